What follows belongs to an exercise in optimizing a design on an open flow for small area, a short achievable clock period and few clock cycles per item; a production flow would make more cautious choices. Where RTL was checked, it was by simulation tests only, not by an equivalence proof against the original. Runs are listed by start time; runs that overlapped did not see each other's results, and the first one shown may already differ from the original design. Some runs may be left out. An edit can pass the tests and still lose a function that they never use. The RTL of runs 2 and 3 was laid out without a check of its function. No activity file was given, so power comes from the tool's default toggle rates.

==> design.v <==
module two_way_cache_ctrl #(
    parameter int ADDR_SIZE       = 32,
    parameter int NUM_SETS        = 16,
    parameter int WORDS_PER_BLOCK = 4
) (
    input  logic                 clk,
    input  logic                 rst,
    input  logic                 cpu_req_valid,
    output logic                 cpu_req_ready,
    input  logic                 cpu_we,
    input  logic [ADDR_SIZE-1:0] cpu_addr,
    input  logic [31:0]          cpu_wdata,
    output logic                 cpu_resp_valid,
    output logic [31:0]          cpu_rdata,
    output logic                 mem_req,
    output logic                 mem_we,
    output logic [ADDR_SIZE-1:0] mem_addr,
    output logic [31:0]          mem_wdata,
    input  logic [31:0]          mem_rdata,
    input  logic                 mem_ack,
    output logic [ADDR_SIZE-1:0] lru_addr,
    output logic                 lru_replace,
    input  logic                 lru_preferred
);
    localparam int WB = $clog2(WORDS_PER_BLOCK);
    localparam int OB = 2 + WB;
    localparam int SB = $clog2(NUM_SETS);
    localparam int TB = ADDR_SIZE - SB - OB;
    typedef enum logic [2:0] {IDLE, LOOKUP, REFILL, WRITE, RESP} state_t;
    state_t                 r_state, w_next;
    logic                   r_we;
    logic [ADDR_SIZE-1:0]   r_addr;
    logic [31:0]            r_wdata;
    logic [31:0]            r_resp;
    logic [WB-1:0]          r_cnt;
    logic                   r_victim;
    logic [1:0]             r_valid [NUM_SETS];
    logic [TB-1:0]          r_tag   [NUM_SETS][2];
    logic [31:0]            r_data  [NUM_SETS][2][WORDS_PER_BLOCK];
    logic [TB-1:0]          w_tag;
    logic [SB-1:0]          w_set;
    logic [WB-1:0]          w_word;
    logic                   w_hit0, w_hit1, w_hit, w_way, w_last, w_fill;
    assign w_tag  = r_addr[ADDR_SIZE-1 -: TB];
    assign w_set  = r_addr[OB +: SB];
    assign w_word = r_addr[2 +: WB];
    assign w_hit0 = r_valid[w_set][0] && r_tag[w_set][0] == w_tag;
    assign w_hit1 = r_valid[w_set][1] && r_tag[w_set][1] == w_tag;
    assign w_hit  = w_hit0 | w_hit1;
    assign w_way  = w_hit1;
    assign w_last = r_cnt == WB'(WORDS_PER_BLOCK - 1);
    assign w_fill = r_state == REFILL && mem_ack;
    assign cpu_req_ready  = r_state == IDLE && !rst;
    assign cpu_resp_valid = r_state == RESP;
    assign cpu_rdata      = (r_state == RESP && !r_we) ? r_resp : '0;
    assign mem_req        = r_state == REFILL || r_state == WRITE;
    assign mem_we         = r_state == WRITE;
    assign mem_addr       = r_state == REFILL ? {w_tag, w_set, r_cnt, 2'b00} :
                            r_state == WRITE  ? {r_addr[ADDR_SIZE-1:2], 2'b00} : '0;
    assign mem_wdata      = r_state == WRITE ? r_wdata : '0;
    assign lru_addr       = r_addr;
    assign lru_replace    = (r_state == LOOKUP && w_hit && w_way == lru_preferred) || (w_fill && w_last);
    always_comb begin
        w_next = r_state;
        case (r_state)
            IDLE:    w_next = cpu_req_valid ? LOOKUP : IDLE;
            LOOKUP:  w_next = r_we ? WRITE : w_hit ? RESP : REFILL;
            REFILL:  w_next = (mem_ack && w_last) ? RESP : REFILL;
            WRITE:   w_next = mem_ack ? RESP : WRITE;
            default: w_next = IDLE;
        endcase
    end
    always_ff @(posedge clk) begin
        if (rst) begin
            r_state  <= IDLE;
            r_we     <= 1'b0;
            r_addr   <= '0;
            r_wdata  <= '0;
            r_resp   <= '0;
            r_cnt    <= '0;
            r_victim <= 1'b0;
            for (int s = 0; s < NUM_SETS; s++) r_valid[s] <= '0;
        end else begin
            r_state <= w_next;
            if (r_state == IDLE && cpu_req_valid) begin
                r_we    <= cpu_we;
                r_addr  <= cpu_addr;
                r_wdata <= cpu_wdata;
            end
            if (r_state == LOOKUP && !r_we) begin
                if (w_hit) r_resp <= r_data[w_set][w_way][w_word];
                r_cnt    <= '0;
                r_victim <= lru_preferred;
            end
            if (w_fill) begin
                r_cnt <= r_cnt + 1'b1;
                if (r_cnt == w_word) r_resp <= mem_rdata;
                if (w_last) r_valid[w_set][r_victim] <= 1'b1;
            end
        end
    end
    always_ff @(posedge clk) begin
        if (!rst && r_state == LOOKUP && r_we && w_hit) r_data[w_set][w_way][w_word] <= r_wdata;
        if (!rst && w_fill) begin
            r_data[w_set][r_victim][r_cnt] <= mem_rdata;
            if (w_last) r_tag[w_set][r_victim] <= w_tag;
        end
    end
endmodule
==> run.sh <==
#!/bin/bash
# synth_recipe.tcl (not shown) runs the flow's synth.tcl, then flattens the netlist and writes it again
# the make line also repeats each setting of config.mk as NAME=value (left out here)
make -C /OpenROAD-flow-scripts/flow DESIGN_CONFIG=/design/flow/config.mk WORK_HOME=/design/flow/orfs CLKGATE_MAP_FILE= SYNTH_SCRIPT=/design/flow/synth_recipe.tcl finish
==> config.mk <==
export PLATFORM = sky130hd
export DESIGN_NAME = two_way_cache_ctrl
export DESIGN_NICKNAME = two_way_cache_ctrl
export VERILOG_FILES = /design/flow/design.v
export SDC_FILE = /design/flow/constraint.sdc
export NUM_CORES = 4
export LEC_CHECK = 0
export CAP_MARGIN = 20
export CORE_MARGIN = 2
export CORE_UTILIZATION = 40
export SLEW_MARGIN = 20
export SYNTH_MEMORY_MAX_BITS = 8192
==> constraint.sdc <==
create_clock -name core_clock -period 7.0 [get_ports {clk}]
set_input_delay 1.4000 -clock core_clock [delete_from_list [all_inputs] [get_ports {clk}]]
set_output_delay 1.4000 -clock core_clock [all_outputs]
set_load 0.01 [all_outputs]
==> results_dict.tcl, run 1 <==
set metrics [dict create \
    syn2layout_area_growth_pct 16.54 \
    core_mm2 0.4824 \
    die_w_um 700.1 \
    path_clk_slew_ns 0.06 \
    ios 235 \
    required_ns 5.60 \
    fin_cells 16640 \
    layout.nets 9880 \
    critPathMaxStageDelay_ns 0.73 \
    setup_viol 0 \
    synth_cell_type_count 62 \
    synth.avg_cell_area_um2 21.35 \
    rsz0062_at_grt "no" \
    dieArea_mm2 0.4902 \
    worst_slew_pin_slew_ns 1.156 \
    r2r-start "r_addr[7]" \
    grt_max_degree 129 \
    clk_path_buf_depth 4 \
    place_area_mm2 0.2092 \
    drc 0 \
    cap_violations 0 \
    vias_per_cell 5.895 \
    dp.cells 15680 \
    clkLatencyLatePin_ns 1.06 \
    crit_slowest_cell "dfxtp_4" \
    endpoint_kind "primary output" \
    cp.arrival_ns 5.31 \
    grt_util_all_layers 0.2182 \
    grt_pass1_wl_um 762000 \
    core.rowCount 255 \
    grt_pass1_vias 98850 \
    fin_ws_ns 0.2908 \
    vdd_drop_max_v 0.0002617 \
    setup_tns_ns 0 \
    path_max_fanout 34 \
    syn_inst 9080 \
    hp-start "r_addr[1]" \
    synth_edf_count 4896 \
    h-tree-depth 6 \
    leakage_nw 70.54 \
    min_to "r_addr[1]" \
    crit_buf_inv 2 \
    clock-skew-final_ns 0.04533 \
    period_share 0.9585 \
    start_util 0.4018 \
    max_freq_mhz 149.0 \
    antenna_found_initial 41 \
    synth_warnings 1 \
    r2r_end "r_resp[3]" \
    yosysSeqAreaShare 0.7695 \
    vias 98060 \
    routedWlPerCell_um 32.74 \
    drt_iter0_markers 13210 \
    relSlewSlack 0.2281 \
    start_kind "flop" \
    power.density_mw_per_mm2 287.2 \
    fin_area_mm2 0.2259 \
    dr.pass1.iters 6 \
    hold_viol_final 0 \
    fill_cells 39250 \
    async_flop_share 0 \
    status "timing/DRC/antenna clean" \
    slew_violations 0 \
    ys_seq_elements 5003 \
    finalCriticalPeriod_ns 6.709 \
    cpLargestDelayFamily "simple AND/OR/NAND/NOR gates" \
    cts.sinks 5003 \
    cts_root_buf "clkbuf_16" \
    rrSetupSlack_ns 0.59 \
    critPathKind "flop to primary output" \
    cts_buffers 520 \
    final_common_cell "edfxtp_1" \
    grt_overflow_total 0 \
    wl_um 544600 \
    routabilityCongestion 0.8428 \
    cts_tree "built" \
    layout_common_cells "edfxtp_1, mux4_2, clkbuf_16, mux2i_1, nand2_1" \
    synth_ff_type "edfxtp_1" \
    ant_nets 0 \
    hpwl_um 315400 \
    min_path_type "flop to flop" \
    port_buffers 232 \
    r2r_cells 18 \
    fin_util 0.4683 \
    crit_chain "buf_6 -> mux4_2 -> nor2b_1 -> a211oi_1 -> a21oi_1 -> xor2_1 -> nor4_1 -> nand4_1 -> nor2_1 -> mux2_2 -> a22o_1 -> clkdlybuf4s50_1" \
    netlist_area_mm2 0.1938 \
    dp_slack_ns 0.7239 \
    drive_gt1_frac 0.2737 \
    holdPathStages 2 \
    die_h_um 700.1 \
]
-- layout make-up --
class	instances	area (um^2)	area share
Sequential cell	5003	149200	0.6605
Multi-Input combinational cell	3495	43710	0.1935
Clock buffer	668	14150	0.06266
Timing Repair Buffer	745	8269	0.03661
Tap cell	6425	8039	0.03559
Clock inverter	261	2410	0.01067
Antenna cell	27	67.56	0.0002991
Inverter	12	45.04	0.0001994
-- worst reg2reg max path: stages (launching register included) --
cell and delay [ns]:
dfxtp_4 0.81, buf_4 0.38, buf_4 0.26, mux2_2 0.36
o22ai_1 0.17, a221oi_1 0.09, xnor2_1 0.19, a31oi_1 0.29
nor4bb_1 0.11, nand4_1 0.15, buf_4 0.19, buf_12 0.25
buf_12 0.50, buf_12 0.59, mux2i_1 0.57, o22ai_1 0.13
nor3_1 0.88, o21a_1 0.28, o211ai_1 0.11
-- logic make-up after synthesis --
group / share of synthesized area
flip-flops: 0.7695
other: 0.00001935
AO/OA/AOI/OAI: 0.01931
multiplexers: 0.1689
XOR/XNOR: 0.002711
buffers and inverters: 0.01237
adder cells (fa/ha/maj): 0.00006454
AND/OR/NAND/NOR: 0.02712
-- per-stage QoR --
| step | power, mW | hold WS [ns] |
|---|---|---|
| 4_1_cts | 65.30 | 0.4675 |
| 3_3_place_gp | 38.40 | 0.4468 |
| 2_1_floorplan | 36.41 | 0.4424 |
| 3_5_place_dp | 38.49 | 0.4592 |
| 6_report | 64.87 | 0.4587 |
| 5_1_grt | 66.64 | 0.4812 |
-- Yosys cell counts (95+ instances only) --
library cell	instances	area (um^2)
nand3_1	169	845.8
dfxtp_1	107	2142
mux2_2	114	1284
a21oi_1	112	560.5
nand2_1	383	1438
buf_2	95	475.5
o22ai_1	169	1057
mux4_2	1208	27210
mux2i_1	421	4214
nor2_1	207	777.0
clkbuf_1	413	1550
edfxtp_1	4896	147000
-- metal layers --
layer | GRT usage | vias up | routed length [um] | share of wire
met1 | 0.2985 | 53020 | 214700 | 0.39
met5 | 0 | - | 314 | 0.00058
met4 | 0.06127 | 8 | 16220 | 0.030
met2 | 0.3509 | 4950 | 259700 | 0.48
li1 | - | 39310 | - | -
met3 | 0.05186 | 776 | 53630 | 0.098
-- report_power, final --
part	leakage, nW	internal (mW)	total, mW	switching [mW]
clock	8.06	15.5	27.0	11.5
combinational	17.1	1.55	4.43	2.88
sequential	45.4	33.3	33.4	0.150
total	70.5	50.3	64.9	14.5
-- registers in the layout, summed over array words and instances, names as in the netlist, 2 cells and up, named ones only --
signal	cells
r_valid	32
r_cnt	2
r_wdata	32
r_state	3
r_data	4096
r_tag	768
r_resp	32
r_addr	32
-- worst max-delay path by stage --
stage                     slack [ns]       endpoint  startpoint  cells past startpoint
final                           0.29    lru_replace        flop                     12
after CTS                       0.02    lru_replace        flop                     12
after global placement          0.49      r_resp[3]   r_addr[5]                     17
after detailed placement        0.72     r_resp[22]   r_addr[7]                     17
after floorplan                 1.51  r_data[64][0]        flop                     17
after global routing           0.004    lru_replace        flop                     11
-- what timing repair did --
item / 4_1_cts / 5_1_grt
hold endpoints to repair: 0 / 0
hold buffers: 0 / 0
setup endpoints to repair: 0 / 1
gates resized for setup: 0 / 2
setup buffers: 0 / 1
Testbench counts, summed over its fixed seeds: cycles 16,113, items 3,200.
==> run 2: changes to the inputs <==
==> design.v (replaced) <==
module two_way_cache_ctrl #(
    parameter int ADDR_SIZE       = 32,
    parameter int NUM_SETS        = 16,
    parameter int WORDS_PER_BLOCK = 4
) (
    input  logic                 clk,
    input  logic                 rst,
    input  logic                 cpu_req_valid,
    output logic                 cpu_req_ready,
    input  logic                 cpu_we,
    input  logic [ADDR_SIZE-1:0] cpu_addr,
    input  logic [31:0]          cpu_wdata,
    output logic                 cpu_resp_valid,
    output logic [31:0]          cpu_rdata,
    output logic                 mem_req,
    output logic                 mem_we,
    output logic [ADDR_SIZE-1:0] mem_addr,
    output logic [31:0]          mem_wdata,
    input  logic [31:0]          mem_rdata,
    input  logic                 mem_ack,
    output logic [ADDR_SIZE-1:0] lru_addr,
    output logic                 lru_replace,
    input  logic                 lru_preferred
);
    localparam int WB = $clog2(WORDS_PER_BLOCK);
    localparam int OB = 2 + WB;
    localparam int SB = $clog2(NUM_SETS);
    localparam int TB = ADDR_SIZE - SB - OB;
    localparam int AW = ADDR_SIZE - 2;           
    localparam int NL = NUM_SETS * WORDS_PER_BLOCK;
    localparam int QD = 2;                       
    logic [31:0]   r_data0 [NL];
    logic [31:0]   r_data1 [NL];
    logic [TB-1:0] r_tag0  [NUM_SETS];
    logic [TB-1:0] r_tag1  [NUM_SETS];
    logic [NUM_SETS-1:0] r_val0, r_val1;
    logic          r0_v, r0_we;
    logic [AW-1:0] r0_addr;
    logic [31:0]   r0_wdata;
    logic          r1_v, r1_we;
    logic [AW-1:0] r1_addr;
    logic [31:0]   r1_wdata;
    logic          r2_v, r2_we, r2_hit, r2_way, r2_done;
    logic [AW-1:0] r2_addr;
    logic [31:0]   r2_wdata, r2_rd0, r2_rd1;
    logic          r_flip;                       
    logic [SB-1:0] r_lset;
    logic          h_v, h_we, h_vic, h_first;
    logic [WB-1:0] h_left;
    logic [AW-1:0] h_addr;
    logic [31:0]   h_wdata;
    logic          f_we   [QD];
    logic          f_vic  [QD];
    logic [AW-1:0] f_addr [QD];
    logic [31:0]   f_wdata[QD];
    logic [QD-1:0] f_v;
    logic          f_rp, f_wp;
    logic          rd_v;
    logic [31:0]   rd_data;
    logic [SB-1:0] rd_set;
    logic          rd_way;
    logic [WB-1:0] rd_word;
    logic          r_miss_wait;
    logic          r_resp_v;
    logic [31:0]   r_resp_d;
    logic [SB-1:0] w1_set;
    logic [WB-1:0] w1_word;
    logic [TB-1:0] w1_tag;
    logic          w1_hit0, w1_hit1;
    logic [31:0]   w1_rd0, w1_rd1;
    assign w1_set  = r1_addr[OB-2 +: SB];
    assign w1_word = r1_addr[0 +: WB];
    assign w1_tag  = r1_addr[AW-1 -: TB];
    assign w1_hit0 = r_val0[w1_set] && r_tag0[w1_set] == w1_tag;
    assign w1_hit1 = r_val1[w1_set] && r_tag1[w1_set] == w1_tag;
    assign w1_rd0  = r_data0[{w1_set, w1_word}];
    assign w1_rd1  = r_data1[{w1_set, w1_word}];
    logic [SB-1:0] w2_set;
    logic          w2_need_lru, w2_need_mem, w2_need_arr;
    logic          w2_port_ok, w2_mem_ok, w2_arr_ok, w2_act, w2_leave;
    logic          w2_pref, w2_flip;
    assign w2_set      = r2_addr[OB-2 +: SB];
    assign w2_need_lru = r2_hit || !r2_we;
    assign w2_need_mem = r2_we || !r2_hit;
    assign w2_need_arr = r2_we && r2_hit;
    assign w2_port_ok  = !w2_need_lru || !r_flip || r_lset == w2_set;
    assign w2_mem_ok   = !w2_need_mem || !f_v[QD-1];
    assign w2_arr_ok   = !w2_need_arr || !rd_v;
    assign w2_act      = r2_v && !r2_done && w2_port_ok && w2_mem_ok && w2_arr_ok;
    assign w2_leave    = r2_v && (r2_done || w2_act) && !r_miss_wait;
    assign w2_pref     = lru_preferred ^ r_flip;
    assign w2_flip     = w2_act && w2_need_lru && (!r2_hit || r2_way == w2_pref);
    logic w1_haz, w1_adv, w1_free, w_acc;
    logic w_pop, w_push;
    always_comb begin
        w1_haz = 1'b0;
        if (r2_v && !r2_done && (r2_we || !r2_hit) && w2_set == w1_set) w1_haz = 1'b1;
        if (h_v && !h_we && h_addr[OB-2 +: SB] == w1_set) w1_haz = 1'b1;
        for (int i = 0; i < QD; i++)
            if ((i == int'(f_rp) ? f_v[0] : f_v[1]) && !f_we[i] && f_addr[i][OB-2 +: SB] == w1_set)
                w1_haz = 1'b1;
        if (rd_v && rd_set == w1_set) w1_haz = 1'b1;
    end
    assign w1_adv  = r1_v && !w1_haz && (!r2_v || w2_leave);
    assign w1_free = !r1_v || w1_adv;
    assign w_acc   = cpu_req_valid && !r0_v && !rst;
    assign w_pop   = h_v && mem_ack && (h_we || h_left == '0);
    assign w_push  = w2_act && w2_need_mem;
    assign cpu_req_ready  = !r0_v;
    assign cpu_resp_valid = r_resp_v;
    assign cpu_rdata      = r_resp_d;
    assign mem_req        = h_v;
    assign mem_we         = h_we;
    assign mem_addr       = {h_addr, 2'b00};
    assign mem_wdata      = h_wdata;
    assign lru_addr       = {{TB{1'b0}}, r_lset, {OB{1'b0}}};
    assign lru_replace    = r_flip;
    always_ff @(posedge clk) begin
        if (rst) begin
            r0_v        <= 1'b0;
            r1_v        <= 1'b0;
            r2_v        <= 1'b0;
            r2_done     <= 1'b0;
            r_flip      <= 1'b0;
            h_v         <= 1'b0;
            f_v         <= '0;
            f_rp        <= 1'b0;
            f_wp        <= 1'b0;
            rd_v        <= 1'b0;
            r_miss_wait <= 1'b0;
            r_resp_v    <= 1'b0;
        end else begin
            r0_v <= r0_v ? !w1_free : (w_acc && !w1_free);
            if (w1_free) r1_v <= r0_v || w_acc;
            if (w1_adv) begin
                r2_v    <= 1'b1;
                r2_done <= 1'b0;
            end else if (w2_leave) begin
                r2_v    <= 1'b0;
            end else if (w2_act) begin
                r2_done <= 1'b1;
            end
            r_flip <= w2_flip;
            if (w_pop) begin
                h_v <= f_v[0] || w_push;
            end else if (!h_v && w_push) begin
                h_v <= 1'b1;
            end
            begin
                logic take, put;
                take = w_pop && f_v[0];
                put  = w_push && h_v && !(w_pop && !f_v[0]);
                if (take) f_rp <= !f_rp;
                if (put)  f_wp <= !f_wp;
                case ({take, put})
                    2'b10: f_v <= {1'b0, f_v[QD-1:1]};
                    2'b01: f_v <= {f_v[QD-2:0], 1'b1};
                    default: ;
                endcase
            end
            rd_v <= h_v && !h_we && mem_ack;
            if (r_miss_wait) begin
                r_resp_v    <= mem_ack && h_v && !h_we && h_first;
                r_miss_wait <= !(mem_ack && h_v && !h_we && h_first);
            end else begin
                r_resp_v    <= w2_leave && (r2_we || r2_hit);
                r_miss_wait <= w2_leave && !r2_we && !r2_hit;
            end
        end
    end
    always_ff @(posedge clk) begin
        if (!r0_v) begin
            r0_we    <= cpu_we;
            r0_addr  <= cpu_addr[ADDR_SIZE-1:2];
            r0_wdata <= cpu_wdata;
        end
        if (w1_free) begin
            r1_we    <= r0_v ? r0_we    : cpu_we;
            r1_addr  <= r0_v ? r0_addr  : cpu_addr[ADDR_SIZE-1:2];
            r1_wdata <= r0_v ? r0_wdata : cpu_wdata;
        end
        if (w1_adv) begin
            r2_we    <= r1_we;
            r2_addr  <= r1_addr;
            r2_wdata <= r1_wdata;
            r2_hit   <= w1_hit0 || w1_hit1;
            r2_way   <= w1_hit1;
            r2_rd0   <= w1_rd0;
            r2_rd1   <= w1_rd1;
        end
        r_lset <= w2_flip ? w2_set :
                  (r2_v && !w2_leave) ? w2_set : w1_set;
        if (w_pop || !h_v) begin
            if (w_pop && f_v[0]) begin
                h_we    <= f_we[f_rp];
                h_vic   <= f_vic[f_rp];
                h_addr  <= f_addr[f_rp];
                h_wdata <= f_wdata[f_rp];
            end else begin
                h_we    <= r2_we;
                h_vic   <= w2_pref;
                h_addr  <= r2_addr;
                h_wdata <= r2_wdata;
            end
            h_first <= 1'b1;
            h_left  <= '1;
        end else if (mem_ack) begin
            h_addr[WB-1:0] <= h_addr[WB-1:0] + 1'b1;
            h_left         <= h_left - 1'b1;
            h_first        <= 1'b0;
        end
        if (w_push && h_v) begin
            f_we[f_wp]    <= r2_we;
            f_vic[f_wp]   <= w2_pref;
            f_addr[f_wp]  <= r2_addr;
            f_wdata[f_wp] <= r2_wdata;
        end
        rd_data <= mem_rdata;
        rd_set  <= h_addr[OB-2 +: SB];
        rd_way  <= h_vic;
        rd_word <= h_addr[WB-1:0];
        r_resp_d <= r_miss_wait ? mem_rdata : (r2_way ? r2_rd1 : r2_rd0);
    end
    logic          w_wen;
    logic [SB-1:0] w_wset;
    logic          w_wway;
    logic [WB-1:0] w_wword;
    logic [31:0]   w_wdat;
    assign w_wen   = rd_v || (w2_act && w2_need_arr);
    assign w_wset  = rd_v ? rd_set  : w2_set;
    assign w_wway  = rd_v ? rd_way  : r2_way;
    assign w_wword = rd_v ? rd_word : r2_addr[0 +: WB];
    assign w_wdat  = rd_v ? rd_data : r2_wdata;
    always_ff @(posedge clk) begin
        if (w_wen && !w_wway) r_data0[{w_wset, w_wword}] <= w_wdat;
        if (w_wen &&  w_wway) r_data1[{w_wset, w_wword}] <= w_wdat;
        if (h_v && !h_we && h_first) begin
            if (!h_vic) r_tag0[h_addr[OB-2 +: SB]] <= h_addr[AW-1 -: TB];
            else        r_tag1[h_addr[OB-2 +: SB]] <= h_addr[AW-1 -: TB];
        end
    end
    always_ff @(posedge clk) begin
        if (rst) begin
            r_val0 <= '0;
            r_val1 <= '0;
        end else if (h_v && !h_we && h_first) begin
            if (!h_vic) r_val0[h_addr[OB-2 +: SB]] <= 1'b1;
            else        r_val1[h_addr[OB-2 +: SB]] <= 1'b1;
        end
    end
endmodule
==> run 2 against run 1 <==
Net effect: routed wire length shrank 3.5%; largest power group unchanged; clock skew grew 0.014 ns; largest cell class unchanged; critical endpoint is now r_data0[19][19]; critical path depth shrank 3; cell count shrank 0.91%.
==> results_dict.tcl, run 2 <==
set metrics [dict create \
    r2r-start "r2_addr[2]" \
    finalCriticalPeriod_ns 4.709 \
    p_clk_frac 0.401 \
    cap_violations 0 \
    layout.nets 9387 \
    core_mm2 0.5130 \
    fin_ws_ns 2.291 \
    vias_per_cell 5.750 \
    grt_pass1_vias 95670 \
    setup_viol 0 \
    cts.sinks 5439 \
    yosys.area.top_type "edfxtp_1" \
    wl_um 525500 \
    cts_buffers 547 \
    drive_gt1_frac 0.3023 \
    start_kind "flop" \
    cts_resized 0 \
    netSwitchingPower_mw 16.33 \
    final_common_cell "edfxtp_1" \
    hold_buffers 0 \
    use_met2 0.3191 \
    status "timing/DRC/antenna clean" \
    routabilityCongestion 0.8229 \
    dr.pass1.iters 6 \
    grt_pass1_wl_um 732600 \
    intPower_mw 55.37 \
    syn2layout_area_growth_pct 14.69 \
    r2r_cells 9 \
    synth_cell_type_count 70 \
    comb_power_share 0.086 \
    die_w_um 721.5 \
    core.rowCount 263 \
    largestRegisters "r_data0: 2048 flops, r_data1: 2048 flops" \
    clkLatencyLatePin_ns 1.07 \
    required_ns 7.70 \
    slew_violations 0 \
    drc 0 \
    syn_inst 8633 \
    layout_common_cells "edfxtp_1, mux4_2, clkbuf_16, buf_4, clkdlybuf4s50_1" \
    synthTopCellsByCount "edfxtp_1, mux4_2, nor2_1" \
    cts_setup_buffers 0 \
    dp_slack_ns 2.336 \
    worst_slew_pin_slew_ns 1.198 \
    path_clk_slew_ns 0.06 \
    synth_edf_count 5248 \
    endpoint_kind "flop" \
    cts_tree "built" \
    swShare 0.2278 \
    h-tree-depth 6 \
    ff_latch_area_mm2 0.1614 \
    grt_util_all_layers 0.1979 \
    vias 94790 \
    path_max_fanout 17 \
    leakage_nw 73.05 \
    dp.cells 15480 \
    clk_path_buf_depth 4 \
    cts_root_buf "clkbuf_16" \
    routedWlPerCell_um 31.88 \
    netlist_area_mm2 0.2059 \
    fin_util 0.4604 \
    rrSetupSlack_ns 2.29 \
    die_h_um 721.5 \
    port_buffers 202 \
    synth_warnings 1 \
    antenna_found_initial 47 \
    grt_overflow_total 0 \
    min_to "r2_wdata[12]" \
    p_seq_frac 0.513 \
    drt_iter0_markers 12470 \
    critPathKind "flop to flop" \
    whs_ns 0.4092 \
    dieArea_mm2 0.5206 \
    relSlewSlack 0.1993 \
    synth.area.top_cells "edfxtp_1, mux4_2, dfxtp_1" \
    grtUsageMet3 0.04014 \
    multi_input_area_mm2 0.04355 \
    fin_cells 16490 \
    async_flop_share 0 \
    cp.arrival_ns 5.41 \
    start_util 0.4014 \
    ant_nets 0 \
    r2r_end "r_data0[19][19]" \
    grt.busiest_layer "met2" \
    rsz0062_at_grt "no" \
    holdPathStages 0 \
    ys_seq_elements 5439 \
    synth_ff_type "edfxtp_1" \
    setup_tns_ns 0 \
    min_path_type "flop to flop" \
    clock-skew-final_ns 0.05892 \
    ios 235 \
    grt_max_degree 107 \
    synth.avg_cell_area_um2 23.85 \
    hp-start "r1_wdata[12]" \
    synthMostInstantiatedCell "edfxtp_1" \
    use_met1 0.2771 \
    fill_cells 41520 \
    power.density_mw_per_mm2 303.6 \
    vdd_drop_max_v 0.0002905 \
    synth_top_area_frac 0.7653 \
    max_freq_mhz 212.3 \
    period_share 0.6727 \
    hold_viol_final 0 \
    hpwl_um 311400 \
    yosysSeqAreaShare 0.7839 \
]
## run 2: stage by stage
step                      instance area, um^2  power (mW)
after floorplan                        206000       41.04
after global placement                 218300       43.54
after detailed placement               218500       43.67
after CTS                              236000       72.26
after global routing                   236100       73.74
final                                  236200       71.71
## run 2: logic make-up (layout without fill, tap and decap cells)
| group | after synthesis | count (layout) | share of synthesized area |
|---|---|---|---|
| simple gates | 508 | 508 | 0.01043 |
| buf+inv | 493 | 1542 | 0.01116 |
| compound gates | 271 | 271 | 0.007911 |
| mux | 1829 | 1829 | 0.1826 |
| fa+ha+maj | 7 | 7 | 0.0004253 |
| xor+xnor | 85 | 85 | 0.003615 |
| flops | 5439 | 5439 | 0.7839 |
| other cells | 1 | 47 | 0.00001821 |
## run 2: per-layer routing
layer | up-vias | wire length (um)
met2 | 4187 | 253200
met3 | 663 | 47380
li1 | 38120 | -
met4 | 8 | 13510
met1 | 51810 | 211400
met5 | - | 63
## run 2: power groups by stage
| stage | logic [mW] | clock network [mW] | registers [mW] |
|---|---|---|---|
| 6_report | 6.15 | 28.8 | 36.8 |
| 5_1_grt | 6.48 | 30.5 | 36.8 |
| 4_1_cts | 6.20 | 29.3 | 36.8 |
| 3_5_place_dp | 6.18 | 0 | 37.5 |
| 3_3_place_gp | 6.05 | 0 | 37.5 |
| 2_1_floorplan | 3.72 | 0 | 37.3 |
## run 2: worst max-delay path, cell delays in order (launching register included)
cell      delay [ns]
edfxtp_1        0.56
xnor2_1         0.23
nand4_1         0.14
a31oi_1         0.51
and3_1          0.29
a21oi_1         0.18
nor2_1          0.29
nand2_1         0.73
nor2_4          0.97
buf_4           0.48
## run 2: area by class of cell
class,count,area share
Antenna cell,17,0.0001801
Clock buffer,691,0.06220
Clock inverter,291,0.01190
Inverter,23,0.0003920
Multi-Input combinational cell,2730,0.1844
Sequential cell,5439,0.6836
Tap cell,6757,0.03580
Timing Repair Buffer,537,0.02155
## run 2: how the worst max path moves through the flow
stage                     from         endpoint  cells after the start  slack, ns
floorplan           r1_addr[4]       r2_addr[0]                      8       2.50
global placement    r2_addr[2]  r_data0[45][22]                      9       2.33
detailed placement  r2_addr[2]   r_data0[63][8]                      9       2.34
CTS                 r2_addr[2]   r_data1[7][10]                      9       2.34
global route        r2_addr[2]   r_data0[63][3]                      9       2.08
finish              r2_addr[2]  r_data0[19][19]                      9       2.29
==> run 3: changes to the inputs <==
==> design.v (replaced) <==
module two_way_cache_ctrl #(
    parameter int ADDR_SIZE       = 32,
    parameter int NUM_SETS        = 16,
    parameter int WORDS_PER_BLOCK = 4
) (
    input  logic                 clk,
    input  logic                 rst,
    input  logic                 cpu_req_valid,
    output logic                 cpu_req_ready,
    input  logic                 cpu_we,
    input  logic [ADDR_SIZE-1:0] cpu_addr,
    input  logic [31:0]          cpu_wdata,
    output logic                 cpu_resp_valid,
    output logic [31:0]          cpu_rdata,
    output logic                 mem_req,
    output logic                 mem_we,
    output logic [ADDR_SIZE-1:0] mem_addr,
    output logic [31:0]          mem_wdata,
    input  logic [31:0]          mem_rdata,
    input  logic                 mem_ack,
    output logic [ADDR_SIZE-1:0] lru_addr,
    output logic                 lru_replace,
    input  logic                 lru_preferred
);
    localparam int WB = $clog2(WORDS_PER_BLOCK);
    localparam int OB = 2 + WB;
    localparam int SB = $clog2(NUM_SETS);
    localparam int TB = ADDR_SIZE - SB - OB;
    localparam int AW = ADDR_SIZE - 2;           
    localparam int NL = NUM_SETS * WORDS_PER_BLOCK;
    localparam int QD = 2;                       
    localparam int QB = $clog2(QD);
    localparam int QC = $clog2(QD + 1);
    localparam int NR = 3;                       
    localparam int RB = $clog2(NR);
    localparam int RC = $clog2(NR + 1);
    logic [NL-1:0][31:0]         r_data0, r_data1;
    logic [NUM_SETS-1:0][TB-1:0] r_tag0, r_tag1;
    logic [NUM_SETS-1:0] r_val0, r_val1;
    logic          r0_v, r0_we;
    logic [AW-1:0] r0_addr;
    logic [31:0]   r0_wdata;
    logic          r1_v, r1_we;
    logic [NUM_SETS-1:0] r1_soh;                 
    logic [WORDS_PER_BLOCK-1:0] r1_woh;          
    logic [AW-1:0] r1_addr;
    logic [31:0]   r1_wdata;
    logic          r2_v, r2_we, r2_hit, r2_way;
    logic          r2_mdone, r2_ldone, r2_adone;
    logic          tw_v, tw_way;
    logic [SB-1:0] tw_set;
    logic [TB-1:0] tw_tag;
    logic [AW-1:0] r2_addr;
    logic [31:0]   r2_wdata, r2_rd0, r2_rd1;
    logic          r_flip;                       
    logic [SB-1:0] r_lset;
    logic          h_v, h_we, h_vic, h_first;
    logic [RB-1:0] h_rqi;
    logic [WB-1:0] h_left;
    logic [AW-1:0] h_addr;
    logic [31:0]   h_wdata;
    logic          f_we   [QD];
    logic          f_vic  [QD];
    logic [RB-1:0] f_rqi  [QD];
    logic [AW-1:0] f_addr [QD];
    logic [31:0]   f_wdata[QD];
    logic [QD-1:0] f_ev;                         
    logic [QC-1:0] f_cnt;
    logic [QB-1:0] f_rp, f_wp;
    logic          rd_v;
    logic [31:0]   rd_data;
    logic [SB-1:0] rd_set;
    logic          rd_way;
    logic [WB-1:0] rd_word;
    logic [NR-1:0] rq_rdy;
    logic [31:0]   rq_data [NR];
    logic [RB-1:0] rq_rp, rq_wp;
    logic [RC-1:0] rq_cnt;
    logic          r_resp_v;
    logic [31:0]   r_resp_d;
    logic [SB-1:0] w1_set;
    logic [WB-1:0] w1_word;
    logic [TB-1:0] w1_tag;
    logic          w1_hit0, w1_hit1;
    logic [31:0]   w1_rd0, w1_rd1;
    assign w1_set  = r1_addr[OB-2 +: SB];
    assign w1_word = r1_addr[0 +: WB];
    assign w1_tag  = r1_addr[AW-1 -: TB];
    always_comb begin
        logic [TB-1:0] t0, t1;
        logic          v0, v1;
        t0 = '0; t1 = '0; v0 = 1'b0; v1 = 1'b0;
        w1_rd0 = '0; w1_rd1 = '0;
        for (int i = 0; i < NUM_SETS; i++) begin
            t0 = t0 | ({TB{r1_soh[i]}} & r_tag0[i]);
            t1 = t1 | ({TB{r1_soh[i]}} & r_tag1[i]);
            v0 = v0 | (r1_soh[i] & r_val0[i]);
            v1 = v1 | (r1_soh[i] & r_val1[i]);
            for (int j = 0; j < WORDS_PER_BLOCK; j++) begin
                w1_rd0 = w1_rd0 | ({32{r1_soh[i] & r1_woh[j]}} & r_data0[i * WORDS_PER_BLOCK + j]);
                w1_rd1 = w1_rd1 | ({32{r1_soh[i] & r1_woh[j]}} & r_data1[i * WORDS_PER_BLOCK + j]);
            end
        end
        w1_hit0 = v0 && t0 == w1_tag;
        w1_hit1 = v1 && t1 == w1_tag;
    end
    logic [SB-1:0] w2_set;
    logic          w2_need_lru, w2_need_mem, w2_need_arr, w2_rmiss;
    logic          w2_port_ok, w2_mem_ok;
    logic          w2_do_mem, w2_do_lru, w2_do_arr, w2_done, w2_resp_ok, w2_leave;
    logic          w2_pref, w2_flip;
    assign w2_set      = r2_addr[OB-2 +: SB];
    assign w2_rmiss    = !r2_we && !r2_hit;
    assign w2_need_lru = r2_hit || !r2_we;
    assign w2_need_mem = r2_we || !r2_hit;
    assign w2_need_arr = r2_we && r2_hit;
    assign w2_port_ok  = !r_flip || r_lset == w2_set;
    assign w2_mem_ok   = f_cnt != QD;
    assign w2_do_mem   = r2_v && w2_need_mem && !r2_mdone && w2_mem_ok &&
                         (r2_we || (w2_port_ok && w2_resp_ok));
    assign w2_do_lru   = r2_v && w2_need_lru && !r2_ldone && w2_port_ok &&
                         (!w2_rmiss || (w2_mem_ok && w2_resp_ok));
    assign w2_do_arr   = r2_v && w2_need_arr && !r2_adone && !rd_v;
    assign w2_done     = (r2_mdone || w2_do_mem || !w2_need_mem) &&
                         (r2_ldone || w2_do_lru || !w2_need_lru) &&
                         (r2_adone || w2_do_arr || !w2_need_arr);
    assign w2_resp_ok  = rq_cnt != NR;
    assign w2_leave    = r2_v && w2_done && w2_resp_ok;
    assign w2_pref     = lru_preferred ^ r_flip;
    assign w2_flip     = w2_do_lru && (!r2_hit || r2_way == w2_pref);
    logic w1_haz, w1_adv, w1_free, w_acc;
    logic w_pop, w_push, w_take, w_put;
    always_comb begin
        w1_haz = 1'b0;
        if (r2_v && w2_set == w1_set &&
            ((w2_need_arr && !r2_adone) || (w2_rmiss && !r2_ldone))) w1_haz = 1'b1;
        if (tw_v && tw_set == w1_set) w1_haz = 1'b1;
        if (h_v && !h_we && h_addr[AW-1:WB] == r1_addr[AW-1:WB]) w1_haz = 1'b1;
        for (int i = 0; i < QD; i++)
            if (f_ev[i] && !f_we[i] && f_addr[i][AW-1:WB] == r1_addr[AW-1:WB]) w1_haz = 1'b1;
        if (rd_v && rd_set == w1_set) w1_haz = 1'b1;
    end
    assign w1_adv  = r1_v && !w1_haz && (!r2_v || w2_leave);
    assign w1_free = !r1_v || w1_adv;
    assign w_acc   = cpu_req_valid && !r0_v && !rst;
    assign w_pop   = h_v && mem_ack && (h_we || h_left == '0);
    assign w_push  = w2_do_mem;
    assign w_take  = w_pop && f_cnt != '0;
    assign w_put   = w_push && h_v && !(w_pop && f_cnt == '0);
    assign cpu_req_ready  = !r0_v;
    assign cpu_resp_valid = r_resp_v;
    assign cpu_rdata      = r_resp_d;
    assign mem_req        = h_v;
    assign mem_we         = h_we;
    assign mem_addr       = {h_addr, 2'b00};
    assign mem_wdata      = h_wdata;
    assign lru_addr       = {{TB{1'b0}}, r_lset, {OB{1'b0}}};
    assign lru_replace    = r_flip;
    function automatic logic [QB-1:0] qinc(input logic [QB-1:0] p);
        if (p == QD - 1) qinc = '0;
        else             qinc = p + 1'b1;
    endfunction
    function automatic logic [RB-1:0] rinc(input logic [RB-1:0] p);
        if (p == NR - 1) rinc = '0;
        else             rinc = p + 1'b1;
    endfunction
    logic w_crit, w_rq_pop;
    assign w_crit   = h_v && !h_we && h_first && mem_ack;
    assign w_rq_pop = rq_cnt != '0 && rq_rdy[rq_rp];
    always_ff @(posedge clk) begin
        if (rst) begin
            r0_v        <= 1'b0;
            r1_v        <= 1'b0;
            r2_v        <= 1'b0;
            r_flip      <= 1'b0;
            h_v         <= 1'b0;
            f_ev        <= '0;
            f_cnt       <= '0;
            f_rp        <= '0;
            f_wp        <= '0;
            rd_v        <= 1'b0;
            tw_v        <= 1'b0;
            rq_rdy      <= '0;
            rq_rp       <= '0;
            rq_wp       <= '0;
            rq_cnt      <= '0;
            r_resp_v    <= 1'b0;
        end else begin
            r0_v <= r0_v ? !w1_free : (w_acc && !w1_free);
            if (w1_free) r1_v <= r0_v || w_acc;
            if (w1_adv) r2_v <= 1'b1;
            else if (w2_leave) r2_v <= 1'b0;
            r_flip <= w2_flip;
            if (w_pop) h_v <= f_cnt != '0 || w_push;
            else if (!h_v && w_push) h_v <= 1'b1;
            if (w_take) begin
                f_rp <= qinc(f_rp);
                f_ev[f_rp] <= 1'b0;
            end
            if (w_put) begin
                f_wp <= qinc(f_wp);
                f_ev[f_wp] <= 1'b1;
            end
            if (w_take && !w_put) f_cnt <= f_cnt - 1'b1;
            else if (w_put && !w_take) f_cnt <= f_cnt + 1'b1;
            rd_v <= h_v && !h_we && mem_ack;
            tw_v <= w2_do_lru && w2_rmiss;
            r_resp_v <= w_rq_pop;
            if (w_rq_pop) begin
                rq_rp <= rinc(rq_rp);
                rq_rdy[rq_rp] <= 1'b0;
            end
            if (w2_leave) begin
                rq_wp <= rinc(rq_wp);
                rq_rdy[rq_wp] <= !w2_rmiss;
            end
            if (w_crit) rq_rdy[h_rqi] <= 1'b1;
            if (w2_leave && !w_rq_pop) rq_cnt <= rq_cnt + 1'b1;
            else if (!w2_leave && w_rq_pop) rq_cnt <= rq_cnt - 1'b1;
        end
    end
    always_ff @(posedge clk) begin
        if (!r0_v) begin
            r0_we    <= cpu_we;
            r0_addr  <= cpu_addr[ADDR_SIZE-1:2];
            r0_wdata <= cpu_wdata;
        end
        if (w1_free) begin
            r1_we    <= r0_v ? r0_we    : cpu_we;
            r1_addr  <= r0_v ? r0_addr  : cpu_addr[ADDR_SIZE-1:2];
            r1_wdata <= r0_v ? r0_wdata : cpu_wdata;
            for (int i = 0; i < NUM_SETS; i++)
                r1_soh[i] <= (r0_v ? r0_addr[OB-2 +: SB] : cpu_addr[OB +: SB]) == i;
            for (int j = 0; j < WORDS_PER_BLOCK; j++)
                r1_woh[j] <= (r0_v ? r0_addr[0 +: WB] : cpu_addr[2 +: WB]) == j;
        end
        if (w1_adv) begin
            r2_we    <= r1_we;
            r2_addr  <= r1_addr;
            r2_wdata <= r1_wdata;
            r2_hit   <= w1_hit0 || w1_hit1;
            r2_way   <= w1_hit1;
            r2_rd0   <= w1_rd0;
            r2_rd1   <= w1_rd1;
            r2_mdone <= 1'b0;
            r2_ldone <= 1'b0;
            r2_adone <= 1'b0;
        end else begin
            if (w2_do_mem) r2_mdone <= 1'b1;
            if (w2_do_lru) r2_ldone <= 1'b1;
            if (w2_do_arr) r2_adone <= 1'b1;
        end
        tw_set <= w2_set;
        tw_way <= w2_pref;
        tw_tag <= r2_addr[AW-1 -: TB];
        r_lset <= w2_flip ? w2_set :
                  (r2_v && !w2_leave) ? w2_set : w1_set;
        if (w_pop || !h_v) begin
            if (w_take) begin
                h_we    <= f_we[f_rp];
                h_vic   <= f_vic[f_rp];
                h_rqi   <= f_rqi[f_rp];
                h_addr  <= f_addr[f_rp];
                h_wdata <= f_wdata[f_rp];
            end else begin
                h_we    <= r2_we;
                h_vic   <= w2_pref;
                h_rqi   <= rq_wp;
                h_addr  <= r2_addr;
                h_wdata <= r2_wdata;
            end
            h_first <= 1'b1;
            h_left  <= '1;
        end else if (mem_ack) begin
            h_addr[WB-1:0] <= h_addr[WB-1:0] + 1'b1;
            h_left         <= h_left - 1'b1;
            h_first        <= 1'b0;
        end
        if (w_push && h_v) begin
            f_we[f_wp]    <= r2_we;
            f_vic[f_wp]   <= w2_pref;
            f_rqi[f_wp]   <= rq_wp;
            f_addr[f_wp]  <= r2_addr;
            f_wdata[f_wp] <= r2_wdata;
        end
        rd_data <= mem_rdata;
        rd_set  <= h_addr[OB-2 +: SB];
        rd_way  <= h_vic;
        rd_word <= h_addr[WB-1:0];
        for (int i = 0; i < NR; i++) begin
            if (h_v && !h_we && h_first && h_rqi == i) begin
                if (mem_ack) rq_data[i] <= mem_rdata;
            end else if (w2_leave && rq_wp == i) begin
                rq_data[i] <= r2_way ? r2_rd1 : r2_rd0;
            end
        end
        r_resp_d <= rq_data[rq_rp];
    end
    logic          w_wen;
    logic [SB-1:0] w_wset;
    logic          w_wway;
    logic [WB-1:0] w_wword;
    logic [31:0]   w_wdat;
    assign w_wen   = rd_v || w2_do_arr;
    assign w_wset  = rd_v ? rd_set  : w2_set;
    assign w_wway  = rd_v ? rd_way  : r2_way;
    assign w_wword = rd_v ? rd_word : r2_addr[0 +: WB];
    assign w_wdat  = rd_v ? rd_data : r2_wdata;
    always_ff @(posedge clk) begin
        for (int i = 0; i < NL; i++) begin
            if (w_wen && !w_wway && {w_wset, w_wword} == i) r_data0[i] <= w_wdat;
            if (w_wen &&  w_wway && {w_wset, w_wword} == i) r_data1[i] <= w_wdat;
        end
        if (tw_v) begin
            for (int i = 0; i < NUM_SETS; i++) begin
                if (!tw_way && tw_set == i) r_tag0[i] <= tw_tag;
                if ( tw_way && tw_set == i) r_tag1[i] <= tw_tag;
            end
        end
    end
    always_ff @(posedge clk) begin
        if (rst) begin
            r_val0 <= '0;
            r_val1 <= '0;
        end else if (tw_v) begin
            if (!tw_way) r_val0[tw_set] <= 1'b1;
            else         r_val1[tw_set] <= 1'b1;
        end
    end
endmodule
--- a/config.mk
+++ b/config.mk
@@ -7,6 +7,7 @@
 export LEC_CHECK = 0
 export CAP_MARGIN = 20
 export CORE_MARGIN = 2
-export CORE_UTILIZATION = 40
+export CORE_UTILIZATION = 55
+export SETUP_SLACK_MARGIN = 4.5
 export SLEW_MARGIN = 20
 export SYNTH_MEMORY_MAX_BITS = 8192
==> run 3 against run 2 <==
Net effect: the flow now stops in global routing; area after synthesis decreased by 2.2%; synthesized cell count increased by 22%.
==> results_dict.tcl, run 3 <==
set metrics [dict create \
    synth_comb_area_leader "compound AO/OA/AOI/OAI gates" \
    stop_stage "global routing" \
    yosys.area.top_type "edfxtp_1" \
    clk_path_buf_depth 4 \
    routabilityCongestion 0.8702 \
    synth_fa_ha_area_frac 0.001056 \
    synth_xor_area_frac 0.006739 \
    grt_max_degree 114 \
    hpwl_um 415400 \
    synth_edf_count 5370 \
    netlist_area_mm2 0.2014 \
    ys_seq_elements 5599 \
    synth_warnings 2 \
    h-tree-depth 6 \
    synth_top_area_frac 0.8005 \
    synthMostInstantiatedCell "edfxtp_1" \
    die_h_um 609.2 \
    hold_buffers 0 \
    cts_root_buf "clkbuf_16" \
    stop_error "[ERROR GRT-0232] Routing congestion too high. Check the congestion heatmap in the GUI." \
    ios 235 \
    syn_inst 10530 \
    port_buffers 202 \
    cts_buffers 561 \
    start_util 0.5519 \
    muxShareOfSynthArea 0.01047 \
    synth_cell_type_count 57 \
    yosysSeqAreaShare 0.8233 \
    synthTopCellsByCount "edfxtp_1, a22o_1, a221oi_1" \
    async_flop_share 0 \
    synth.avg_cell_area_um2 19.13 \
    synth.area.top_cells "edfxtp_1, a22o_1, a221oi_1" \
    status "stopped before the end" \
    core.rowCount 222 \
    synth-compound-area-share 0.1155 \
    grt_overflow_total 15 \
    synth-simple-area-share 0.02653 \
    synth_ff_type "edfxtp_1" \
    die_w_um 609.2 \
    grt_util_all_layers 0.6231 \
    cts.sinks 5599 \
    dp.cells 15290 \
]
run 3: changes by cell type after synthesis, sizes merged, moves of 131 or more:
cell | before | now
mux4 | 1530 | 0
a221oi | 3 | 1222
a22o | 3 | 1221
nand4 | 6 | 316
buf | 243 | 419
nor2 | 240 | 371
run 3: per-stage QoR:
step                hold slack, ns  area, um^2  setup WS, ns  power (mW)  utilization
floorplan                   0.3233      202500         3.739       40.74            -
global placement            0.3938      211600         2.046       43.44       0.5797
detailed placement          0.3625      211900         2.026       43.52       0.5805
CTS                         0.4144      259800         3.839       74.26       0.7119
run 3: kinds of logic after synthesis:
| group | after synthesis |
|---|---|
| muxes | 199 |
| buffers and inverters | 746 |
| other | 1 |
| and+or+nand+nor | 1043 |
| xor gates and xnor gates | 155 |
| AOI/OAI and AO/OA | 2768 |
| DFF | 5599 |
| adders and majority gates | 17 |
run 3: metal layers:
layer | GRT overflow | GRT usage
met2 | 0 | 0.7366
met4 | 0 | 0.5733
met3 | 0 | 0.5085
met1 | 0 | 0.6401
met5 | 15 | 0.4116
run 3: worst max-delay path by stage:
stage | slack (ns) | cells after the start | endpoint | start
2_1_floorplan | 3.74 | 6 | h_addr[0] | mem_ack
3_5_place_dp | 2.03 | 5 | r_data0[1689] | rd_v
4_1_cts | 3.84 | 1 | mem_addr[6] | h_addr[4]
3_3_place_gp | 2.05 | 5 | r_data0[1548] | rd_v
run 3: power groups by stage:
stage	clock network (mW)	logic [mW]	registers, mW
after floorplan	0	2.51	38.2
after global placement	0	4.95	38.5
after detailed placement	0	5.01	38.5
after CTS	29.3	7.31	37.7
run 3: what timing repair did:
item                        CTS
setup endpoints to repair  7864
pin swaps                   408
gates resized for setup    2706
cloned                      383
setup buffers              1058
==> run 4: changes to the inputs <==
--- a/design.v
+++ b/design.v
@@ -37,7 +37,7 @@
     logic [NL-1:0][31:0]         r_data0, r_data1;
     logic [NUM_SETS-1:0][TB-1:0] r_tag0, r_tag1;
     logic [NUM_SETS-1:0] r_val0, r_val1;
-    logic          r0_v, r0_we;
+    logic          r0_v, r0_we, r_ready;           
     logic [AW-1:0] r0_addr;
     logic [31:0]   r0_wdata;
     logic          r1_v, r1_we;
@@ -135,7 +135,13 @@
         if (r2_v && w2_set == w1_set &&
             ((w2_need_arr && !r2_adone) || (w2_rmiss && !r2_ldone))) w1_haz = 1'b1;
         if (tw_v && tw_set == w1_set) w1_haz = 1'b1;
-        if (h_v && !h_we && h_addr[AW-1:WB] == r1_addr[AW-1:WB]) w1_haz = 1'b1;
+        begin
+            logic [WB-1:0] d;
+            d = h_addr[WB-1:0] - w1_word;        
+            if (h_v && !h_we && h_addr[AW-1:WB] == r1_addr[AW-1:WB] &&
+                (d == '0 || {1'b0, d} + {1'b0, h_left} > WORDS_PER_BLOCK - 1))
+                w1_haz = 1'b1;
+        end
         for (int i = 0; i < QD; i++)
             if (f_ev[i] && !f_we[i] && f_addr[i][AW-1:WB] == r1_addr[AW-1:WB]) w1_haz = 1'b1;
         if (rd_v && rd_set == w1_set) w1_haz = 1'b1;
@@ -147,7 +153,7 @@
     assign w_push  = w2_do_mem;
     assign w_take  = w_pop && f_cnt != '0;
     assign w_put   = w_push && h_v && !(w_pop && f_cnt == '0);
-    assign cpu_req_ready  = !r0_v;
+    assign cpu_req_ready  = r_ready;
     assign cpu_resp_valid = r_resp_v;
     assign cpu_rdata      = r_resp_d;
     assign mem_req        = h_v;
@@ -170,6 +176,7 @@
     always_ff @(posedge clk) begin
         if (rst) begin
             r0_v        <= 1'b0;
+            r_ready     <= 1'b1;
             r1_v        <= 1'b0;
             r2_v        <= 1'b0;
             r_flip      <= 1'b0;
@@ -186,7 +193,8 @@
             rq_cnt      <= '0;
             r_resp_v    <= 1'b0;
         end else begin
-            r0_v <= r0_v ? !w1_free : (w_acc && !w1_free);
+            r0_v    <= r0_v ? !w1_free : (w_acc && !w1_free);
+            r_ready <= r0_v ? w1_free : !(w_acc && !w1_free);
             if (w1_free) r1_v <= r0_v || w_acc;
             if (w1_adv) r2_v <= 1'b1;
             else if (w2_leave) r2_v <= 1'b0;
--- a/config.mk
+++ b/config.mk
@@ -7,7 +7,9 @@
 export LEC_CHECK = 0
 export CAP_MARGIN = 20
 export CORE_MARGIN = 2
-export CORE_UTILIZATION = 55
-export SETUP_SLACK_MARGIN = 4.5
+export CORE_UTILIZATION = 45
+export CTS_CLUSTER_DIAMETER = 80
+export CTS_CLUSTER_SIZE = 20
+export SETUP_SLACK_MARGIN = 3.85
 export SLEW_MARGIN = 20
 export SYNTH_MEMORY_MAX_BITS = 8192
==> run 4 against run 3 <==
Net effect: the run now finishes clean; synthesized cell count grew 0.17%; area after synthesis is essentially flat.
==> results_dict.tcl, run 4 <==
set metrics [dict create \
    status "timing/DRC/antenna clean" \
    vdd_drop_max_v 0.0001962 \
    rrSetupSlack_ns 3.59 \
    worst_slew_pin_slew_ns 1.387 \
    async_flop_share 0 \
    cts_tree "built" \
    crit_slowest_cell "or4_1" \
    crit_chain "buf_12 -> buf_4 -> and2_4 -> buf_4 -> bufbuf_16 -> a22o_1 -> a221oi_1 -> nand4_1 -> or4_1" \
    max_freq_mhz 293.3 \
    clock-skew-final_ns 0.07690 \
    die_w_um 673.2 \
    cpLargestDelayFamily "buffers and inverters" \
    synth_top_area_frac 0.8001 \
    power.density_mw_per_mm2 276.2 \
    grt_pass1_wl_um 1097000 \
    die_h_um 673.2 \
    dieArea_mm2 0.4532 \
    clkLatencyLatePin_ns 1.04 \
    port_buffers 202 \
    wl_um 872600 \
    vias_per_cell 7.632 \
    crit_top_cell "buf_4" \
    fin_ws_ns 3.591 \
    critPathMaxStageDelay_ns 0.55 \
    whs_ns 0.4267 \
    grt_util_all_layers 0.3647 \
    synthTopCellsByCount "edfxtp_1, a22o_1, a221oi_1" \
    syn_inst 10550 \
    synth.area.top_cells "edfxtp_1, a22o_1, a221oi_1" \
    cp.arrival_ns 4.15 \
    routabilityCongestion 0.8711 \
    relSlewSlack 0.07527 \
    period_share 0.4870 \
    endpoint_kind "flop" \
    core_mm2 0.4457 \
    setup_viol 0 \
    drt_iter0_markers 32660 \
    core.rowCount 245 \
    leakage_nw 71.84 \
    cts_buffers 321 \
    dp_slack_ns 2.470 \
    path_max_fanout 26 \
    synthMostInstantiatedCell "edfxtp_1" \
    synth_warnings 2 \
    synth_ff_type "edfxtp_1" \
    yosys.area.top_type "edfxtp_1" \
    antenna_found_initial 112 \
    setup_tns_ns 0 \
    crit_buf_inv 4 \
    syn2layout_area_growth_pct 14.31 \
    min_path_type "flop to flop" \
    drive_gt1_frac 0.1583 \
    h-tree-depth 5 \
    cap_violations 0 \
    grt_max_degree 127 \
    rsz0062_at_grt "yes" \
    required_ns 7.74 \
    yosysSeqAreaShare 0.8230 \
    start_kind "flop" \
    layout_common_cells "edfxtp_1, a22o_1, a221oi_1, buf_4, clkbuf_16" \
    hold_buffers 0 \
    start_util 0.4522 \
    drc 0 \
    clk_path_buf_depth 4 \
    largestRegisters "r_data0: 2048 flops, r_data1: 2048 flops" \
    dr.pass1.iters 12 \
    synth_edf_count 5370 \
    synth.avg_cell_area_um2 19.11 \
    hpwl_um 417500 \
    final_common_cell "edfxtp_1" \
    hold_viol_final 0 \
    grt_overflow_total 0 \
    ios 235 \
    layout.nets 11440 \
    finalCriticalPeriod_ns 3.409 \
    cts.sinks 5600 \
    routedWlPerCell_um 50.00 \
    cts_root_buf "clkbuf_16" \
    grt_pass1_vias 115500 \
    netlist_area_mm2 0.2015 \
    path_clk_slew_ns 0.09 \
    vias 133200 \
    critPathKind "flop to flop" \
    slew_violations 0 \
    synth_cell_type_count 60 \
    ys_seq_elements 5600 \
    ant_nets 0 \
]
-- run 4: cell types whose count changed after synthesis, moves of 5 or more --
cell,delta
a221oi_1,-9
a22o_1,-10
a22oi_1,+19
and3_1,+5
buf_2,+8
buf_6,-6
nand4_1,+7
-- run 4: report_power, final --
part,leakage (nW),internal (mW),switching [mW]
combinational,17.2,1.81,4.58
sequential,50.3,37.3,0.442
clock,4.27,8.62,10.8
total,71.8,47.8,15.9
-- run 4: cell type report --
type / instances / area (um^2)
fill: 34770 / 215300
sequential: 5600 / 165900
multi-input combinational: 4269 / 35290
timing repair buffer: 1092 / 12570
clock buffer: 382 / 8506
tap: 5928 / 7417
antenna: 123 / 307.8
clock inverter: 23 / 252.7
inverter: 34 / 131.4
timing repair inverter: 1 / 5.005
-- run 4: cells by family after synthesis --
family | after synthesis | synth area share
DFF | 5600 | 0.8230
AOI/OAI and AO/OA | 2769 | 0.1153
and+or+nand+nor | 1056 | 0.02688
buffers and inverters | 743 | 0.01617
muxes | 197 | 0.01044
xor gates and xnor gates | 160 | 0.006953
adders and majority gates | 20 | 0.001242
other | 1 | 0.00001861
-- run 4: what timing repair did --
item / CTS / global route
cloned: 49 / 26
resized for setup: 527 / 207
pin swaps: 145 / 57
setup buffers: 348 / 96
setup endpoints to repair: 5061 / 2498
-- run 4: metal layers --
layer | vias up | routed length [um] | global-route usage
met5 | - | 2183 | 0.01212
met4 | 73 | 69750 | 0.2230
met3 | 3821 | 165600 | 0.1661
met2 | 16130 | 353400 | 0.5051
met1 | 67150 | 281700 | 0.4665
li1 | 46020 | - | -
-- run 4: worst paths after layout --
check	depth (start not counted)	end	startpoint
min	0	r2_wdata[30]	r1_wdata[30]
max reg2reg	9	r2_rd1[28]	r1_woh[0]
min reg2reg	0	r2_wdata[30]	r1_wdata[30]
max	9	r2_rd1[28]	r1_woh[0]
-- run 4: stage by stage --
step	util	power [mW]	area, um^2	instances
finish	0.5169	63.62	230400	17450
global route	0.5162	64.32	230100	17340
global placement	0.4772	43.56	212700	16380
floorplan	-	40.83	201800	10580
detailed placement	0.4783	43.65	213200	16400
CTS	0.5110	62.63	227800	17200
Testbench counts for the RTL of run 4, summed over its fixed seeds: cycles 7,230, items 3,200.
==> run 5: changes to the inputs <==
--- a/design.v
+++ b/design.v
@@ -42,7 +42,7 @@
     logic [31:0]   r0_wdata;
     logic          r1_v, r1_we;
     logic [NUM_SETS-1:0] r1_soh;                 
-    logic [WORDS_PER_BLOCK-1:0] r1_woh;          
+    logic [NL-1:0] r1_swoh;                      
     logic [AW-1:0] r1_addr;
     logic [31:0]   r1_wdata;
     logic          r2_v, r2_we, r2_hit, r2_way;
@@ -97,8 +97,8 @@
             v0 = v0 | (r1_soh[i] & r_val0[i]);
             v1 = v1 | (r1_soh[i] & r_val1[i]);
             for (int j = 0; j < WORDS_PER_BLOCK; j++) begin
-                w1_rd0 = w1_rd0 | ({32{r1_soh[i] & r1_woh[j]}} & r_data0[i * WORDS_PER_BLOCK + j]);
-                w1_rd1 = w1_rd1 | ({32{r1_soh[i] & r1_woh[j]}} & r_data1[i * WORDS_PER_BLOCK + j]);
+                w1_rd0 = w1_rd0 | ({32{r1_swoh[i * WORDS_PER_BLOCK + j]}} & r_data0[i * WORDS_PER_BLOCK + j]);
+                w1_rd1 = w1_rd1 | ({32{r1_swoh[i * WORDS_PER_BLOCK + j]}} & r_data1[i * WORDS_PER_BLOCK + j]);
             end
         end
         w1_hit0 = v0 && t0 == w1_tag;
@@ -239,8 +239,8 @@
             r1_wdata <= r0_v ? r0_wdata : cpu_wdata;
             for (int i = 0; i < NUM_SETS; i++)
                 r1_soh[i] <= (r0_v ? r0_addr[OB-2 +: SB] : cpu_addr[OB +: SB]) == i;
-            for (int j = 0; j < WORDS_PER_BLOCK; j++)
-                r1_woh[j] <= (r0_v ? r0_addr[0 +: WB] : cpu_addr[2 +: WB]) == j;
+            for (int k = 0; k < NL; k++)
+                r1_swoh[k] <= (r0_v ? r0_addr[0 +: SB + WB] : cpu_addr[2 +: SB + WB]) == k;
         end
         if (w1_adv) begin
             r2_we    <= r1_we;
@@ -284,12 +284,14 @@
             h_left         <= h_left - 1'b1;
             h_first        <= 1'b0;
         end
-        if (w_push && h_v) begin
-            f_we[f_wp]    <= r2_we;
-            f_vic[f_wp]   <= w2_pref;
-            f_rqi[f_wp]   <= rq_wp;
-            f_addr[f_wp]  <= r2_addr;
-            f_wdata[f_wp] <= r2_wdata;
+        for (int i = 0; i < QD; i++) begin
+            if (!f_ev[i]) begin
+                f_we[i]    <= r2_we;
+                f_vic[i]   <= w2_pref;
+                f_rqi[i]   <= rq_wp;
+                f_addr[i]  <= r2_addr;
+                f_wdata[i] <= r2_wdata;
+            end
         end
         rd_data <= mem_rdata;
         rd_set  <= h_addr[OB-2 +: SB];
@@ -304,20 +306,31 @@
         end
         r_resp_d <= rq_data[rq_rp];
     end
-    logic          w_wen;
-    logic [SB-1:0] w_wset;
-    logic          w_wway;
-    logic [WB-1:0] w_wword;
     logic [31:0]   w_wdat;
-    assign w_wen   = rd_v || w2_do_arr;
-    assign w_wset  = rd_v ? rd_set  : w2_set;
-    assign w_wway  = rd_v ? rd_way  : r2_way;
-    assign w_wword = rd_v ? rd_word : r2_addr[0 +: WB];
+    logic [NUM_SETS-1:0] w_ra, w_rc;
+    logic [2*WORDS_PER_BLOCK-1:0] w_rb, w_rdd;
+    logic [NL-1:0] w_wen0, w_wen1;
     assign w_wdat  = rd_v ? rd_data : r2_wdata;
+    always_comb begin
+        for (int i = 0; i < NUM_SETS; i++) begin
+            w_ra[i] = w2_do_arr && w2_set == i;
+            w_rc[i] = rd_v && rd_set == i;
+        end
+        for (int k = 0; k < 2 * WORDS_PER_BLOCK; k++) begin
+            w_rb[k]  = {r2_way, r2_addr[0 +: WB]} == k;
+            w_rdd[k] = {rd_way, rd_word} == k;
+        end
+        for (int i = 0; i < NUM_SETS; i++)
+            for (int j = 0; j < WORDS_PER_BLOCK; j++) begin
+                w_wen0[i * WORDS_PER_BLOCK + j] = (w_ra[i] && w_rb[j]) || (w_rc[i] && w_rdd[j]);
+                w_wen1[i * WORDS_PER_BLOCK + j] = (w_ra[i] && w_rb[WORDS_PER_BLOCK + j]) ||
+                                                  (w_rc[i] && w_rdd[WORDS_PER_BLOCK + j]);
+            end
+    end
     always_ff @(posedge clk) begin
         for (int i = 0; i < NL; i++) begin
-            if (w_wen && !w_wway && {w_wset, w_wword} == i) r_data0[i] <= w_wdat;
-            if (w_wen &&  w_wway && {w_wset, w_wword} == i) r_data1[i] <= w_wdat;
+            if (w_wen0[i]) r_data0[i] <= w_wdat;
+            if (w_wen1[i]) r_data1[i] <= w_wdat;
         end
         if (tw_v) begin
             for (int i = 0; i < NUM_SETS; i++) begin
--- a/config.mk
+++ b/config.mk
@@ -8,8 +8,8 @@
 export CAP_MARGIN = 20
 export CORE_MARGIN = 2
 export CORE_UTILIZATION = 45
-export CTS_CLUSTER_DIAMETER = 80
-export CTS_CLUSTER_SIZE = 20
+export CTS_CLUSTER_DIAMETER = 100
+export CTS_CLUSTER_SIZE = 24
 export SETUP_SLACK_MARGIN = 3.85
 export SLEW_MARGIN = 20
 export SYNTH_MEMORY_MAX_BITS = 8192
==> run 5 against run 4 <==
Net effect: critical endpoint is now r2_rd1[8]; combinational power down 4.5%; clock-buffer cell count down 21; power down 2.1%; sequential cell count up 59; critical path depth down 4; critical path type unchanged; synthesized cell count up 0.75%; still clean on timing, DRC and antenna; sequential share of layout area up 1.4 points; area after synthesis up 0.83%; core utilization down 0.89 points; design area down 0.92%; register-to-register slack better by 0.05 ns; highest routed layer unchanged.
==> results_dict.tcl, run 5 <==
set metrics [dict create \
    status "timing/DRC/antenna clean" \
    dieArea_mm2 0.4570 \
    clk_path_buf_depth 4 \
    yosys.area.top_type "edfxtp_1" \
    power.density_mw_per_mm2 272.8 \
    largestRegisters "r_data0: 2048 flops, r_data1: 2048 flops" \
    grt_max_degree 135 \
    layout_common_cells "edfxtp_1, a22o_1, a221oi_1, buf_4, nand4_1" \
    synth.avg_cell_area_um2 19.13 \
    vdd_drop_max_v 0.0001901 \
    ys_seq_elements 5659 \
    vias_per_cell 7.376 \
    routedWlPerCell_um 47.14 \
    synthMostInstantiatedCell "edfxtp_1" \
    period_share 0.4792 \
    routabilityCongestion 0.8750 \
    start_util 0.4522 \
    synth.area.top_cells "edfxtp_1, a221oi_1, a22o_1" \
    critPathKind "flop to flop" \
    setup_tns_ns 0 \
    core.rowCount 246 \
    endpoint_kind "flop" \
    path_max_fanout 57 \
    syn_inst 10630 \
    fill_cells 35410 \
    die_w_um 676 \
    hpwl_um 412700 \
    finalCriticalPeriod_ns 3.354 \
    worst_slew_pin_slew_ns 1.338 \
    drt_iter0_markers 28100 \
    grt_pass1_wl_um 1051000 \
    max_freq_mhz 298.1 \
    fin_ws_ns 3.646 \
    critPathMaxStageDelay_ns 0.63 \
    synth_fa_ha_area_frac 0.001231 \
    crit_slowest_cell "or4_1" \
    clkLatencyLatePin_ns 1.01 \
    setup_viol 0 \
    dr.pass1.iters 9 \
    cts_root_buf "clkbuf_16" \
    cp.arrival_ns 4.06 \
    synth-simple-area-share 0.02402 \
    wl_um 812200 \
    synth_edf_count 5430 \
    cap_violations 0 \
    core_mm2 0.4494 \
    ios 235 \
    slew_violations 0 \
    start_kind "flop" \
    layout.nets 11260 \
    drc 0 \
    place_area_mm2 0.2166 \
    synthTopCellsByCount "edfxtp_1, a221oi_1, a22o_1" \
    hold_buffers 0 \
    yosysSeqAreaShare 0.8249 \
    cts_buffers 275 \
    drive_gt1_frac 0.1270 \
    grt_util_all_layers 0.3432 \
    synth_top_area_frac 0.8024 \
    port_buffers 202 \
    cts.sinks 5659 \
    path_clk_slew_ns 0.10 \
    die_h_um 676 \
    dp_slack_ns 2.613 \
    synth-compound-area-share 0.1180 \
    rsz0062_at_grt "yes" \
    synth_comb_area_leader "compound AO/OA/AOI/OAI gates" \
    synth_ff_type "edfxtp_1" \
    h-tree-depth 5 \
    syn2layout_area_growth_pct 12.32 \
    ant_nets 0 \
    cts_tree "built" \
    grt_pass1_vias 114700 \
    hold_viol_final 0 \
    synth_warnings 7 \
    antenna_found_initial 45 \
    synth_cell_type_count 55 \
    grt_overflow_total 0 \
    required_ns 7.71 \
    fin_area_mm2 0.2282 \
    vias 127100 \
    synth_xor_area_frac 0.006933 \
    relSlewSlack 0.1082 \
    clock-skew-final_ns 0.05471 \
    muxShareOfSynthArea 0.01028 \
    async_flop_share 0 \
    crit_chain "buf_12 -> a22o_1 -> a221oi_1 -> nand4_1 -> or4_1" \
    final_common_cell "edfxtp_1" \
    netlist_area_mm2 0.2032 \
    min_path_type "flop to flop" \
    total_power_mw 62.28 \
    leakage_nw 70.11 \
]
==> run 5: cell count changes in the layout (fill, tap and decap cells not counted), sizes merged, moves of 14 or more <==
cell           change
a21oi             +65
a22oi             -19
and2              -95
buf              -151
bufbuf            -14
clkbuf            -25
clkdlybuf4s15     -15
diode             -88
edfxtp            +60
nand2             -56
o21ai             -63
o22ai            +125
xnor2             +21
xor2              -21
==> run 5: power breakdown <==
part | internal [mW] | switching (mW)
sequential | 37.7 | 0.395
clock | 7.56 | 10.5
combinational | 1.62 | 4.48
total | 46.9 | 15.4
==> run 5: repair_timing <==
action,CTS,global route
setup buffers,185,46
gates cloned,7,8
endpoints found under the setup margin,4593,2340
pin swaps,65,23
resized for setup,436,106
hold endpoints to repair,0,0
==> run 5: layer usage <==
layer | wire length [um] | vias to the layer above | global-route usage
met2 | 346200 | 13160 | 0.5024
met1 | 272100 | 65370 | 0.4534
met4 | 55140 | 36 | 0.1803
li1 | - | 45870 | -
met5 | 230 | - | 0.0004209
met3 | 138500 | 2650 | 0.1188
==> run 5: through the flow <==
stage	hold slack [ns]	cells	utilization
2_1_floorplan	0.3233	10650	-
3_3_place_gp	0.4033	16550	0.4811
3_5_place_dp	0.4045	16570	0.4820
4_1_cts	0.4266	17140	0.5055
5_1_grt	0.4306	17200	0.5078
6_report	0.4233	17230	0.5079
==> run 5: worst max-delay path: cells and delay by family (launching register included) <==
family	cells	cell delay, ns
AND/OR/NAND/NOR	2	0.92
buffers and inverters	1	0.24
flip-flops	1	0.52
AO/OA/AOI/OAI	2	0.89
==> run 5: logic make-up (layout without fill, tap and decap cells) <==
group / after synthesis / count (layout)
buffers and inverters: 755 / 1342
DFF: 5659 / 5659
adders and majority gates: 20 / 20
xor gates and xnor gates: 160 / 160
other: 1 / 65
and+or+nand+nor: 943 / 945
AOI/OAI and AO/OA: 2890 / 2890
muxes: 197 / 197
==> run 5: area by class of cell <==
| type | count | area [um^2] | share of cell area |
|---|---|---|---|
| sequential | 5659 | 167700 | 0.7346 |
| clock inverter | 18 | 219.0 | 0.0009593 |
| timing repair inverter | 1 | 5.005 | 0.00002193 |
| inverter | 46 | 206.4 | 0.0009045 |
| timing repair buffer | 916 | 9857 | 0.04319 |
| multi-input combinational | 4242 | 35300 | 0.1547 |
| clock buffer | 361 | 7448 | 0.03263 |
| antenna | 35 | 87.58 | 0.0003837 |
| tap | 5952 | 7447 | 0.03263 |
==> run 5: path summary, 6_finish.rpt <==
check	start	to	slack, ns	cells past startpoint
worst max-delay path	r1_swoh[37]	r2_rd1[8]	3.65	5
worst min-delay path	r1_wdata[27]	r2_wdata[27]	0.42	0
worst max register to register	r1_swoh[37]	r2_rd1[8]	3.65	5
worst min register to register	r1_wdata[27]	r2_wdata[27]	0.42	0
Testbench counts for the RTL of run 5, summed over its fixed seeds: cycles 7,230, items 3,200.
==> run 6: changes to the inputs <==
--- a/design.v
+++ b/design.v
@@ -40,9 +40,10 @@
     logic          r0_v, r0_we, r_ready;           
     logic [AW-1:0] r0_addr;
     logic [31:0]   r0_wdata;
-    logic          r1_v, r1_we;
+    logic          r1_v, r1_we, r1_mdone;
     logic [NUM_SETS-1:0] r1_soh;                 
     logic [NL-1:0] r1_swoh;                      
+    logic [NL-1:0] r1_swoh1;                     
     logic [AW-1:0] r1_addr;
     logic [31:0]   r1_wdata;
     logic          r2_v, r2_we, r2_hit, r2_way;
@@ -98,7 +99,7 @@
             v1 = v1 | (r1_soh[i] & r_val1[i]);
             for (int j = 0; j < WORDS_PER_BLOCK; j++) begin
                 w1_rd0 = w1_rd0 | ({32{r1_swoh[i * WORDS_PER_BLOCK + j]}} & r_data0[i * WORDS_PER_BLOCK + j]);
-                w1_rd1 = w1_rd1 | ({32{r1_swoh[i * WORDS_PER_BLOCK + j]}} & r_data1[i * WORDS_PER_BLOCK + j]);
+                w1_rd1 = w1_rd1 | ({32{r1_swoh1[i * WORDS_PER_BLOCK + j]}} & r_data1[i * WORDS_PER_BLOCK + j]);
             end
         end
         w1_hit0 = v0 && t0 == w1_tag;
@@ -129,7 +130,10 @@
     assign w2_pref     = lru_preferred ^ r_flip;
     assign w2_flip     = w2_do_lru && (!r2_hit || r2_way == w2_pref);
     logic w1_haz, w1_adv, w1_free, w_acc;
-    logic w_pop, w_push, w_take, w_put;
+    logic w_pop, w_push, w_take, w_put, w1_push;
+    logic          wp_we;
+    logic [AW-1:0] wp_addr;
+    logic [31:0]   wp_wdata;
     always_comb begin
         w1_haz = 1'b0;
         if (r2_v && w2_set == w1_set &&
@@ -150,7 +154,12 @@
     assign w1_free = !r1_v || w1_adv;
     assign w_acc   = cpu_req_valid && !r0_v && !rst;
     assign w_pop   = h_v && mem_ack && (h_we || h_left == '0);
-    assign w_push  = w2_do_mem;
+    assign w1_push = r1_v && r1_we && !r1_mdone && w2_mem_ok &&
+                     !(r2_v && w2_need_mem && !r2_mdone);
+    assign w_push  = w2_do_mem || w1_push;
+    assign wp_we    = w1_push ? 1'b1     : r2_we;
+    assign wp_addr  = w1_push ? r1_addr  : r2_addr;
+    assign wp_wdata = w1_push ? r1_wdata : r2_wdata;
     assign w_take  = w_pop && f_cnt != '0;
     assign w_put   = w_push && h_v && !(w_pop && f_cnt == '0);
     assign cpu_req_ready  = r_ready;
@@ -237,11 +246,16 @@
             r1_we    <= r0_v ? r0_we    : cpu_we;
             r1_addr  <= r0_v ? r0_addr  : cpu_addr[ADDR_SIZE-1:2];
             r1_wdata <= r0_v ? r0_wdata : cpu_wdata;
+            r1_mdone <= 1'b0;
             for (int i = 0; i < NUM_SETS; i++)
                 r1_soh[i] <= (r0_v ? r0_addr[OB-2 +: SB] : cpu_addr[OB +: SB]) == i;
-            for (int k = 0; k < NL; k++)
-                r1_swoh[k] <= (r0_v ? r0_addr[0 +: SB + WB] : cpu_addr[2 +: SB + WB]) == k;
+            for (int k = 0; k < NL; k++) begin
+                r1_swoh[k]  <= (r0_v ? r0_addr[0 +: SB + WB] : cpu_addr[2 +: SB + WB]) == k;
+                r1_swoh1[k] <= (r0_v ? r0_addr[0 +: SB + WB] : cpu_addr[2 +: SB + WB]) == k &&
+                               !(r0_v ? r0_we : cpu_we);
+            end
         end
+        else if (w1_push) r1_mdone <= 1'b1;
         if (w1_adv) begin
             r2_we    <= r1_we;
             r2_addr  <= r1_addr;
@@ -250,7 +264,7 @@
             r2_way   <= w1_hit1;
             r2_rd0   <= w1_rd0;
             r2_rd1   <= w1_rd1;
-            r2_mdone <= 1'b0;
+            r2_mdone <= r1_mdone || w1_push;
             r2_ldone <= 1'b0;
             r2_adone <= 1'b0;
         end else begin
@@ -271,11 +285,11 @@
                 h_addr  <= f_addr[f_rp];
                 h_wdata <= f_wdata[f_rp];
             end else begin
-                h_we    <= r2_we;
+                h_we    <= wp_we;
                 h_vic   <= w2_pref;
                 h_rqi   <= rq_wp;
-                h_addr  <= r2_addr;
-                h_wdata <= r2_wdata;
+                h_addr  <= wp_addr;
+                h_wdata <= wp_wdata;
             end
             h_first <= 1'b1;
             h_left  <= '1;
@@ -286,11 +300,11 @@
         end
         for (int i = 0; i < QD; i++) begin
             if (!f_ev[i]) begin
-                f_we[i]    <= r2_we;
+                f_we[i]    <= wp_we;
                 f_vic[i]   <= w2_pref;
                 f_rqi[i]   <= rq_wp;
-                f_addr[i]  <= r2_addr;
-                f_wdata[i] <= r2_wdata;
+                f_addr[i]  <= wp_addr;
+                f_wdata[i] <= wp_wdata;
             end
         end
         rd_data <= mem_rdata;
==> run 6 against run 5 <==
Net effect: sequential power increased by 2%; critical path type unchanged; fmax decreased by 0.38%; synthesized cell count increased by 2.7%; first-iteration DRC count increased by 1.7%; sequential share of layout area increased by 0.14 points; highest routed layer unchanged; critical endpoint is now rq_data[2][27]; clock skew decreased by 0.0019 ns; design area increased by 0.98%; register-to-register slack about the same.
==> results_dict.tcl, run 6 <==
set metrics [dict create \
    drive_gt1_frac 0.1224 \
    path_max_fanout 22 \
    synthMostInstantiatedCell "edfxtp_1" \
    dieArea_mm2 0.4636 \
    synth.area.top_cells "edfxtp_1, a22o_1, a221oi_1" \
    fin_util 0.5053 \
    core_mm2 0.4561 \
    setup_viol 0 \
    port_buffers 202 \
    power.density_mw_per_mm2 275.2 \
    cts_tree "built" \
    intPower_mw 47.59 \
    antenna_found_initial 59 \
    ant_nets 0 \
    leakage_nw 71.27 \
    required_ns 7.71 \
    comb_power_share 0.100 \
    finalCriticalPeriod_ns 3.367 \
    start_util 0.4520 \
    vdd_drop_max_v 0.0002699 \
    async_flop_share 0 \
    synth_edf_count 5495 \
    p_seq_frac 0.612 \
    hpwl_um 432500 \
    synth.avg_cell_area_um2 18.90 \
    die_w_um 680.9 \
    grt_util_all_layers 0.3449 \
    hold_buffers 0 \
    grt_overflow_total 0 \
    vias 129500 \
    status "timing/DRC/antenna clean" \
    fill_cells 36240 \
    clkLatencyLatePin_ns 1.02 \
    yosysSeqAreaShare 0.8225 \
    drc 0 \
    netlist_area_mm2 0.2062 \
    routabilityCongestion 0.8877 \
    layout.nets 11560 \
    wl_um 827500 \
    layout_common_cells "edfxtp_1, a22o_1, a221oi_1, buf_4, nor2_1" \
    p_clk_frac 0.288 \
    netSwitchingPower_mw 15.84 \
    cap_violations 0 \
    cts_buffers 277 \
    multi_input_area_mm2 0.03626 \
    start_kind "flop" \
    synth_cell_type_count 69 \
    die_h_um 680.9 \
    worst_slew_pin_slew_ns 1.357 \
    r2r-start "r2_way" \
    synth_top_area_frac 0.8003 \
    path_clk_slew_ns 0.10 \
    cts_root_buf "clkbuf_16" \
    whs_ns 0.3797 \
    h-tree-depth 5 \
    cts.sinks 5724 \
    hold_viol_final 0 \
    synth_warnings 7 \
    ys_seq_elements 5724 \
    vias_per_cell 7.363 \
    syn2layout_area_growth_pct 11.78 \
    fin_ws_ns 3.633 \
    core.rowCount 248 \
    slew_violations 0 \
    rsz0062_at_grt "yes" \
    endpoint_kind "flop" \
    largestRegisters "r_data0: 2048 flops, r_data1: 2048 flops" \
    grt_pass1_wl_um 1072000 \
    total_power_mw 63.43 \
    synthTopCellsByCount "edfxtp_1, a22o_1, a221oi_1" \
    period_share 0.4810 \
    clock-skew-final_ns 0.05283 \
    grt_pass1_vias 117100 \
    synth_ff_type "edfxtp_1" \
    syn_inst 10910 \
    ios 235 \
    relSlewSlack 0.06951 \
    cp.arrival_ns 4.08 \
    min_path_type "flop to flop" \
    drt_iter0_markers 28580 \
    crit_path_start "r2_way" \
    critPathKind "flop to flop" \
    hp-start "r2_addr[25]" \
    max_freq_mhz 297.0 \
    clk_path_buf_depth 4 \
    swShare 0.2497 \
    final_common_cell "edfxtp_1" \
    grt_max_degree 113 \
    yosys.area.top_type "edfxtp_1" \
    ff_latch_area_mm2 0.1697 \
    dp_slack_ns 2.248 \
    routedWlPerCell_um 47.05 \
    dr.pass1.iters 8 \
]
run 6: changes by cell type after synthesis, sizes merged, moves of 3 or more:
cell / before / now
nand3: 24 / 28
edfxtp: 5430 / 5495
nor2: 356 / 427
and3: 9 / 6
and3b: 0 / 3
o21ai: 13 / 16
nand2b: 6 / 2
nand2: 79 / 273
buf: 250 / 128
clkbuf: 459 / 534
run 6: timing repair:
item                                    4_1_cts  5_1_grt
gates cloned                                  6       12
setup buffers                               133       11
resized for setup                           482       97
pin swaps                                    51       14
endpoints found under the setup margin     5103     2786
run 6: power by group through the flow:
stage               clock, mW  sequential [mW]  combinational [mW]
finish                   18.3             38.8                6.34
global route             19.2             38.8                6.30
CTS                      18.2             38.8                5.93
detailed placement          0             39.6                5.73
global placement            0             39.6                5.64
floorplan                   0             39.4                2.73
run 6: cell type report:
class / instances / share of cell area
timing repair inverter: 1 / 0.00002171
timing repair buffer: 882 / 0.03907
inverter: 47 / 0.0008360
sequential: 5724 / 0.7361
clock inverter: 20 / 0.001129
clock buffer: 357 / 0.03239
multi-input combinational: 4503 / 0.1573
antenna: 55 / 0.0005971
tap: 6000 / 0.03257
run 6: logic make-up (layout without fill, tap and decap cells):
group / count (synthesis) / count (layout) / share of synthesized area
compound gates: 2894 / 2894 / 0.1168
xor+xnor: 160 / 160 / 0.006833
fa+ha+maj: 20 / 20 / 0.001214
buf+inv: 709 / 1307 / 0.01405
mux: 197 / 197 / 0.01019
flops: 5724 / 5724 / 0.8225
simple gates: 1202 / 1202 / 0.02843
other cells: 1 / 85 / 0.00001819
run 6: per-stage QoR:
stage	std cells	cell area [um^2]	setup TNS (ns)
floorplan	10940	206500	-67.89
global placement	16970	219000	0
detailed placement	17000	219600	0
CTS	17510	229600	0
global route	17550	230400	0
finish	17590	230500	0
run 6: worst paths after layout:
check,to,slack (ns),cells past startpoint
setup reg to reg,rq_data[2][27],3.63,4
setup / recovery,rq_data[2][27],3.63,4
hold reg to reg,tw_tag[19],0.38,0
hold / removal,tw_tag[19],0.38,0
run 6: worst max-delay path, stage by stage, from the launching register on:
cell and delay [ns]:
edfxtp_1 0.34, buf_4 0.48, buf_4 0.74, mux2i_1 1.17, a21oi_1 0.19
run 6: metal layers:
layer | vias up | routed length [um] | global-route usage
met2 | 13060 | 359300 | 0.5121
met4 | 14 | 57920 | 0.1918
met3 | 2684 | 133100 | 0.1099
met5 | - | 136 | 0.0005207
met1 | 66890 | 277100 | 0.4509
li1 | 46870 | - | -
Testbench counts for the RTL of run 6, summed over its fixed seeds: cycles 7,197, items 3,200.
==> run 7: changes to the inputs <==
==> design.v: back to that of run 5 <==
--- a/config.mk
+++ b/config.mk
@@ -10,6 +10,6 @@
 export CORE_UTILIZATION = 45
 export CTS_CLUSTER_DIAMETER = 100
 export CTS_CLUSTER_SIZE = 24
-export SETUP_SLACK_MARGIN = 3.85
+export SETUP_SLACK_MARGIN = 3.95
 export SLEW_MARGIN = 20
 export SYNTH_MEMORY_MAX_BITS = 8192
==> run 7 against run 6 <==
Net effect: worst hold slack better by 0.047 ns; clock-buffer cell count down 9; critical path depth up 2; design area down 0.78%; register-to-register slack better by 0.19 ns; global-route usage up 0.16 points; critical endpoint is now r2_rd0[12].
==> results_dict.tcl, run 7 <==
set metrics [dict create \
    syn_inst 10630 \
    yosys.area.top_type "edfxtp_1" \
    yosysSeqAreaShare 0.8249 \
    synth_cell_type_count 55 \
    finalCriticalPeriod_ns 3.180 \
    vdd_drop_max_v 0.0002118 \
    fill_cells 35290 \
    hold_viol_final 0 \
    cts.sinks 5659 \
    cts_tree "built" \
    vias_per_cell 7.429 \
    start_kind "flop" \
    r2r_cells 6 \
    netSwitchingPower_mw 15.60 \
    holdPathStages 0 \
    die_w_um 676 \
    dr.pass1.iters 7 \
    core_mm2 0.4494 \
    synth.area.top_cells "edfxtp_1, a221oi_1, a22o_1" \
    synth_warnings 7 \
    layout.nets 11250 \
    total_power_mw 62.48 \
    grt_util_all_layers 0.3465 \
    layout_common_cells "edfxtp_1, a22o_1, a221oi_1, buf_4, nand4_1" \
    dieArea_mm2 0.4570 \
    synthMostInstantiatedCell "edfxtp_1" \
    cts_buffers 275 \
    swShare 0.2497 \
    grt.busiest_layer "met2" \
    setup_viol 0 \
    critPathKind "flop to flop" \
    synthTopCellsByCount "edfxtp_1, a221oi_1, a22o_1" \
    synth_ff_type "edfxtp_1" \
    grt_max_degree 129 \
    antenna_found_initial 66 \
    routabilityCongestion 0.8681 \
    vias 128100 \
    fin_util 0.5089 \
    synth.avg_cell_area_um2 19.13 \
    endpoint_kind "flop" \
    cp.arrival_ns 3.91 \
    intPower_mw 46.88 \
    routedWlPerCell_um 47.73 \
    start_util 0.4522 \
    p_clk_frac 0.288 \
    path_clk_slew_ns 0.10 \
    h-tree-depth 5 \
    ant_nets 0 \
    grtUsageMet3 0.1142 \
    clkLatencyLatePin_ns 1.03 \
    cap_violations 0 \
    clk_path_buf_depth 4 \
    grt_overflow_total 0 \
    max_freq_mhz 314.5 \
    core.rowCount 246 \
    min_path_type "flop to flop" \
    worst_slew_pin_slew_ns 1.353 \
    relSlewSlack 0.08813 \
    grt_pass1_wl_um 1060000 \
    path_max_fanout 31 \
    rsz0062_at_grt "yes" \
    drc 0 \
    fin_area_mm2 0.2287 \
    period_share 0.4543 \
    drt_iter0_markers 29220 \
    ys_seq_elements 5659 \
    netlist_area_mm2 0.2032 \
    synth_top_area_frac 0.8024 \
    slew_violations 0 \
    leakage_nw 70.39 \
    ios 235 \
    synth_edf_count 5430 \
    required_ns 7.73 \
    cts_root_buf "clkbuf_16" \
    largestRegisters "r_data0: 2048 flops, r_data1: 2048 flops" \
    async_flop_share 0 \
    place_area_mm2 0.2163 \
    setup_tns_ns 0 \
    use_met1 0.4632 \
    final_common_cell "edfxtp_1" \
    use_met2 0.5093 \
    syn2layout_area_growth_pct 12.54 \
    p_seq_frac 0.610 \
    grt_pass1_vias 115100 \
    drive_gt1_frac 0.1367 \
    wl_um 823100 \
    die_h_um 676 \
    clock-skew-final_ns 0.07845 \
    hpwl_um 418800 \
    port_buffers 202 \
    comb_power_share 0.101 \
    power.density_mw_per_mm2 273.2 \
    status "timing/DRC/antenna clean" \
]
## run 7: cell count changes in the layout (fill, tap and decap cells not counted), sizes merged, moves of 4 or more
cell / previous run / this run
clkdlybuf4s15: 43 / 24
nand2b: 2 / 6
edfxtp: 5495 / 5430
nor2: 427 / 357
buf: 686 / 748
nand3: 28 / 24
diode: 55 / 63
nand2: 273 / 79
inv: 59 / 64
dlygate4sd2: 43 / 15
## run 7: timing repair
item,CTS,global route
setup buffers,173,29
cloned,8,22
setup endpoints to repair,4862,4155
hold buffers,0,0
pin swaps,69,35
gates resized for setup,781,147
## run 7: metrics by stage
stage | cells | setup slack (ns) | hold WS (ns)
6_report | 17250 | 3.820 | 0.4266
5_1_grt | 17210 | 3.821 | 0.4358
4_1_cts | 17130 | 3.795 | 0.4284
3_5_place_dp | 16570 | 2.329 | 0.3919
3_3_place_gp | 16550 | 2.195 | 0.3928
2_1_floorplan | 10650 | 1.146 | 0.3233
## run 7: cells by family after synthesis
logic type      after synthesis  share of synthesized area
compound gates             2890                     0.1180
xor+xnor                    160                   0.006933
fa+ha+maj                    20                   0.001231
buf+inv                     755                    0.01459
flops                      5659                     0.8249
mux                         197                    0.01028
other cells                   1                 0.00001845
simple gates                943                    0.02402
## run 7: worst max-delay path: stages (launching register included)
cell and delay [ns]:
edfxtp_1 0.37, buf_4 0.42, buf_12 0.37, a22o_1 0.25, a221oi_1 0.43, nand4_1 0.25
or4_4 0.74
## run 7: metal layers
| layer | part of all wire | vias up |
|---|---|---|
| met5 | 0.00060 | - |
| met3 | 0.17 | 2646 |
| li1 | - | 45890 |
| met1 | 0.34 | 65870 |
| met2 | 0.43 | 13680 |
| met4 | 0.064 | 41 |
## run 7: final timing paths
path           startpoint           end  slack, ns
min          r1_wdata[10]  r2_wdata[10]       0.43
min reg2reg  r1_wdata[10]  r2_wdata[10]       0.43
max reg2reg   r1_swoh[57]    r2_rd0[12]       3.82
max           r1_swoh[57]    r2_rd0[12]       3.82
## run 7: layout make-up
class / instances / area [um^2] / share of cell area
Inverter: 46 / 209.0 / 0.0009137
Clock inverter: 28 / 317.8 / 0.001390
Antenna cell: 63 / 157.7 / 0.0006893
Multi-Input combinational cell: 4241 / 35680 / 0.1560
Sequential cell: 5659 / 167700 / 0.7332
Tap cell: 5952 / 7447 / 0.03256
Timing Repair Buffer: 909 / 9941 / 0.04347
Clock buffer: 348 / 7262 / 0.03175
## run 7: power by group through the flow
| stage | clock (mW) | combinational (mW) | sequential, mW |
|---|---|---|---|
| 3_3_place_gp | 0 | 5.42 | 38.9 |
| 3_5_place_dp | 0 | 5.48 | 39.0 |
| 2_1_floorplan | 0 | 2.65 | 38.7 |
| 5_1_grt | 18.9 | 6.27 | 38.2 |
| 6_report | 18.0 | 6.34 | 38.1 |
| 4_1_cts | 17.9 | 5.77 | 38.1 |
Testbench counts for the RTL of run 7, summed over its fixed seeds: cycles 7,230, items 3,200.
==> run 8: changes to the inputs <==
--- a/design.v
+++ b/design.v
@@ -40,7 +40,7 @@
     logic          r0_v, r0_we, r_ready;           
     logic [AW-1:0] r0_addr;
     logic [31:0]   r0_wdata;
-    logic          r1_v, r1_we;
+    logic          r1_v, r1_we, r1_mdone;
     logic [NUM_SETS-1:0] r1_soh;                 
     logic [NL-1:0] r1_swoh;                      
     logic [AW-1:0] r1_addr;
@@ -129,7 +129,10 @@
     assign w2_pref     = lru_preferred ^ r_flip;
     assign w2_flip     = w2_do_lru && (!r2_hit || r2_way == w2_pref);
     logic w1_haz, w1_adv, w1_free, w_acc;
-    logic w_pop, w_push, w_take, w_put;
+    logic w_pop, w_push, w_take, w_put, w1_push;
+    logic          wp_we;
+    logic [AW-1:0] wp_addr;
+    logic [31:0]   wp_wdata;
     always_comb begin
         w1_haz = 1'b0;
         if (r2_v && w2_set == w1_set &&
@@ -150,7 +153,12 @@
     assign w1_free = !r1_v || w1_adv;
     assign w_acc   = cpu_req_valid && !r0_v && !rst;
     assign w_pop   = h_v && mem_ack && (h_we || h_left == '0);
-    assign w_push  = w2_do_mem;
+    assign w1_push = r1_v && r1_we && !r1_mdone && w2_mem_ok &&
+                     !(r2_v && w2_need_mem && !r2_mdone);
+    assign w_push  = w2_do_mem || w1_push;
+    assign wp_we    = w1_push ? 1'b1     : r2_we;
+    assign wp_addr  = w1_push ? r1_addr  : r2_addr;
+    assign wp_wdata = w1_push ? r1_wdata : r2_wdata;
     assign w_take  = w_pop && f_cnt != '0;
     assign w_put   = w_push && h_v && !(w_pop && f_cnt == '0);
     assign cpu_req_ready  = r_ready;
@@ -237,11 +245,13 @@
             r1_we    <= r0_v ? r0_we    : cpu_we;
             r1_addr  <= r0_v ? r0_addr  : cpu_addr[ADDR_SIZE-1:2];
             r1_wdata <= r0_v ? r0_wdata : cpu_wdata;
+            r1_mdone <= 1'b0;
             for (int i = 0; i < NUM_SETS; i++)
                 r1_soh[i] <= (r0_v ? r0_addr[OB-2 +: SB] : cpu_addr[OB +: SB]) == i;
             for (int k = 0; k < NL; k++)
                 r1_swoh[k] <= (r0_v ? r0_addr[0 +: SB + WB] : cpu_addr[2 +: SB + WB]) == k;
         end
+        else if (w1_push) r1_mdone <= 1'b1;
         if (w1_adv) begin
             r2_we    <= r1_we;
             r2_addr  <= r1_addr;
@@ -250,7 +260,7 @@
             r2_way   <= w1_hit1;
             r2_rd0   <= w1_rd0;
             r2_rd1   <= w1_rd1;
-            r2_mdone <= 1'b0;
+            r2_mdone <= r1_mdone || w1_push;
             r2_ldone <= 1'b0;
             r2_adone <= 1'b0;
         end else begin
@@ -271,11 +281,11 @@
                 h_addr  <= f_addr[f_rp];
                 h_wdata <= f_wdata[f_rp];
             end else begin
-                h_we    <= r2_we;
+                h_we    <= wp_we;
                 h_vic   <= w2_pref;
                 h_rqi   <= rq_wp;
-                h_addr  <= r2_addr;
-                h_wdata <= r2_wdata;
+                h_addr  <= wp_addr;
+                h_wdata <= wp_wdata;
             end
             h_first <= 1'b1;
             h_left  <= '1;
@@ -286,11 +296,11 @@
         end
         for (int i = 0; i < QD; i++) begin
             if (!f_ev[i]) begin
-                f_we[i]    <= r2_we;
+                f_we[i]    <= wp_we;
                 f_vic[i]   <= w2_pref;
                 f_rqi[i]   <= rq_wp;
-                f_addr[i]  <= r2_addr;
-                f_wdata[i] <= r2_wdata;
+                f_addr[i]  <= wp_addr;
+                f_wdata[i] <= wp_wdata;
             end
         end
         rd_data <= mem_rdata;
--- a/config.mk
+++ b/config.mk
@@ -7,9 +7,9 @@
 export LEC_CHECK = 0
 export CAP_MARGIN = 20
 export CORE_MARGIN = 2
-export CORE_UTILIZATION = 45
+export CORE_UTILIZATION = 40
 export CTS_CLUSTER_DIAMETER = 100
 export CTS_CLUSTER_SIZE = 24
-export SETUP_SLACK_MARGIN = 3.95
+export SETUP_SLACK_MARGIN = 3.85
 export SLEW_MARGIN = 20
 export SYNTH_MEMORY_MAX_BITS = 8192
==> run 8 against run 7 <==
Net effect: still clean; sequential cell count rose by 1; power rose by 0.38%; clock power barely moved; critical path depth did not move; first-iteration DRC count rose by 0.79%; fmax fell by 3.9%; critical path type unchanged.
==> results_dict.tcl, run 8 <==
set metrics [dict create \
    ios 235 \
    synthMostInstantiatedCell "edfxtp_1" \
    slew_violations 0 \
    vias_per_cell 7.089 \
    fin_ws_ns 3.691 \
    period_share 0.4728 \
    synth.avg_cell_area_um2 19.04 \
    drive_gt1_frac 0.1311 \
    dp_slack_ns 2.166 \
    hpwl_um 417400 \
    hold_viol_final 0 \
    h-tree-depth 5 \
    dieArea_mm2 0.5159 \
    ant_nets 0 \
    endpoint_kind "flop" \
    yosys.area.top_type "edfxtp_1" \
    crit_slowest_cell "nor3_2" \
    path_clk_slew_ns 0.10 \
    cts_buffers 274 \
    synth_top_area_frac 0.7991 \
    critPathMaxStageDelay_ns 0.69 \
    min_path_type "flop to flop" \
    required_ns 7.66 \
    setup_viol 0 \
    synth_cell_type_count 58 \
    netlist_area_mm2 0.2041 \
    yosysSeqAreaShare 0.8216 \
    antenna_found_initial 60 \
    largestRegisters "r_data0: 2048 flops, r_data1: 2048 flops" \
    wl_met1_um 270500 \
    rsz0062_at_grt "yes" \
    die_h_um 718.3 \
    routedWlPerCell_um 44.92 \
    core_mm2 0.5088 \
    core.rowCount 262 \
    start_util 0.4011 \
    fill_cells 42460 \
    synthTopCellsByCount "edfxtp_1, a221oi_1, a22o_1" \
    synth_fa_ha_area_frac 0.001226 \
    crit_chain "inv_1 -> nor3_2 -> nand2_2 -> o22ai_4 -> buf_4 -> buf_8" \
    start_kind "flop" \
    cp.arrival_ns 3.97 \
    synth-compound-area-share 0.1177 \
    critPathKind "flop to flop" \
    cts_tree "built" \
    dr.pass1.iters 8 \
    syn_inst 10720 \
    worst_slew_pin_slew_ns 1.212 \
    drt_iter0_markers 29450 \
    clk_path_buf_depth 4 \
    grt_util_all_layers 0.3000 \
    vias 128100 \
    synth.area.top_cells "edfxtp_1, a221oi_1, a22o_1" \
    muxShareOfSynthArea 0.01365 \
    finalCriticalPeriod_ns 3.309 \
    cap_violations 0 \
    cpLargestDelayFamily "simple AND/OR/NAND/NOR gates" \
    cts_root_buf "clkbuf_16" \
    layout.nets 11320 \
    clock-skew-final_ns 0.07295 \
    die_w_um 718.3 \
    crit_buf_inv 3 \
    fin_area_mm2 0.2294 \
    setup_tns_ns 0 \
    max_freq_mhz 302.2 \
    clkLatencyLatePin_ns 1.05 \
    wl_um 811600 \
    status "timing/DRC/antenna clean" \
    port_buffers 202 \
    fin_util 0.4509 \
    vdd_drop_max_v 0.0002094 \
    path_max_fanout 23 \
    power.density_mw_per_mm2 273.4 \
    dr_wl_met2_um 351900 \
    grt_pass1_wl_um 1053000 \
    routabilityCongestion 0.8827 \
    syn2layout_area_growth_pct 12.40 \
    relSlewSlack 0.1874 \
    drc 0 \
    async_flop_share 0 \
    place_area_mm2 0.2180 \
    grt_pass1_vias 115800 \
    synth-simple-area-share 0.02432 \
    layout_common_cells "edfxtp_1, a22o_1, a221oi_1, buf_4, nor2_1" \
    dr_wl_met3_um 132400 \
    ys_seq_elements 5660 \
    synth_ff_type "edfxtp_1" \
    grt_overflow_total 0 \
    top_layer "met5" \
    synth_comb_area_leader "compound AO/OA/AOI/OAI gates" \
    synth_edf_count 5431 \
    leakage_nw 70.32 \
    synth_warnings 7 \
    cts.sinks 5660 \
    grt_max_degree 129 \
    synth_xor_area_frac 0.006695 \
    final_common_cell "edfxtp_1" \
]
-- run 8: cell count changes after synthesis, sizes merged, moves of 11 or more --
cell    delta
clkbuf    -29
nand2     +11
xnor2     -22
a221oi    -19
mux2      +62
a22o      -20
buf       +37
xor2      +18
a22oi     +40
-- run 8: area by class of cell --
class	instances	area, um^2	share of cell area
inverters	50	203.9	0.0008891
clock inverters	30	365.4	0.001593
repair inverters	1	5.005	0.00002182
well taps	6732	8423	0.03672
repair buffers	888	9329	0.04067
clock buffers	346	7127	0.03107
multi-input cells	4319	36130	0.1575
flip-flops and latches	5660	167700	0.7311
diodes	40	100.1	0.0004364
-- run 8: worst register-to-register path, cell delays in order, from the launching register on --
cell and delay, ns:
dfxtp_2 0.44, inv_1 0.17, nor3_2 0.69, nand2_2 0.49, o22ai_4 0.30, buf_4 0.40
buf_8 0.41
-- run 8: through the flow --
| step | instances | power (mW) | hold WS [ns] |
|---|---|---|---|
| global placement | 17420 | 44.87 | 0.3607 |
| floorplan | 10750 | 41.69 | 0.3233 |
| detailed placement | 17430 | 44.97 | 0.3568 |
| CTS | 17980 | 62.16 | 0.3866 |
| global route | 18030 | 63.65 | 0.3902 |
| finish | 18070 | 62.72 | 0.3823 |
-- run 8: what timing repair did --
action	CTS	global route
setup buffers	175	32
pin swaps	61	21
hold buffers	0	0
hold endpoints to repair	0	0
endpoints found under the setup margin	4547	4950
gates resized for setup	586	95
cloned	5	9
-- run 8: path summary, 6_finish.rpt --
check,from,endpoint,slack (ns),depth (start not counted)
hold reg to reg,r2_addr[22],tw_tag[16],0.38,0
setup / recovery,rd_v,r_data0[14],3.69,6
hold / removal,r2_addr[22],tw_tag[16],0.38,0
setup reg to reg,rd_v,r_data0[14],3.69,6
-- run 8: logic make-up after synthesis --
logic type,count (synthesis)
AOI/OAI and AO/OA,2896
xor gates and xnor gates,156
adders and majority gates,20
buffers and inverters,767
DFF,5660
muxes,259
other,1
and+or+nand+nor,958
-- run 8: where the power goes --
part	switching, mW	leakage [nW]	internal, mW	total [mW]
logic	4.72	15.5	1.76	6.48
clock network	10.6	3.64	7.31	17.9
registers	0.454	51.1	37.8	38.3
total	15.8	70.3	46.9	62.7
-- run 8: per-layer routing --
layer,vias to the layer above,global-route usage
met1,65710,0.3909
met2,13530,0.4502
met3,2685,0.09205
met5,-,0
met4,30,0.1633
li1,46120,-
Testbench counts for the RTL of run 8, summed over its fixed seeds: cycles 7,197, items 3,200.

==> afterwards: timing with drivers on the ports <==
In the flow no input, the clock included, has a driving cell. The finished layouts below were timed again as built, in two steps.
Step 1 (the two cells are an assumption about what drives the block):
set clk [get_ports {clk}]
set_driving_cell -lib_cell sky130_fd_sc_hd__clkbuf_16 $clk
set_driving_cell -lib_cell sky130_fd_sc_hd__buf_2 [delete_from_list [all_inputs] $clk]
Step 2 also shifts input and output timing later by t, the mid clock arrival at the registers, as if the neighbouring blocks saw the same clock.
Three values: no drivers, after step 1, after step 2; two values: the first two.
run	t (ns)	setup WS [ns]	worst register clock-pin slew, ns
run 1	1.152	0.291 / 0.172 / 0.594	0.07 / 0.07
run 2	1.155	2.291 / 2.291 / 2.291	0.07 / 0.07
run 4	1.128	3.591 / 3.591 / 3.138	0.10 / 0.10
run 5	1.101	3.646 / 3.646 / 3.020	0.10 / 0.10
run 6	1.113	3.633 / 3.633 / 3.126	0.12 / 0.12
run 7	1.115	3.820 / 3.697 / 3.355	0.11 / 0.11
run 8	1.149	3.691 / 3.691 / 2.910	0.11 / 0.11
After both steps setup and hold are still met in every run listed. For run 8, which loses most, drivers alone change the setup slack by 0.000 ns; drivers and shift together by -0.781 ns.
